From an optimization exercise on the open Yosys and OpenROAD flow, aimed at small area, a short achievable clock period and few clock cycles; shortcuts taken in it are not production practice.
Function was checked by simulation only, so behaviour that the tests miss may differ from the original.
Runs are listed by start time; runs that overlapped did not see each other's results, and the first one shown may already differ from the original design.
Some runs may be left out. An edit can pass the tests and still lose a function that they never use.
No activity file was given, so power comes from the tool's default toggle rates.

==> design/flow/design.v <==
package gaps_pkg;
  localparam int GRID_W     = 8;
  localparam int GRID_H     = 8;
  localparam int COORD_W    = 3;
  localparam int CELL_W     = 6;
  localparam int CELLS      = GRID_W * GRID_H;
  localparam int LIST_DEPTH = 64;
  localparam int FRAC_BITS  = 8;
  localparam int MAX_OUT    = 64;
  localparam int G_W        = 7;
  localparam int D2_W       = 7;
  localparam int DIRS       = 8;
  localparam logic       OP_LOAD   = 1'b0;
  localparam logic       OP_QUERY  = 1'b1;
  localparam logic [1:0] CODE_WALK = 2'd0;
  localparam logic [1:0] CODE_WALL = 2'd1;
  localparam logic [4*DIRS-1:0] STEP_DX = 32'h1FF10F01;
  localparam logic [4*DIRS-1:0] STEP_DY = 32'h1F1FF010;
  typedef struct packed {
    logic in_rdy;
    logic grid_wr;
    logic q_init;
    logic goal_rd;
    logic open_seed;
    logic scan_clr;
    logic scan_step;
    logic pop;
    logic nb_rd;
    logic nb_next;
    logic sq_start;
    logic child_wr;
    logic bt_take;
    logic em_init;
    logic em_load;
    logic em_next;
    logic fail_load;
  } gaps_cmd_t;
  typedef struct packed {
    logic in_vld;
    logic in_op;
    logic goal_wall;
    logic live_zero;
    logic scan_more;
    logic scan_pend;
    logic closed_full;
    logic cur_goal;
    logic nb_in;
    logic d_last;
    logic child_ok;
    logic sq_done;
    logic bt_stop;
    logic out_vld;
    logic out_last;
  } gaps_sts_t;
endpackage
module gaps_ram #(
  parameter int W = 8,
  parameter int D = 64
) (
  input  logic                 clk,
  input  logic                 we,
  input  logic [$clog2(D)-1:0] waddr,
  input  logic [W-1:0]         wdata,
  input  logic [$clog2(D)-1:0] raddr,
  output logic [W-1:0]         rdata
);
  logic [W-1:0] mem [D];
  always_ff @(posedge clk) begin
    if (we) begin
      mem[waddr] <= wdata;
    end
    rdata <= mem[raddr];
  end
endmodule
module gaps_sqrt #(
  parameter int R_W = 24
) (
  input  logic             clk,
  input  logic             rst_n,
  input  logic             start,
  input  logic [R_W-1:0]   rad,
  output logic             busy,
  output logic             done,
  output logic [R_W/2-1:0] root
);
  localparam int H_W   = R_W / 2;
  localparam int RM    = H_W + 3;
  localparam int CNT_W = $clog2(H_W + 1);
  logic [R_W-1:0]   rad_r;
  logic [RM-1:0]    rem_r;
  logic [H_W-1:0]   root_r;
  logic [CNT_W-1:0] cnt_r;
  logic             busy_r;
  logic             done_r;
  logic [RM-1:0]    rem_sh;
  logic [RM-1:0]    trial;
  logic             ge;
  assign rem_sh = {rem_r[RM-3:0], rad_r[R_W-1:R_W-2]};
  assign trial  = {1'b0, root_r, 2'b01};
  assign ge     = (rem_sh >= trial);
  always_ff @(posedge clk) begin
    if (!rst_n) begin
      busy_r <= 1'b0;
      done_r <= 1'b0;
      cnt_r  <= '0;
    end else begin
      done_r <= 1'b0;
      if (start) begin
        busy_r <= 1'b1;
        cnt_r  <= '0;
      end else if (busy_r) begin
        cnt_r <= cnt_r + CNT_W'(1);
        if (cnt_r == CNT_W'(H_W - 1)) begin
          busy_r <= 1'b0;
          done_r <= 1'b1;
        end
      end
    end
  end
  always_ff @(posedge clk) begin
    if (start) begin
      rad_r  <= rad;
      rem_r  <= '0;
      root_r <= '0;
    end else if (busy_r) begin
      rad_r  <= {rad_r[R_W-3:0], 2'b00};
      rem_r  <= ge ? (rem_sh - trial) : rem_sh;
      root_r <= {root_r[H_W-2:0], ge};
    end
  end
  assign busy = busy_r;
  assign done = done_r;
  assign root = root_r;
endmodule
module gaps_ctrl (
  input  logic                clk,
  input  logic                rst_n,
  input  gaps_pkg::gaps_sts_t sts,
  output gaps_pkg::gaps_cmd_t cmd
);
  localparam logic [3:0] S_IDLE = 4'd0;
  localparam logic [3:0] S_GCHK = 4'd1;
  localparam logic [3:0] S_GDAT = 4'd2;
  localparam logic [3:0] S_SEL  = 4'd3;
  localparam logic [3:0] S_SCAN = 4'd4;
  localparam logic [3:0] S_POP  = 4'd5;
  localparam logic [3:0] S_EXP  = 4'd6;
  localparam logic [3:0] S_EXPW = 4'd7;
  localparam logic [3:0] S_SQ   = 4'd8;
  localparam logic [3:0] S_BTR  = 4'd9;
  localparam logic [3:0] S_BTD  = 4'd10;
  localparam logic [3:0] S_EMI  = 4'd11;
  localparam logic [3:0] S_EMR  = 4'd12;
  localparam logic [3:0] S_EML  = 4'd13;
  localparam logic [3:0] S_EMW  = 4'd14;
  localparam logic [3:0] S_FAIL = 4'd15;
  logic [3:0] state_r;
  logic [3:0] state_nxt;
  always_comb begin
    cmd       = '0;
    state_nxt = state_r;
    case (state_r)
      S_IDLE: begin
        cmd.in_rdy = 1'b1;
        if (sts.in_vld) begin
          if (sts.in_op == gaps_pkg::OP_QUERY) begin
            cmd.q_init = 1'b1;
            state_nxt  = S_GCHK;
          end else begin
            cmd.grid_wr = 1'b1;
          end
        end
      end
      S_GCHK: begin
        cmd.goal_rd = 1'b1;
        state_nxt   = S_GDAT;
      end
      S_GDAT: begin
        if (sts.goal_wall) begin
          state_nxt = S_FAIL;
        end else begin
          cmd.open_seed = 1'b1;
          state_nxt     = S_SEL;
        end
      end
      S_SEL: begin
        if (sts.live_zero) begin
          state_nxt = S_FAIL;
        end else begin
          cmd.scan_clr = 1'b1;
          state_nxt    = S_SCAN;
        end
      end
      S_SCAN: begin
        if (!sts.scan_more && !sts.scan_pend) begin
          state_nxt = S_POP;
        end else begin
          cmd.scan_step = 1'b1;
        end
      end
      S_POP: begin
        if (sts.closed_full) begin
          state_nxt = S_FAIL;
        end else begin
          cmd.pop   = 1'b1;
          state_nxt = sts.cur_goal ? S_BTR : S_EXP;
        end
      end
      S_EXP: begin
        if (sts.nb_in) begin
          cmd.nb_rd = 1'b1;
          state_nxt = S_EXPW;
        end else if (sts.d_last) begin
          state_nxt = S_SEL;
        end else begin
          cmd.nb_next = 1'b1;
        end
      end
      S_EXPW: begin
        if (sts.child_ok) begin
          cmd.sq_start = 1'b1;
          state_nxt    = S_SQ;
        end else if (sts.d_last) begin
          state_nxt = S_SEL;
        end else begin
          cmd.nb_next = 1'b1;
          state_nxt   = S_EXP;
        end
      end
      S_SQ: begin
        if (sts.sq_done) begin
          cmd.child_wr = 1'b1;
          if (sts.d_last) begin
            state_nxt = S_SEL;
          end else begin
            cmd.nb_next = 1'b1;
            state_nxt   = S_EXP;
          end
        end
      end
      S_BTR: begin
        state_nxt = S_BTD;
      end
      S_BTD: begin
        cmd.bt_take = 1'b1;
        state_nxt   = sts.bt_stop ? S_EMI : S_BTR;
      end
      S_EMI: begin
        cmd.em_init = 1'b1;
        state_nxt   = S_EMR;
      end
      S_EMR: begin
        state_nxt = S_EML;
      end
      S_EML: begin
        cmd.em_load = 1'b1;
        state_nxt   = S_EMW;
      end
      S_EMW: begin
        if (!sts.out_vld) begin
          if (sts.out_last) begin
            state_nxt = S_IDLE;
          end else begin
            cmd.em_next = 1'b1;
            state_nxt   = S_EMR;
          end
        end
      end
      S_FAIL: begin
        cmd.fail_load = 1'b1;
        state_nxt     = S_EMW;
      end
      default: begin
        state_nxt = S_IDLE;
      end
    endcase
  end
  always_ff @(posedge clk) begin
    if (!rst_n) begin
      state_r <= S_IDLE;
    end else begin
      state_r <= state_nxt;
    end
  end
endmodule
module gaps_dp #(
  parameter int LIST_DEPTH = gaps_pkg::LIST_DEPTH,
  parameter int FRAC_BITS  = gaps_pkg::FRAC_BITS
) (
  input  logic                clk,
  input  logic                rst_n,
  input  gaps_pkg::gaps_cmd_t cmd,
  output gaps_pkg::gaps_sts_t sts,
  input  logic                in_valid,
  input  logic                in_op,
  input  logic [2:0]          in_cell_x,
  input  logic [2:0]          in_cell_y,
  input  logic [1:0]          in_cell_value,
  input  logic [2:0]          in_start_x,
  input  logic [2:0]          in_start_y,
  input  logic [2:0]          in_goal_x,
  input  logic [2:0]          in_goal_y,
  input  logic                out_ready,
  output logic                out_valid,
  output logic [2:0]          out_path_x,
  output logic [2:0]          out_path_y,
  output logic                out_found,
  output logic                out_last
);
  localparam int CELL_W  = gaps_pkg::CELL_W;
  localparam int CELLS   = gaps_pkg::CELLS;
  localparam int G_W     = gaps_pkg::G_W;
  localparam int CW      = $clog2(LIST_DEPTH);
  localparam int LC_W    = $clog2(LIST_DEPTH + 1);
  localparam int SL_W    = $clog2(CELLS);
  localparam int SC_W    = $clog2(CELLS + 1);
  localparam int RAD_RAW = gaps_pkg::D2_W + 2 * FRAC_BITS;
  localparam int R_W     = RAD_RAW + (RAD_RAW % 2);
  localparam int H_W     = R_W / 2;
  localparam int F_W     = G_W + FRAC_BITS;
  localparam int OW      = CELL_W + CW + G_W + F_W;
  localparam int CDW     = CELL_W + CW;
  logic [2:0]        sx_r, sy_r, gx_r, gy_r;
  logic [CELLS-1:0]  grid_vld_r;
  logic [CELLS-1:0]  open_flag_r;
  logic [CELLS-1:0]  closed_flag_r;
  logic [SL_W-1:0]   grid_rd_idx_r;
  logic [SC_W-1:0]   app_r;
  logic [SC_W-1:0]   scan_i_r;
  logic              scan_pend_r;
  logic [LC_W-1:0]   live_r;
  logic [LC_W-1:0]   closed_cnt_r;
  logic              best_vld_r;
  logic [F_W-1:0]    best_f_r;
  logic [G_W-1:0]    best_g_r;
  logic [CW-1:0]     best_par_r;
  logic [CELL_W-1:0] best_cell_r;
  logic [CELL_W-1:0] cur_cell_r;
  logic [G_W-1:0]    cur_g_r;
  logic [CW-1:0]     cur_idx_r;
  logic [2:0]        d_r;
  logic [CELL_W-1:0] nb_cell_r;
  logic [CW-1:0]     bt_idx_r;
  logic [LC_W-1:0]   len_r;
  logic [LC_W-1:0]   k_r;
  logic [LC_W-1:0]   n_r;
  logic              out_vld_r;
  logic [2:0]        out_x_r, out_y_r;
  logic              out_found_r;
  logic              out_last_r;
  logic [1:0]        grid_rd;
  logic [SL_W-1:0]   grid_raddr;
  logic [OW-1:0]     open_wdata, open_rd;
  logic [CDW-1:0]    closed_rd;
  logic [CELL_W-1:0] chain_rd;
  logic [CW-1:0]     em_addr;
  logic [CELL_W-1:0] start_cell, goal_cell;
  logic [1:0]        grid_code;
  logic [3:0]        step_dx, step_dy;
  logic [4:0]        nx, ny;
  logic              nb_in;
  logic [CELL_W-1:0] nb_cell;
  logic [2:0]        ddx, ddy;
  logic [5:0]        ex, ey;
  logic [6:0]        d2;
  logic [R_W-1:0]    rad;
  logic              sq_busy, sq_done;
  logic [H_W-1:0]    h;
  logic [G_W-1:0]    g1;
  logic [F_W-1:0]    f_child;
  logic [CELL_W-1:0] rd_cell;
  logic [CW-1:0]     rd_par;
  logic [G_W-1:0]    rd_g;
  logic [F_W-1:0]    rd_f;
  logic              take_best;
  logic [CELL_W-1:0] cl_cell;
  logic [CW-1:0]     cl_par;
  logic [LC_W-1:0]   n_val;
  assign start_cell = {sy_r, sx_r};
  assign goal_cell  = {gy_r, gx_r};
  assign step_dx = gaps_pkg::STEP_DX[4*d_r +: 4];
  assign step_dy = gaps_pkg::STEP_DY[4*d_r +: 4];
  assign nx      = {2'b00, cur_cell_r[2:0]} + {step_dx[3], step_dx};
  assign ny      = {2'b00, cur_cell_r[5:3]} + {step_dy[3], step_dy};
  assign nb_in   = !nx[4] && !ny[4] && (nx < 5'(gaps_pkg::GRID_W)) && (ny < 5'(gaps_pkg::GRID_H));
  assign nb_cell = {ny[2:0], nx[2:0]};
  assign grid_raddr = cmd.goal_rd ? goal_cell : nb_cell;
  assign grid_code  = grid_vld_r[grid_rd_idx_r] ? grid_rd : gaps_pkg::CODE_WALK;
  assign ddx = (nb_cell_r[2:0] >= gx_r) ? (nb_cell_r[2:0] - gx_r) : (gx_r - nb_cell_r[2:0]);
  assign ddy = (nb_cell_r[5:3] >= gy_r) ? (nb_cell_r[5:3] - gy_r) : (gy_r - nb_cell_r[5:3]);
  assign ex  = {3'b000, ddx};
  assign ey  = {3'b000, ddy};
  assign d2  = 7'(ex * ex) + 7'(ey * ey);
  assign rad = R_W'({d2, {(2 * FRAC_BITS){1'b0}}});
  assign g1      = cur_g_r + G_W'(1);
  assign f_child = F_W'({g1, {FRAC_BITS{1'b0}}}) + F_W'(h);
  assign rd_f    = open_rd[F_W-1:0];
  assign rd_g    = open_rd[F_W +: G_W];
  assign rd_par  = open_rd[F_W+G_W +: CW];
  assign rd_cell = open_rd[F_W+G_W+CW +: CELL_W];
  assign take_best = scan_pend_r && open_flag_r[rd_cell] && (!best_vld_r || (best_f_r > rd_f));
  assign cl_par  = closed_rd[CW-1:0];
  assign cl_cell = closed_rd[CW +: CELL_W];
  assign open_wdata = cmd.open_seed ? {start_cell, {CW{1'b0}}, {G_W{1'b0}}, {F_W{1'b0}}}
                                    : {nb_cell_r, cur_idx_r, g1, f_child};
  assign em_addr = CW'(len_r - LC_W'(1) - k_r);
  assign n_val   = (32'(len_r) > 32'(gaps_pkg::MAX_OUT)) ? LC_W'(gaps_pkg::MAX_OUT) : len_r;
  gaps_ram #(.W(2), .D(CELLS)) u_grid (
    .clk   (clk),
    .we    (cmd.grid_wr),
    .waddr ({in_cell_y, in_cell_x}),
    .wdata (in_cell_value),
    .raddr (grid_raddr),
    .rdata (grid_rd)
  );
  gaps_ram #(.W(OW), .D(CELLS)) u_open (
    .clk   (clk),
    .we    (cmd.open_seed || cmd.child_wr),
    .waddr (app_r[SL_W-1:0]),
    .wdata (open_wdata),
    .raddr (scan_i_r[SL_W-1:0]),
    .rdata (open_rd)
  );
  gaps_ram #(.W(CDW), .D(LIST_DEPTH)) u_closed (
    .clk   (clk),
    .we    (cmd.pop),
    .waddr (closed_cnt_r[CW-1:0]),
    .wdata ({best_cell_r, best_par_r}),
    .raddr (bt_idx_r),
    .rdata (closed_rd)
  );
  gaps_ram #(.W(CELL_W), .D(LIST_DEPTH)) u_chain (
    .clk   (clk),
    .we    (cmd.bt_take),
    .waddr (len_r[CW-1:0]),
    .wdata (cl_cell),
    .raddr (em_addr),
    .rdata (chain_rd)
  );
  gaps_sqrt #(.R_W(R_W)) u_sqrt (
    .clk   (clk),
    .rst_n (rst_n),
    .start (cmd.sq_start),
    .rad   (rad),
    .busy  (sq_busy),
    .done  (sq_done),
    .root  (h)
  );
  always_ff @(posedge clk) begin
    if (!rst_n) begin
      grid_vld_r    <= '0;
      open_flag_r   <= '0;
      closed_flag_r <= '0;
      app_r         <= '0;
      scan_i_r      <= '0;
      scan_pend_r   <= 1'b0;
      live_r        <= '0;
      closed_cnt_r  <= '0;
      best_vld_r    <= 1'b0;
      d_r           <= '0;
      len_r         <= '0;
      k_r           <= '0;
      n_r           <= '0;
      out_vld_r     <= 1'b0;
    end else begin
      if (cmd.grid_wr) begin
        grid_vld_r[{in_cell_y, in_cell_x}] <= 1'b1;
      end
      if (cmd.q_init) begin
        open_flag_r   <= '0;
        closed_flag_r <= '0;
        app_r         <= '0;
        live_r        <= '0;
        closed_cnt_r  <= '0;
      end
      if (cmd.open_seed) begin
        open_flag_r[start_cell] <= 1'b1;
        app_r  <= app_r + SC_W'(1);
        live_r <= live_r + LC_W'(1);
      end
      if (cmd.scan_clr) begin
        scan_i_r    <= '0;
        scan_pend_r <= 1'b0;
        best_vld_r  <= 1'b0;
      end
      if (cmd.scan_step) begin
        scan_pend_r <= (scan_i_r < app_r);
        if (scan_i_r < app_r) begin
          scan_i_r <= scan_i_r + SC_W'(1);
        end
        if (take_best) begin
          best_vld_r <= 1'b1;
        end
      end
      if (cmd.pop) begin
        open_flag_r[best_cell_r]   <= 1'b0;
        closed_flag_r[best_cell_r] <= 1'b1;
        live_r       <= live_r - LC_W'(1);
        closed_cnt_r <= closed_cnt_r + LC_W'(1);
        d_r          <= '0;
        len_r        <= '0;
      end
      if (cmd.nb_next) begin
        d_r <= d_r + 3'd1;
      end
      if (cmd.child_wr) begin
        open_flag_r[nb_cell_r] <= 1'b1;
        app_r  <= app_r + SC_W'(1);
        live_r <= live_r + LC_W'(1);
      end
      if (cmd.bt_take) begin
        len_r <= len_r + LC_W'(1);
      end
      if (cmd.em_init) begin
        k_r <= '0;
        n_r <= n_val;
      end
      if (cmd.em_next) begin
        k_r <= k_r + LC_W'(1);
      end
      if (cmd.em_load || cmd.fail_load) begin
        out_vld_r <= 1'b1;
      end else if (out_ready) begin
        out_vld_r <= 1'b0;
      end
    end
  end
  always_ff @(posedge clk) begin
    grid_rd_idx_r <= grid_raddr;
    if (cmd.q_init) begin
      sx_r <= in_start_x;
      sy_r <= in_start_y;
      gx_r <= in_goal_x;
      gy_r <= in_goal_y;
    end
    if (cmd.scan_step && take_best) begin
      best_f_r    <= rd_f;
      best_g_r    <= rd_g;
      best_par_r  <= rd_par;
      best_cell_r <= rd_cell;
    end
    if (cmd.pop) begin
      cur_cell_r <= best_cell_r;
      cur_g_r    <= best_g_r;
      cur_idx_r  <= closed_cnt_r[CW-1:0];
      bt_idx_r   <= closed_cnt_r[CW-1:0];
    end
    if (cmd.nb_rd) begin
      nb_cell_r <= nb_cell;
    end
    if (cmd.bt_take) begin
      bt_idx_r <= cl_par;
    end
    if (cmd.em_load) begin
      out_x_r     <= chain_rd[2:0];
      out_y_r     <= chain_rd[5:3];
      out_found_r <= 1'b1;
      out_last_r  <= (k_r == n_r - LC_W'(1));
    end else if (cmd.fail_load) begin
      out_x_r     <= sx_r;
      out_y_r     <= sy_r;
      out_found_r <= 1'b0;
      out_last_r  <= 1'b1;
    end
  end
  always_comb begin
    sts             = '0;
    sts.in_vld      = in_valid;
    sts.in_op       = in_op;
    sts.goal_wall   = (grid_code == gaps_pkg::CODE_WALL);
    sts.live_zero   = (live_r == '0);
    sts.scan_more   = (scan_i_r < app_r);
    sts.scan_pend   = scan_pend_r;
    sts.closed_full = (closed_cnt_r >= LC_W'(LIST_DEPTH));
    sts.cur_goal    = (best_cell_r == goal_cell);
    sts.nb_in       = nb_in;
    sts.d_last      = (d_r == 3'd7);
    sts.child_ok    = (grid_code == gaps_pkg::CODE_WALK) && !open_flag_r[nb_cell_r] &&
                      !closed_flag_r[nb_cell_r] && (live_r < LC_W'(LIST_DEPTH));
    sts.sq_done     = sq_done;
    sts.bt_stop     = (cl_cell == start_cell) || (len_r + LC_W'(1) == LC_W'(LIST_DEPTH)) ||
                      (LC_W'(cl_par) >= closed_cnt_r);
    sts.out_vld     = out_vld_r;
    sts.out_last    = out_last_r;
  end
  assign out_valid  = out_vld_r;
  assign out_path_x = out_x_r;
  assign out_path_y = out_y_r;
  assign out_found  = out_found_r;
  assign out_last   = out_last_r;
endmodule
module grid_astar_path_search_core #(
  parameter int LIST_DEPTH = gaps_pkg::LIST_DEPTH,
  parameter int FRAC_BITS  = gaps_pkg::FRAC_BITS
) (
  input  logic       clk,
  input  logic       rst_n,
  input  logic       in_valid,
  output logic       in_ready,
  input  logic       in_op,
  input  logic [2:0] in_cell_x,
  input  logic [2:0] in_cell_y,
  input  logic [1:0] in_cell_value,
  input  logic [2:0] in_start_x,
  input  logic [2:0] in_start_y,
  input  logic [2:0] in_goal_x,
  input  logic [2:0] in_goal_y,
  input  logic       out_ready,
  output logic       out_valid,
  output logic [2:0] out_path_x,
  output logic [2:0] out_path_y,
  output logic       out_found,
  output logic       out_last
);
  gaps_pkg::gaps_cmd_t cmd;
  gaps_pkg::gaps_sts_t sts;
  gaps_ctrl u_ctrl (
    .clk   (clk),
    .rst_n (rst_n),
    .sts   (sts),
    .cmd   (cmd)
  );
  gaps_dp #(
    .LIST_DEPTH (LIST_DEPTH),
    .FRAC_BITS  (FRAC_BITS)
  ) u_dp (
    .clk           (clk),
    .rst_n         (rst_n),
    .cmd           (cmd),
    .sts           (sts),
    .in_valid      (in_valid),
    .in_op         (in_op),
    .in_cell_x     (in_cell_x),
    .in_cell_y     (in_cell_y),
    .in_cell_value (in_cell_value),
    .in_start_x    (in_start_x),
    .in_start_y    (in_start_y),
    .in_goal_x     (in_goal_x),
    .in_goal_y     (in_goal_y),
    .out_ready     (out_ready),
    .out_valid     (out_valid),
    .out_path_x    (out_path_x),
    .out_path_y    (out_path_y),
    .out_found     (out_found),
    .out_last      (out_last)
  );
  assign in_ready = cmd.in_rdy;
endmodule
==> design/flow/run.sh <==
#!/bin/bash
# synth_recipe.tcl (not shown) runs the flow's synth.tcl, then flattens the netlist and writes it again
# the make line also repeats each setting of config.mk as NAME=value (left out here)
make -C /OpenROAD-flow-scripts/flow DESIGN_CONFIG=/design/flow/config.mk WORK_HOME=/design/flow/orfs CLKGATE_MAP_FILE= SYNTH_SCRIPT=/design/flow/synth_recipe.tcl finish
==> design/flow/config.mk <==
export PLATFORM = sky130hd
export DESIGN_NAME = grid_astar_path_search_core
export DESIGN_NICKNAME = grid_astar_path_search_core
export VERILOG_FILES = /design/flow/design.v
export SDC_FILE = /design/flow/constraint.sdc
export NUM_CORES = 4
export LEC_CHECK = 0
export CAP_MARGIN = 20
export CORE_MARGIN = 2
export CORE_UTILIZATION = 40
export SLEW_MARGIN = 20
==> design/flow/constraint.sdc <==
create_clock -name core_clock -period 6.5 [get_ports {clk}]
set_input_delay 1.3000 -clock core_clock [delete_from_list [all_inputs] [get_ports {clk}]]
set_output_delay 1.3000 -clock core_clock [all_outputs]
set_load 0.01 [all_outputs]
==> results.yml, run 1 <==
pwr:
  clockPowerShare: 0.391
  power_density_mw_per_mm2: 329
  total_power_mw: 57.6
  p_int_mw: 43.6
  p_seq_frac: 0.503
  worst_ir_drop_vdd_v: 0.000337
  leakage_nw: 53.9
  swShare: 0.243
  power_switching_mw: 14.0
  comb_power_share: 0.106
floorplanning:
  rows: 227
  die_w_um: 624
  io_pins: 35
  fp.dieH_um: 624
  core-area_mm2: 0.383
  initial_core_util: 0.402
  die-area_mm2: 0.390
timing:
  rsz0062_at_grt: "false"
  fin_tns_setup_ps: 0
  finalCriticalPeriod_ps: 5250
  min_period_over_period: 0.808
  max_freq_mhz: 190
  finalHoldViolCount: 0
  worstMarginPinSlew_ps: 1240
  hold_slack_ps: 379
  maxSlewHeadroom: 0.170
  drv_slew: 0
  fin_skew_ps: 66.7
  setup_viol: 0
detailed_routing:
  drtIter0Drc: 8927
  vias_per_cell: 5.74
  final_antenna_net_count: 0
  totalWireLength_um: 372000
  drcViolationCount: 0
  num_vias: 76900
  dr.pass1.iters: 6
  wire_per_inst_um: 27.8
cts:
  cts_root_buffer: "clkbuf_16"
  cts_hold_buf: 0
  post_cts_resized: 0
  clockBufferDepth: 4
  numCtsBuffers: 397
  clk_pin_slew_ps: 60
  cts_tree: "done"
  clock_latency_ps: 980
  clock_sinks: 3891
  post-cts-setup-buffers: 0
  cts_max_level: 5
placement:
  port_buffers: 34
  routabilityCongestion: 0.879
  dpl.hpwl_um: 228000
  placed_area_mm2: 0.162
critical_path:
  regToRegStartpoint: "u_dp.grid_rd_idx_r[2]$_DFF_P_"
  crit_path_end: "u_dp.u_open.mem[20][29]$_DFFE_PP_"
  rr_worst_depth: 10
  critical_path.startpoint: "u_dp.grid_rd_idx_r[2]$_DFF_P_"
  endpoint_kind: "flop"
  crit_type: "flop to flop"
  r2r_end: "u_dp.u_open.mem[20][29]$_DFFE_PP_"
  critPathLaunchType: "flop"
  crit_required_ps: 7110
  cp.arrival_ps: 5870
  crit_fanout: 23
  r2r_slack_ps: 1250
synth:
  yosys_warnings: 7
  async_reset_ff_frac: 0
  syn_inst: 7784
  synth_edf_count: 3547
  syn_area_per_cell_um2: 19.8
  synthesis.nets: 7923
  yosysUniqueCellTypes: 83
  ys_seq_area_frac: 0.737
  synth_seq_cells: 3891
  ys.flop_type: "edfxtp_1"
  synth.cell_area_mm2: 0.154
worst_hold_path:
  hold_class: "flop to flop"
global_route:
  grt_max_degree: 159
  grtUsageTotal: 0.189
  antenna_found_initial: 21
  grt_pass1_vias: 78000
  grt_overflow: 0
  grt_pass1_wl_um: 546000
cells_and_area:
  post-route-util: 0.458
  n_fill_cell: 31700
  fin_area_mm2: 0.175
  drive_gt1_frac: 0.257
  fin_nets: 8159
  syn_to_final_growth_pct: 13.7
run:
  maxCapViolCount: 0
outcome:
  outcome: "no timing/DRC/antenna violations"
-- cells by family (layout without fill, tap and decap cells) --
group           count (synthesis)  after routing  synth area share
simple gates                 1304           1304            0.0383
compound gates                589            589            0.0243
fa+ha+maj                     114            114           0.00971
buf+inv                       564           1143            0.0141
flops                        3891           3891             0.737
mux                          1240           1240             0.172
other cells                     0              8                 0
xor+xnor                       82             82           0.00467
-- worst min-delay path by stage --
| stage | start | to | depth (start not counted) |
|---|---|---|---|
| 6_report | u_dp.u_open.rdata[21]$_DFF_P_ | u_dp.best_g_r[6]$_DFFE_PP_ | 0 |
| 5_1_grt | u_dp.u_open.rdata[21]$_DFF_P_ | u_dp.best_g_r[6]$_DFFE_PP_ | 0 |
| 4_1_cts | u_dp.u_open.rdata[21]$_DFF_P_ | u_dp.best_g_r[6]$_DFFE_PP_ | 0 |
| 3_5_place_dp | u_dp.u_open.rdata[15]$_DFF_P_ | u_dp.best_g_r[0]$_DFFE_PP_ | 0 |
| 3_3_place_gp | u_dp.u_open.rdata[25]$_DFF_P_ | u_dp.best_par_r[3]$_DFFE_PP_ | 0 |
| 2_1_floorplan | u_dp.u_open.rdata[15]$_DFF_P_ | u_dp.best_g_r[0]$_DFFE_PP_ | 0 |
-- layer usage --
| layer | part of all wire | wire [um] | global-route usage | vias to the layer above |
|---|---|---|---|---|
| met5 | 0.000021 | 8 | 0 | - |
| met4 | 0.030 | 11100 | 0.0578 | 2 |
| met3 | 0.071 | 26400 | 0.0314 | 644 |
| met2 | 0.47 | 176000 | 0.298 | 2941 |
| met1 | 0.43 | 159000 | 0.269 | 40900 |
| li1 | - | - | - | 32400 |
-- final cells by class --
| cell class | count | area, um^2 | share of cell area |
|---|---|---|---|
| flip-flops and latches | 3891 | 113000 | 0.648 |
| multi-input cells | 3329 | 39400 | 0.225 |
| clock buffers | 495 | 10600 | 0.0606 |
| well taps | 5038 | 6300 | 0.0360 |
| repair buffers | 277 | 2580 | 0.0148 |
| clock inverters | 247 | 2270 | 0.0130 |
| inverters | 124 | 468 | 0.00267 |
| diodes | 8 | 20.0 | 0.000114 |
-- registers in the layout (all words and copies together), names as in the netlist, 13 cells and up --
register / cells
u_dp.u_grid.mem: 128
u_dp.u_sqrt.rem_r: 13
u_dp.u_closed.mem: 768
u_dp.best_f_r: 15
u_dp.u_chain.mem: 384
u_dp.grid_vld_r: 64
u_dp.closed_flag_r: 64
u_dp.open_flag_r: 64
u_dp.u_open.mem: 2176
u_dp.u_open.rdata: 34
-- critical path, cell delays in order (launching register included) --
cell and delay (ps):
dfxtp_1 770, buf_4 400, mux2i_1 270, a22oi_1 90, a41oi_1 260, nand4b_1 180, nand4b_1 450, a21oi_4 230
or4_1 950, nor2_4 870, buf_4 360
-- cells in the mapped netlist, types with 28 or more instances --
cell type / number / share of area
nor2b_1: 38 / 0.0015
nand2_1: 258 / 0.0063
mux2i_1: 102 / 0.0066
nand4_1: 32 / 0.0013
dfxtp_1: 344 / 0.045
xnor2_1: 48 / 0.0027
nor3_1: 87 / 0.0028
nor2_1: 568 / 0.014
edfxtp_1: 3547 / 0.69
buf_1: 95 / 0.0023
o21ai_1: 64 / 0.0021
mux4_2: 1121 / 0.16
xor2_1: 34 / 0.0019
o21ai_0: 44 / 0.0014
and2_1: 39 / 0.0016
clkbuf_1: 316 / 0.0077
o21a_1: 28 / 0.0014
inv_1: 116 / 0.0028
nand3_1: 153 / 0.0050
a21oi_1: 147 / 0.0048
ha_1: 105 / 0.0085
a211oi_1: 48 / 0.0023
a31oi_1: 92 / 0.0037
-- power by group through the flow --
stage                     Clock (mW)  Sequential (mW)  Combinational [mW]
after floorplan                    0             29.5                3.59
after global routing            23.9             29.0                6.52
after global placement             0             29.5                5.94
after detailed placement           0             29.5                6.10
final                           22.5             29.0                6.08
after CTS                       23.0             29.0                6.10
-- cell usage in the layout (no fill, tap or decap), drive strengths merged, types with 27 or more instances in the layout --
cell type,synthesis,routed
edfxtp,3547,3547
mux4,1121,1121
nor2,568,568
clkbuf,316,495
dfxtp,344,344
nand2,258,258
buf,124,246
clkinv,3,193
nand3,153,153
a21oi,147,147
inv,121,130
o21ai,108,108
ha,105,105
mux2i,102,102
a31oi,92,92
nor3,87,87
a211oi,48,48
xnor2,48,48
and2,39,39
nor2b,38,38
bufinv,0,35
xor2,34,34
nand4,32,32
clkdlybuf4s50,0,31
o21a,28,28
nand2b,27,27
-- per-stage QoR --
stage | setup WS, ps | cells
6_report | 1250 | 13400
5_1_grt | 1020 | 13400
4_1_cts | 1230 | 13400
3_5_place_dp | 1330 | 12700
3_3_place_gp | 1370 | 12600
2_1_floorplan | 627 | 7784
Testbench counts, summed over its fixed seeds: cycles 243,270.
==> inputs of run 2 (changes only) <==
==> design/flow/design.v (replaced) <==
package gaps_pkg;
  localparam logic [23:0] STEP_DX = {3'd1, 3'd7, 3'd7, 3'd1, 3'd0, 3'd7, 3'd0, 3'd1};
  localparam logic [23:0] STEP_DY = {3'd1, 3'd7, 3'd1, 3'd7, 3'd7, 3'd0, 3'd1, 3'd0};
endpackage
module gaps_olist #(
  parameter int N = 52
) (
  input  logic        clk,
  input  logic        init,
  input  logic [5:0]  init_cell,
  input  logic        ins,
  input  logic [14:0] x_f,
  input  logic [5:0]  x_cell,
  input  logic        pop,
  output logic        top_v,
  output logic [14:0] top_f,
  output logic [5:0]  top_cell
);
  logic [N-1:0] v_r;
  logic [14:0]  f_r    [N];
  logic [5:0]   cell_r [N];
  logic [N-1:0] le;
  logic [N-1:0] le_prev;    
  always_comb begin
    for (int i = 0; i < N; i++) begin
      le[i] = v_r[i] && (f_r[i] <= x_f);
    end
    le_prev = {le[N-2:0], 1'b1};
  end
  always_ff @(posedge clk) begin
    if (init) begin
      v_r       <= '0;
      v_r[0]    <= 1'b1;
      f_r[0]    <= '0;
      cell_r[0] <= init_cell;
    end else if (pop) begin
      for (int i = 0; i < N; i++) begin
        if (i == N - 1) begin
          v_r[i] <= 1'b0;
        end else begin
          v_r[i]    <= v_r[i+1];
          f_r[i]    <= f_r[i+1];
          cell_r[i] <= cell_r[i+1];
        end
      end
    end else if (ins) begin
      for (int i = 0; i < N; i++) begin
        if (!le[i]) begin
          if (le_prev[i]) begin
            v_r[i]    <= 1'b1;
            f_r[i]    <= x_f;
            cell_r[i] <= x_cell;
          end else begin
            v_r[i]    <= v_r[i-1];
            f_r[i]    <= f_r[i-1];
            cell_r[i] <= cell_r[i-1];
          end
        end
      end
    end
  end
  assign top_v    = v_r[0];
  assign top_f    = f_r[0];
  assign top_cell = cell_r[0];
endmodule
module gaps_sqrt (
  input  logic [2:0]  dx,
  input  logic [2:0]  dy,
  output logic [11:0] h
);
  always_comb begin
    case ({dy, dx})
      6'd0: h = 12'd0;
      6'd1: h = 12'd256;
      6'd2: h = 12'd512;
      6'd3: h = 12'd768;
      6'd4: h = 12'd1024;
      6'd5: h = 12'd1280;
      6'd6: h = 12'd1536;
      6'd7: h = 12'd1792;
      6'd8: h = 12'd256;
      6'd9: h = 12'd362;
      6'd10: h = 12'd572;
      6'd11: h = 12'd809;
      6'd12: h = 12'd1055;
      6'd13: h = 12'd1305;
      6'd14: h = 12'd1557;
      6'd15: h = 12'd1810;
      6'd16: h = 12'd512;
      6'd17: h = 12'd572;
      6'd18: h = 12'd724;
      6'd19: h = 12'd923;
      6'd20: h = 12'd1144;
      6'd21: h = 12'd1378;
      6'd22: h = 12'd1619;
      6'd23: h = 12'd1863;
      6'd24: h = 12'd768;
      6'd25: h = 12'd809;
      6'd26: h = 12'd923;
      6'd27: h = 12'd1086;
      6'd28: h = 12'd1280;
      6'd29: h = 12'd1492;
      6'd30: h = 12'd1717;
      6'd31: h = 12'd1949;
      6'd32: h = 12'd1024;
      6'd33: h = 12'd1055;
      6'd34: h = 12'd1144;
      6'd35: h = 12'd1280;
      6'd36: h = 12'd1448;
      6'd37: h = 12'd1639;
      6'd38: h = 12'd1846;
      6'd39: h = 12'd2063;
      6'd40: h = 12'd1280;
      6'd41: h = 12'd1305;
      6'd42: h = 12'd1378;
      6'd43: h = 12'd1492;
      6'd44: h = 12'd1639;
      6'd45: h = 12'd1810;
      6'd46: h = 12'd1999;
      6'd47: h = 12'd2202;
      6'd48: h = 12'd1536;
      6'd49: h = 12'd1557;
      6'd50: h = 12'd1619;
      6'd51: h = 12'd1717;
      6'd52: h = 12'd1846;
      6'd53: h = 12'd1999;
      6'd54: h = 12'd2172;
      6'd55: h = 12'd2360;
      6'd56: h = 12'd1792;
      6'd57: h = 12'd1810;
      6'd58: h = 12'd1863;
      6'd59: h = 12'd1949;
      6'd60: h = 12'd2063;
      6'd61: h = 12'd2202;
      6'd62: h = 12'd2360;
      6'd63: h = 12'd2534;
      default: h = 12'd0;
    endcase
  end
endmodule
module grid_astar_path_search_core (
  input  logic       clk,
  input  logic       rst_n,
  input  logic       in_valid,
  output logic       in_ready,
  input  logic       in_op,
  input  logic [2:0] in_cell_x,
  input  logic [2:0] in_cell_y,
  input  logic [1:0] in_cell_value,
  input  logic [2:0] in_start_x,
  input  logic [2:0] in_start_y,
  input  logic [2:0] in_goal_x,
  input  logic [2:0] in_goal_y,
  input  logic       out_ready,
  output logic       out_valid,
  output logic [2:0] out_path_x,
  output logic [2:0] out_path_y,
  output logic       out_found,
  output logic       out_last
);
  localparam logic [2:0] S_IDLE = 3'd0;
  localparam logic [2:0] S_POP  = 3'd1;
  localparam logic [2:0] S_EXP  = 3'd2;
  localparam logic [2:0] S_BT   = 3'd3;
  localparam logic [2:0] S_FW   = 3'd4;
  logic [2:0]  st_r;
  logic [63:0] walk_r;             
  logic [63:0] wall_r;             
  logic [63:0] seen_r;             
  logic [2:0]  par_r [64];         
  logic [2:0]  sx_r, sy_r, gx_r, gy_r;
  logic [5:0]  start_cell, goal_cell;
  logic [5:0]  cur_r;
  logic [6:0]  g1_r;               
  logic        first_r;            
  logic [7:0]  mask_r;             
  logic        xv_r;               
  logic [14:0] xf_r;
  logic [5:0]  xcell_r;
  logic [2:0]  xdir_r;
  logic [5:0]  wc_r;
  logic [2:0]  bd_r;
  logic        ov_r;
  logic [2:0]  ox_r, oy_r;
  logic        of_r, ol_r;
  logic        out_free;
  logic        ol_init, ol_ins, ol_pop;
  logic        top_v;
  logic [14:0] top_f;
  logic [5:0]  top_cell;
  assign start_cell = {sy_r, sx_r};
  assign goal_cell  = {gy_r, gx_r};
  assign out_free   = !ov_r || out_ready;
  logic [63:0] free_c;
  logic [7:0]  nb_mask;
  assign free_c = walk_r & ~seen_r;
  always_comb begin
    logic [3:0] nx, ny;
    for (int d = 0; d < 8; d++) begin
      nx = {1'b0, top_cell[2:0]} + {gaps_pkg::STEP_DX[3*d+2], gaps_pkg::STEP_DX[3*d +: 3]};
      ny = {1'b0, top_cell[5:3]} + {gaps_pkg::STEP_DY[3*d+2], gaps_pkg::STEP_DY[3*d +: 3]};
      nb_mask[d] = !nx[3] && !ny[3] && free_c[{ny[2:0], nx[2:0]}];
    end
  end
  logic [2:0]  nd;
  always_comb begin
    nd = 3'd0;
    for (int d = 7; d >= 0; d--) begin
      if (mask_r[d]) nd = 3'(d);
    end
  end
  logic [2:0] cx, cy;
  logic [5:0] child;
  assign cx    = cur_r[2:0] + gaps_pkg::STEP_DX[3*nd +: 3];
  assign cy    = cur_r[5:3] + gaps_pkg::STEP_DY[3*nd +: 3];
  assign child = {cy, cx};
  logic [5:0]  hc;
  logic [2:0]  hdx, hdy;
  logic [11:0] h;
  assign hc  = (st_r == S_POP) ? top_cell : child;
  assign hdx = (hc[2:0] >= gx_r) ? (hc[2:0] - gx_r) : (gx_r - hc[2:0]);
  assign hdy = (hc[5:3] >= gy_r) ? (hc[5:3] - gy_r) : (gy_r - hc[5:3]);
  gaps_sqrt u_h (
    .dx (hdx),
    .dy (hdy),
    .h  (h)
  );
  logic [2:0] bpx, bpy;
  logic [5:0] bp;                  
  logic [2:0] fnx, fny;
  logic [5:0] fn;                  
  logic [5:0] pr_addr;
  logic [2:0] pr;
  assign bpx     = wc_r[2:0] - gaps_pkg::STEP_DX[3*bd_r +: 3];
  assign bpy     = wc_r[5:3] - gaps_pkg::STEP_DY[3*bd_r +: 3];
  assign bp      = {bpy, bpx};
  assign pr_addr = (st_r == S_POP) ? top_cell : (st_r == S_BT) ? bp : wc_r;
  assign pr      = par_r[pr_addr];
  assign fnx     = wc_r[2:0] + gaps_pkg::STEP_DX[3*pr +: 3];
  assign fny     = wc_r[5:3] + gaps_pkg::STEP_DY[3*pr +: 3];
  assign fn      = {fny, fnx};
  logic goal_wall, at_goal;
  assign goal_wall = wall_r[goal_cell];
  assign at_goal   = (top_cell == goal_cell);
  assign in_ready = (st_r == S_IDLE);
  assign ol_init  = (st_r == S_IDLE) && in_valid && in_op;
  assign ol_pop   = (st_r == S_POP) && !goal_wall && top_v && !at_goal;
  assign ol_ins   = (st_r == S_EXP) && xv_r;
  gaps_olist #(.N(52)) u_open (
    .clk       (clk),
    .init      (ol_init),
    .init_cell ({in_start_y, in_start_x}),
    .ins       (ol_ins),
    .x_f       (xf_r),
    .x_cell    (xcell_r),
    .pop       (ol_pop),
    .top_v     (top_v),
    .top_f     (top_f),
    .top_cell  (top_cell)
  );
  always_ff @(posedge clk) begin
    if (!rst_n) begin
      st_r   <= S_IDLE;
      walk_r <= '1;
      wall_r <= '0;
      ov_r   <= 1'b0;
    end else begin
      if (out_ready) ov_r <= 1'b0;
      case (st_r)
        S_IDLE: begin
          if (in_valid) begin
            if (!in_op) begin
              walk_r[{in_cell_y, in_cell_x}] <= (in_cell_value == 2'd0);
              wall_r[{in_cell_y, in_cell_x}] <= (in_cell_value == 2'd1);
            end else begin
              st_r <= S_POP;
            end
          end
        end
        S_POP: begin
          if (goal_wall || !top_v) begin
            if (out_free) begin
              ov_r <= 1'b1;
              st_r <= S_IDLE;
            end
          end else if (at_goal) begin
            if (out_free) begin
              ov_r <= 1'b1;
              st_r <= (top_f[14:8] == 7'd0) ? S_IDLE : S_BT;
            end
          end else if (nb_mask != 8'd0) begin
            st_r <= S_EXP;
          end
        end
        S_EXP: begin
          if (mask_r == 8'd0) st_r <= S_POP;
        end
        S_BT: begin
          if (bp == start_cell) st_r <= S_FW;
        end
        S_FW: begin
          if (out_free) begin
            ov_r <= 1'b1;
            if (fn == goal_cell) st_r <= S_IDLE;
          end
        end
        default: st_r <= S_IDLE;
      endcase
    end
  end
  always_ff @(posedge clk) begin
    case (st_r)
      S_IDLE: begin
        if (in_valid && in_op) begin
          sx_r   <= in_start_x;
          sy_r   <= in_start_y;
          gx_r   <= in_goal_x;
          gy_r   <= in_goal_y;
          seen_r <= 64'd1 << {in_start_y, in_start_x};
          first_r <= 1'b1;
        end
      end
      S_POP: begin
        cur_r  <= top_cell;
        g1_r   <= first_r ? 7'd1 : top_f[14:8] - {3'd0, h[11:8]} + 7'd1;
        first_r <= 1'b0;
        mask_r <= nb_mask;
        xv_r   <= 1'b0;
        wc_r   <= top_cell;
        bd_r   <= pr;
        if (out_free) begin
          ox_r <= sx_r;
          oy_r <= sy_r;
          of_r <= !(goal_wall || !top_v);
          ol_r <= (goal_wall || !top_v) || (top_f[14:8] == 7'd0);
        end
      end
      S_EXP: begin
        if (xv_r) begin
          seen_r[xcell_r] <= 1'b1;
          par_r[xcell_r]  <= xdir_r;
        end
        xv_r <= (mask_r != 8'd0);
        if (mask_r != 8'd0) begin
          xf_r         <= {g1_r + {3'd0, h[11:8]}, h[7:0]};
          xcell_r      <= child;
          xdir_r       <= nd;
          mask_r[nd]   <= 1'b0;
        end
      end
      S_BT: begin
        par_r[bp] <= bd_r;
        bd_r      <= pr;
        wc_r      <= bp;
      end
      S_FW: begin
        if (out_free) begin
          wc_r <= fn;
          ox_r <= fn[2:0];
          oy_r <= fn[5:3];
          of_r <= 1'b1;
          ol_r <= (fn == goal_cell);
        end
      end
      default: ;
    endcase
  end
  assign out_valid  = ov_r;
  assign out_path_x = ox_r;
  assign out_path_y = oy_r;
  assign out_found  = of_r;
  assign out_last   = ol_r;
endmodule
==> run 2 against run 1 <==
  * Still clean on timing, DRC and antenna
  * Cell area down 37%
  * Global-route usage up 6.6 points
  * Fmax down 15%
  * Setup slack worse by 940 ps
  * Area after synthesis down 35%
  * First-iteration DRC count down 14%
==> results.yml, run 2 <==
timing:
  fin_skew_ps: 68.1
  rsz0062_at_grt: "true"
  max_freq_mhz: 162
  setup_viol: 0
  min_period_over_period: 0.952
  finalHoldViolCount: 0
  maxSlewHeadroom: 0.215
  finalCriticalPeriod_ps: 6190
  worstMarginPinSlew_ps: 1170
  drv_slew: 0
  fin_tns_setup_ps: 0
synth:
  yosysTopAreaCellShare: 0.423
  synthesis.nets: 10500
  synth_edf_count: 1409
  async_reset_ff_frac: 0
  ys_seq_area_frac: 0.463
  yosysUniqueCellTypes: 91
  syn_inst: 9658
  synth_top_area_cell: "edfxtp_1"
  yosys-top-cells-count: "o21ai_0 (1438), nand2_1 (1418), edfxtp_1 (1409)"
  synth.most_common_cell: "o21ai_0"
  yosys_warnings: 6
  syn_area_per_cell_um2: 10.3
  synth.cell_area_mm2: 0.0999
  ys.flop_type: "edfxtp_1"
  synthTopCellsByArea: "edfxtp_1 (42%), mux2i_1 (11%), ha_1 (11%), o21ai_0 (7.2%), nand2_1 (5.3%)"
  synth_seq_cells: 1608
global_route:
  grt_pass1_wl_um: 499000
  grt_pass1_vias: 80200
  grt_max_degree: 265
  grtUsageTotal: 0.255
  grt_overflow: 0
  antenna_found_initial: 3
critical_path:
  crit_fanout: 12
  cp.arrival_ps: 6810
  cpPeakStageDelay_ps: 530
  path_buf_inv: 2
  rr_worst_depth: 22
  path_cells: "inv_1, ha_1, or3_1, ha_2, fa_1, nand2b_1, o211a_2, or2_1, buf_4, a21oi_1, a22oi_1, a211oi_1, a22oi_1, o211ai_1, ha_1, or3b_1, nand2_1, fa_1, xnor2_1, nor4_1, o21ai_1, o31ai_1"
  regToRegStartpoint: "bd_r[0]$_DFFE_PP_"
  endpoint_kind: "flop"
  r2r_slack_ps: 310
  critPathSlowestCell: "fa_1"
  critPathTopFamily: "adder cells"
  crit_type: "flop to flop"
  crit_required_ps: 7120
  critPathLaunchType: "flop"
  r2r_end: "ol_r$_DFFE_PP_"
detailed_routing:
  drcViolationCount: 0
  vias_per_cell: 6.12
  dr.pass1.iters: 7
  wire_per_inst_um: 26.0
  totalWireLength_um: 337000
  final_antenna_net_count: 0
  num_vias: 79300
  drtIter0Drc: 7712
cells_and_area:
  drive_gt1_frac: 0.0816
  syn_to_final_growth_pct: 10.9
  final_cell_mix: "nand2_1 (1411), edfxtp_1 (1409), o21ai_0 (1406)"
  reg_top3: "u_open.f_r (780), u_open.cell_r (312), par_r (192)"
  largest_register: "u_open.f_r"
  largest_reg_flops: 780
  mostFrequentLayoutCell: "nand2_1"
  fin_nets: 10400
cts:
  clk_pin_slew_ps: 60
  cts_max_level: 4
  clock_sinks: 1608
  numCtsBuffers: 181
  clockBufferDepth: 3
  cts_tree: "done"
  cts_root_buffer: "clkbuf_16"
  clock_latency_ps: 870
floorplanning:
  core-area_mm2: 0.248
  io_pins: 35
  fp.dieH_um: 504
  rows: 183
  die_w_um: 504
  initial_core_util: 0.402
  die-area_mm2: 0.254
placement:
  dpl.hpwl_um: 229000
  port_buffers: 34
  routabilityCongestion: 0.918
run:
  maxCapViolCount: 0
outcome:
  outcome: "no timing/DRC/antenna violations"
worst_hold_path:
  hold_path_startpoint: "wall_r[40]$_SDFFE_PN0P_"
  hold-path-endpoint: "wall_r[40]$_SDFFE_PN0P_"
  hold_class: "flop to flop"
  hold_depth: 2
run 2: cell count changes after synthesis, sizes merged, moves of 156 or more:
cell    before   now
clkbuf     316   503
o21a        28   184
nor2       568   311
nand2      258  1420
mux4      1121    62
a21o        18   191
a21oi      147   334
mux2i      102  1060
ha         105   839
o21ai      108  1464
edfxtp    3547  1409
run 2: tightest hold or removal path: cells and delay by family, from the launching register on:
| family | cells | cell delay, ps |
|---|---|---|
| AOI/OAI and AO/OA | 1 | 60 |
| and+or+nand+nor | 1 | 50 |
| DFF | 1 | 310 |
run 2: per-stage QoR:
stage	util	setup WS, ps	cells	area (um^2)	hold WS [ps]
after floorplan	-	41.1	9658	99900	421
after global placement	0.421	22.0	12600	105000	447
after detailed placement	0.421	90.7	12600	105000	458
after CTS	0.445	6.56	13000	111000	468
after global routing	0.446	-55.4	13000	111000	496
final	0.446	310	13000	111000	470
run 2: timing repair:
| item | in CTS | in global routing |
|---|---|---|
| setup endpoints to repair | 0 | 11 |
| setup buffers | 0 | 5 |
| hold buffers | 0 | 0 |
| resized for setup | 0 | 25 |
run 2: how the worst max path moves through the flow:
| stage | start | endpoint | slack, ps | cells after the start |
|---|---|---|---|---|
| after floorplan | bd_r[0]$_DFFE_PP_ | st_r[2]$_SDFFE_PN0P_ | 40 | 26 |
| after global placement | mask_r[4]$_DFFE_PP_ | g1_r[6]$_SDFFCE_PP0P_ | 20 | 32 |
| after detailed placement | mask_r[4]$_DFFE_PP_ | g1_r[6]$_SDFFCE_PP0P_ | 90 | 32 |
| after CTS | mask_r[4]$_DFFE_PP_ | g1_r[6]$_SDFFCE_PP0P_ | 7 | 32 |
| after global routing | mask_r[6]$_DFFE_PP_ | g1_r[6]$_SDFFCE_PP0P_ | -60 | 34 |
| final | bd_r[0]$_DFFE_PP_ | ol_r$_DFFE_PP_ | 310 | 22 |
run 2: cell type report:
type                    instances  area (um^2)
multi-input cells            7241        51300
inverters                     152          588
flip-flops and latches       1608        46300
diodes                          3         7.51
clock buffers                 247         4910
fillers                     23300       138000
well taps                    3330         4170
clock inverters                90         1030
repair buffers                294         2490
run 2: layer usage:
metal,vias to the layer above,track usage,share of wire
met2,3180,0.433,0.48
met4,0,0.122,0.052
met1,39300,0.316,0.40
li1,35800,-,-
met5,-,0,0
met3,995,0.0384,0.064
run 2: logic make-up (layout without fill, tap and decap cells):
logic type,after synthesis,count (layout),share of synthesized area
AO/OA/AOI/OAI,2647,2647,0.154
buffers and inverters,809,783,0.0322
other,0,3,0
XOR/XNOR,63,63,0.00581
adder cells (fa/ha/maj),851,851,0.107
multiplexers,1153,1153,0.124
AND/OR/NAND/NOR,2527,2527,0.113
flip-flops,1608,1608,0.463
Testbench counts for the RTL of run 2, summed over its fixed seeds: cycles 25,372.
Power of run 2 is not shown: the default activity estimate is doubtful for this run.
==> inputs of run 3 (changes only) <==
==> design/flow/design.v (replaced) <==
package gaps_pkg;
  localparam logic [23:0] STEP_DX = {3'd1, 3'd7, 3'd7, 3'd1, 3'd0, 3'd7, 3'd0, 3'd1};
  localparam logic [23:0] STEP_DY = {3'd1, 3'd7, 3'd1, 3'd7, 3'd7, 3'd0, 3'd1, 3'd0};
endpackage
module gaps_olist #(
  parameter int N = 49
) (
  input  logic        clk,
  input  logic        init,
  input  logic [5:0]  init_cell,
  input  logic        ins,
  input  logic [11:0] x_f,
  input  logic [5:0]  x_cell,
  input  logic        pop,
  output logic        top_v,
  output logic [11:0] top_f,
  output logic [5:0]  top_cell,
  output logic        top_le         
);
  localparam int W = 18;
  logic [N-1:0] v_r;
  logic [W-1:0] e_r [N];          
  logic [N-1:0] le;
  logic [N-1:0] le_prev;          
  logic [N-1:0] le_next;          
  logic [W-1:0] xe;
  assign xe = init ? {12'd0, init_cell} : {x_f, x_cell};
  function automatic logic f_le(input logic [11:0] a, input logic [11:0] b);
    logic [15:0] g, l;
    logic [7:0]  g1, l1;
    logic [3:0]  g2, l2;
    logic [1:0]  g3, l3;
    g = {4'd0, a & ~b};
    l = {4'd0, ~a & b};
    for (int k = 0; k < 8; k++) begin
      g1[k] = g[2*k+1] | (~l[2*k+1] & g[2*k]);
      l1[k] = l[2*k+1] | (~g[2*k+1] & l[2*k]);
    end
    for (int k = 0; k < 4; k++) begin
      g2[k] = g1[2*k+1] | (~l1[2*k+1] & g1[2*k]);
      l2[k] = l1[2*k+1] | (~g1[2*k+1] & l1[2*k]);
    end
    for (int k = 0; k < 2; k++) begin
      g3[k] = g2[2*k+1] | (~l2[2*k+1] & g2[2*k]);
      l3[k] = l2[2*k+1] | (~g2[2*k+1] & l2[2*k]);
    end
    f_le = !(g3[1] | (~l3[1] & g3[0]));
  endfunction
  always_comb begin
    for (int i = 0; i < N; i++) begin
      le[i] = v_r[i] & f_le(e_r[i][W-1:6], x_f);
    end
    le_prev = {le[N-2:0], 1'b1};
    le_next = {1'b0, le[N-1:1]};
  end
  always_ff @(posedge clk) begin
    for (int i = 0; i < N; i++) begin
      logic s_x, s_prev, s_next, s_hold;
      logic [W-1:0] prev_e, next_e;
      logic prev_v, next_v;
      prev_e = (i == 0) ? '0 : e_r[(i == 0) ? 0 : i-1];
      prev_v = (i == 0) ? 1'b0 : v_r[(i == 0) ? 0 : i-1];
      next_e = (i == N-1) ? '0 : e_r[(i == N-1) ? i : i+1];
      next_v = (i == N-1) ? 1'b0 : v_r[(i == N-1) ? i : i+1];
      if (init) begin
        s_x    = (i == 0);
        s_prev = 1'b0;
        s_next = 1'b0;
      end else if (ins && pop) begin
        s_x    = le[i] && !le_next[i];
        s_prev = 1'b0;
        s_next = le_next[i];
      end else if (ins) begin
        s_x    = !le[i] && le_prev[i];
        s_prev = !le_prev[i];
        s_next = 1'b0;
      end else begin
        s_x    = 1'b0;
        s_prev = 1'b0;
        s_next = pop;
      end
      s_hold = !s_x && !s_prev && !s_next;
      e_r[i] <= ({W{s_hold}} & e_r[i]) | ({W{s_prev}} & prev_e) |
                ({W{s_next}} & next_e) | ({W{s_x}} & xe);
      v_r[i] <= init ? (i == 0) :
                ((s_hold & v_r[i]) | (s_prev & prev_v) | (s_next & next_v) | s_x);
    end
  end
  assign top_v    = v_r[0];
  assign top_f    = e_r[0][W-1:6];
  assign top_cell = e_r[0][5:0];
  assign top_le   = le[0];
endmodule
module gaps_sqrt (
  input  logic [2:0] dx,
  input  logic [2:0] dy,
  output logic [8:0] h
);
  always_comb begin
    case ({dy, dx})
      6'd0: h = {4'd0, 5'd0};    
      6'd1: h = {4'd1, 5'd0};    
      6'd2: h = {4'd2, 5'd0};    
      6'd3: h = {4'd3, 5'd0};    
      6'd4: h = {4'd4, 5'd0};    
      6'd5: h = {4'd5, 5'd0};    
      6'd6: h = {4'd6, 5'd0};    
      6'd7: h = {4'd7, 5'd0};    
      6'd8: h = {4'd1, 5'd0};    
      6'd9: h = {4'd1, 5'd15};    
      6'd10: h = {4'd2, 5'd9};    
      6'd11: h = {4'd3, 5'd6};    
      6'd12: h = {4'd4, 5'd5};    
      6'd13: h = {4'd5, 5'd4};    
      6'd14: h = {4'd6, 5'd3};    
      6'd15: h = {4'd7, 5'd2};    
      6'd16: h = {4'd2, 5'd0};    
      6'd17: h = {4'd2, 5'd9};    
      6'd18: h = {4'd2, 5'd24};    
      6'd19: h = {4'd3, 5'd19};    
      6'd20: h = {4'd4, 5'd16};    
      6'd21: h = {4'd5, 5'd13};    
      6'd22: h = {4'd6, 5'd12};    
      6'd23: h = {4'd7, 5'd11};    
      6'd24: h = {4'd3, 5'd0};    
      6'd25: h = {4'd3, 5'd6};    
      6'd26: h = {4'd3, 5'd19};    
      6'd27: h = {4'd4, 5'd10};    
      6'd28: h = {4'd5, 5'd0};    
      6'd29: h = {4'd5, 5'd24};    
      6'd30: h = {4'd6, 5'd22};    
      6'd31: h = {4'd7, 5'd20};    
      6'd32: h = {4'd4, 5'd0};    
      6'd33: h = {4'd4, 5'd5};    
      6'd34: h = {4'd4, 5'd16};    
      6'd35: h = {4'd5, 5'd0};    
      6'd36: h = {4'd5, 5'd21};    
      6'd37: h = {4'd6, 5'd14};    
      6'd38: h = {4'd7, 5'd7};    
      6'd39: h = {4'd8, 5'd1};    
      6'd40: h = {4'd5, 5'd0};    
      6'd41: h = {4'd5, 5'd4};    
      6'd42: h = {4'd5, 5'd13};    
      6'd43: h = {4'd5, 5'd24};    
      6'd44: h = {4'd6, 5'd14};    
      6'd45: h = {4'd7, 5'd2};    
      6'd46: h = {4'd7, 5'd23};    
      6'd47: h = {4'd8, 5'd18};    
      6'd48: h = {4'd6, 5'd0};    
      6'd49: h = {4'd6, 5'd3};    
      6'd50: h = {4'd6, 5'd12};    
      6'd51: h = {4'd6, 5'd22};    
      6'd52: h = {4'd7, 5'd7};    
      6'd53: h = {4'd7, 5'd23};    
      6'd54: h = {4'd8, 5'd17};    
      6'd55: h = {4'd9, 5'd8};    
      6'd56: h = {4'd7, 5'd0};    
      6'd57: h = {4'd7, 5'd2};    
      6'd58: h = {4'd7, 5'd11};    
      6'd59: h = {4'd7, 5'd20};    
      6'd60: h = {4'd8, 5'd1};    
      6'd61: h = {4'd8, 5'd18};    
      6'd62: h = {4'd9, 5'd8};    
      6'd63: h = {4'd9, 5'd25};    
      default: h = 9'd0;
    endcase
  end
endmodule
module gaps_sqrt_hi (
  input  logic [2:0] dx,
  input  logic [2:0] dy,
  output logic [3:0] h
);
  always_comb begin
    case ({dy, dx})
      6'd0: h = 4'd0;
      6'd1: h = 4'd1;
      6'd2: h = 4'd2;
      6'd3: h = 4'd3;
      6'd4: h = 4'd4;
      6'd5: h = 4'd5;
      6'd6: h = 4'd6;
      6'd7: h = 4'd7;
      6'd8: h = 4'd1;
      6'd9: h = 4'd1;
      6'd10: h = 4'd2;
      6'd11: h = 4'd3;
      6'd12: h = 4'd4;
      6'd13: h = 4'd5;
      6'd14: h = 4'd6;
      6'd15: h = 4'd7;
      6'd16: h = 4'd2;
      6'd17: h = 4'd2;
      6'd18: h = 4'd2;
      6'd19: h = 4'd3;
      6'd20: h = 4'd4;
      6'd21: h = 4'd5;
      6'd22: h = 4'd6;
      6'd23: h = 4'd7;
      6'd24: h = 4'd3;
      6'd25: h = 4'd3;
      6'd26: h = 4'd3;
      6'd27: h = 4'd4;
      6'd28: h = 4'd5;
      6'd29: h = 4'd5;
      6'd30: h = 4'd6;
      6'd31: h = 4'd7;
      6'd32: h = 4'd4;
      6'd33: h = 4'd4;
      6'd34: h = 4'd4;
      6'd35: h = 4'd5;
      6'd36: h = 4'd5;
      6'd37: h = 4'd6;
      6'd38: h = 4'd7;
      6'd39: h = 4'd8;
      6'd40: h = 4'd5;
      6'd41: h = 4'd5;
      6'd42: h = 4'd5;
      6'd43: h = 4'd5;
      6'd44: h = 4'd6;
      6'd45: h = 4'd7;
      6'd46: h = 4'd7;
      6'd47: h = 4'd8;
      6'd48: h = 4'd6;
      6'd49: h = 4'd6;
      6'd50: h = 4'd6;
      6'd51: h = 4'd6;
      6'd52: h = 4'd7;
      6'd53: h = 4'd7;
      6'd54: h = 4'd8;
      6'd55: h = 4'd9;
      6'd56: h = 4'd7;
      6'd57: h = 4'd7;
      6'd58: h = 4'd7;
      6'd59: h = 4'd7;
      6'd60: h = 4'd8;
      6'd61: h = 4'd8;
      6'd62: h = 4'd9;
      6'd63: h = 4'd9;
      default: h = 4'd0;
    endcase
  end
endmodule
module grid_astar_path_search_core (
  input  logic       clk,
  input  logic       rst_n,
  input  logic       in_valid,
  output logic       in_ready,
  input  logic       in_op,
  input  logic [2:0] in_cell_x,
  input  logic [2:0] in_cell_y,
  input  logic [1:0] in_cell_value,
  input  logic [2:0] in_start_x,
  input  logic [2:0] in_start_y,
  input  logic [2:0] in_goal_x,
  input  logic [2:0] in_goal_y,
  input  logic       out_ready,
  output logic       out_valid,
  output logic [2:0] out_path_x,
  output logic [2:0] out_path_y,
  output logic       out_found,
  output logic       out_last
);
  localparam logic [2:0] S_IDLE = 3'd0;
  localparam logic [2:0] S_POP  = 3'd1;          
  localparam logic [2:0] S_EXP  = 3'd2;          
  localparam logic [2:0] S_HAND = 3'd3;          
  localparam logic [2:0] S_ONE  = 3'd5;          
  localparam logic [1:0] B_IDLE = 2'd0;
  localparam logic [1:0] B_RUN  = 2'd1;          
  localparam logic [1:0] B_WAIT = 2'd2;          
  localparam int         SD     = 16;            
  logic [2:0]  st_r;
  logic [63:0] walk_r;             
  logic [63:0] wall_r;             
  logic [63:0] seen_r;             
  logic [2:0]  par_r [64];         
  logic [2:0]  sx_r, sy_r, gx_r, gy_r;
  logic [2:0]  ax_r [10];          
  logic [2:0]  ay_r [10];          
  logic        first_r;            
  logic        sg_r;               
  logic [5:0]  start_cell;
  logic [5:0]  cur_r;
  logic [6:0]  g1_r;               
  logic [7:0]  mask_r;             
  logic [2:0]  adx_r [3];          
  logic [2:0]  ady_r [3];          
  logic        xv_r;               
  logic [11:0] xf_r;               
  logic [5:0]  xcell_r;
  logic [2:0]  xdir_r;
  logic        onef_r;             
  logic [2:0]  hdir_r;             
  logic [1:0]  bst_r;
  logic [5:0]  bstart_r;           
  logic        bfirst_r;           
  logic [5:0]  wc_r;               
  logic [2:0]  bd_r;               
  logic [5:0]  sc_r;               
  logic [5:0]  bcur_r;             
  logic [2:0]  bdir_r;             
  logic [2:0]  stk_r [SD];
  logic [4:0]  sn_r;               
  logic        sovf_r;             
  logic        eb_r;               
  logic        efin_r;             
  logic [5:0]  ec_r;               
  logic        ov_r;
  logic [2:0]  ox_r, oy_r;
  logic        of_r, ol_r;
  logic        out_free;
  logic        beat_ok;            
  logic        ol_init, ol_ins, ol_pop;
  logic        top_v, top_le;
  logic [11:0] top_f;
  logic [5:0]  top_cell;
  assign start_cell = {sy_r, sx_r};
  assign out_free   = !ov_r || out_ready;
  assign beat_ok    = out_free && !eb_r;
  function automatic logic [2:0] absdiff(input logic [2:0] a, input logic [2:0] b);
    absdiff = (a >= b) ? (a - b) : (b - a);
  endfunction
  function automatic logic [5:0] nbr(input logic [5:0] c, input logic [2:0] d, input logic back);
    logic [1:0] sx, sy;            
    logic [2:0] x, y;
    case (d)
      3'd0:    begin sx = 2'd2; sy = 2'd1; end    
      3'd1:    begin sx = 2'd1; sy = 2'd2; end    
      3'd2:    begin sx = 2'd0; sy = 2'd1; end    
      3'd3:    begin sx = 2'd1; sy = 2'd0; end    
      3'd4:    begin sx = 2'd2; sy = 2'd0; end    
      3'd5:    begin sx = 2'd0; sy = 2'd2; end    
      3'd6:    begin sx = 2'd0; sy = 2'd0; end    
      default: begin sx = 2'd2; sy = 2'd2; end    
    endcase
    if (back) begin
      sx = 2'd2 - sx;
      sy = 2'd2 - sy;
    end
    x = (sx == 2'd2) ? c[2:0] + 3'd1 : (sx == 2'd0) ? c[2:0] - 3'd1 : c[2:0];
    y = (sy == 2'd2) ? c[5:3] + 3'd1 : (sy == 2'd0) ? c[5:3] - 3'd1 : c[5:3];
    nbr = {y, x};
  endfunction
  logic exp_go, ins_now, last_ins, pop_here;
  assign exp_go   = (st_r == S_EXP) && (bst_r == B_IDLE);      
  assign ins_now  = exp_go && xv_r;
  assign last_ins = ins_now && (mask_r == 8'd0);               
  assign pop_here = (st_r == S_POP) || (last_ins && top_le);   
  logic [63:0] free_c;
  assign free_c = walk_r & ~seen_r;
  logic [9:0] rows [3];            
  logic [7:0] nb_mask;
  always_comb begin
    logic [2:0] xm;                
    logic [2:0] ym;                
    logic [7:0] frow [10];         
    for (int k = 0; k < 3; k++) begin
      xm[k] = (xcell_r[2:0] == top_cell[2:0] + 3'(k) - 3'd1);
      ym[k] = (xcell_r[5:3] == top_cell[5:3] + 3'(k) - 3'd1);
    end
    frow[0] = 8'd0;
    frow[9] = 8'd0;
    for (int j = 0; j < 8; j++) frow[j+1] = free_c[8*j +: 8];
    for (int k = 0; k < 3; k++) begin
      logic [7:0] rk [8];
      for (int j = 0; j < 8; j++) rk[j] = frow[j+k];
      rows[k] = {1'b0, rk[top_cell[5:3]], 1'b0};
    end
    for (int d = 0; d < 8; d++) begin
      logic [1:0] kx, ky;
      logic [7:0] bk;
      kx = 2'(gaps_pkg::STEP_DX[3*d +: 3] + 3'd1);
      ky = 2'(gaps_pkg::STEP_DY[3*d +: 3] + 3'd1);
      for (int j = 0; j < 8; j++) bk[j] = rows[ky][j+kx];
      nb_mask[d] = bk[top_cell[2:0]] &&
                   !(ins_now && xm[kx] && ym[ky]);
    end
  end
  logic [2:0] axk [3][8];
  logic [2:0] ayk [3][8];
  always_comb begin
    for (int k = 0; k < 3; k++) begin
      for (int c = 0; c < 8; c++) begin
        axk[k][c] = ax_r[c + k];
        ayk[k][c] = ay_r[c + k];
      end
    end
  end
  logic [7:0] gsel;
  logic       hit;
  logic [2:0] gdir;
  always_comb begin
    gdir = '0;
    for (int d = 0; d < 8; d++) begin
      logic [1:0] kx, ky;
      kx      = 2'(gaps_pkg::STEP_DX[3*d +: 3] + 3'd1);
      ky      = 2'(gaps_pkg::STEP_DY[3*d +: 3] + 3'd1);
      gsel[d] = (axk[kx][top_cell[2:0]] == 3'd0) && (ayk[ky][top_cell[5:3]] == 3'd0);
      gdir    = gdir | ({3{gsel[d]}} & 3'(d));
    end
  end
  assign hit = ((gsel & nb_mask) != 8'd0);
  logic [7:0] lo;
  logic [2:0] nd;
  logic [5:0] child;
  logic [2:0] cdx, cdy;            
  always_comb begin
    lo    = '0;
    nd    = '0;
    child = '0;
    cdx   = '0;
    cdy   = '0;
    for (int d = 0; d < 8; d++) begin
      logic [1:0] kx, ky;
      kx    = 2'(gaps_pkg::STEP_DX[3*d +: 3] + 3'd1);
      ky    = 2'(gaps_pkg::STEP_DY[3*d +: 3] + 3'd1);
      lo[d] = mask_r[d] && ((mask_r & ((8'd1 << d) - 8'd1)) == 8'd0);
      nd    = nd | ({3{lo[d]}} & 3'(d));
      child = child | ({6{lo[d]}} & nbr(cur_r, 3'(d), 1'b0));
      cdx   = cdx | ({3{lo[d]}} & adx_r[kx]);
      cdy   = cdy | ({3{lo[d]}} & ady_r[ky]);
    end
  end
  logic [8:0]  h;
  logic [3:0]  h_top;
  gaps_sqrt u_h (
    .dx (cdx),
    .dy (cdy),
    .h  (h)
  );
  gaps_sqrt_hi u_h_top (
    .dx (axk[1][top_cell[2:0]]),
    .dy (ayk[1][top_cell[5:3]]),
    .h  (h_top)
  );
  logic [2:0] pr;
  logic [5:0] bp;
  assign pr = par_r[wc_r];
  assign bp = nbr(wc_r, pr, 1'b1);
  logic [5:0] en;
  assign en = nbr(ec_r, stk_r[0], 1'b0);
  logic goal_wall;
  assign goal_wall = wall_r[{gy_r, gx_r}];
  logic bt_go, bt_end, bt_ovf, b_idle, hand_pop, hand_wait, one_go, send;
  assign b_idle    = (bst_r == B_IDLE);
  assign bt_go     = (bst_r == B_RUN) && (!bfirst_r || beat_ok);
  assign bt_ovf    = sovf_r || (sn_r == 5'(SD));    
  assign bt_end    = bt_go && (wc_r == sc_r);
  assign hand_pop  = pop_here && b_idle;            
  assign hand_wait = (st_r == S_HAND) && b_idle;    
  assign one_go    = (st_r == S_ONE) && beat_ok && b_idle;
  assign send      = eb_r && out_free;
  logic take;
  assign in_ready = (st_r == S_IDLE);
  assign take     = in_ready && in_valid;
  assign ol_init  = take && in_op;
  assign ol_pop   = pop_here;
  assign ol_ins   = ins_now;
  gaps_olist #(.N(49)) u_open (
    .clk       (clk),
    .init      (ol_init),
    .init_cell ({in_start_y, in_start_x}),
    .ins       (ol_ins),
    .x_f       (xf_r),
    .x_cell    (xcell_r),
    .pop       (ol_pop),
    .top_v     (top_v),
    .top_f     (top_f),
    .top_cell  (top_cell),
    .top_le    (top_le)
  );
  always_ff @(posedge clk) begin
    if (!rst_n) begin
      st_r   <= S_IDLE;
      walk_r <= '1;
      wall_r <= '0;
      ov_r   <= 1'b0;
      eb_r   <= 1'b0;
      sn_r   <= '0;
      bst_r  <= B_IDLE;
    end else begin
      if (out_ready) ov_r <= 1'b0;
      if (send || one_go || (bt_go && bfirst_r)) ov_r <= 1'b1;
      if (send) begin
        sn_r <= sn_r - 5'd1;
        if (sn_r == 5'd1) eb_r <= 1'b0;
      end
      if (bt_go && sn_r != 5'(SD)) sn_r <= sn_r + 5'd1;
      if (bt_end) eb_r <= 1'b1;
      case (st_r)
        S_IDLE: ;
        S_POP, S_EXP: begin
          if (pop_here) begin
            if ((st_r == S_POP) && (goal_wall || !top_v || (first_r && sg_r))) st_r <= S_ONE;
            else if (hit)                  st_r <= b_idle ? S_IDLE : S_HAND;
            else if (nb_mask != 8'd0)      st_r <= S_EXP;
            else                           st_r <= S_POP;
          end else if (last_ins) begin
            st_r <= S_POP;
          end
        end
        S_HAND: begin
          if (b_idle) st_r <= S_IDLE;
        end
        S_ONE: begin
          if (one_go) st_r <= S_IDLE;
        end
        default: st_r <= S_IDLE;
      endcase
      case (bst_r)
        B_IDLE: if ((pop_here && (st_r != S_POP || !(goal_wall || !top_v || (first_r && sg_r))) &&
                     hit) || hand_wait) bst_r <= B_RUN;
        B_RUN:  if (bt_end) bst_r <= bt_ovf ? B_WAIT : B_IDLE;
        B_WAIT: if (!eb_r) bst_r <= B_RUN;
        default: bst_r <= B_IDLE;
      endcase
      if (take) begin
        if (!in_op) begin
          walk_r[{in_cell_y, in_cell_x}] <= (in_cell_value == 2'd0);
          wall_r[{in_cell_y, in_cell_x}] <= (in_cell_value == 2'd1);
        end else begin
          st_r <= S_POP;
        end
      end
    end
  end
  always_ff @(posedge clk) begin
    if (take && in_op) begin
      sx_r    <= in_start_x;
      sy_r    <= in_start_y;
      gx_r    <= in_goal_x;
      gy_r    <= in_goal_y;
      seen_r  <= 64'd1 << {in_start_y, in_start_x};
      for (int c = 0; c < 10; c++) begin
        ax_r[c] <= (c == 0 || c == 9) ? 3'd7 : absdiff(3'(c - 1), in_goal_x);
        ay_r[c] <= (c == 0 || c == 9) ? 3'd7 : absdiff(3'(c - 1), in_goal_y);
      end
      first_r <= 1'b1;
      sg_r    <= (in_start_x == in_goal_x) && (in_start_y == in_goal_y);
    end
    if (ins_now) begin
      seen_r[xcell_r] <= 1'b1;
      par_r[xcell_r] <= xdir_r;
    end
    if (exp_go) begin
      xv_r <= (mask_r != 8'd0);
      if (mask_r != 8'd0) begin
        xf_r    <= {g1_r + {3'd0, h[8:5]}, h[4:0]};
        xcell_r <= child;
        xdir_r  <= nd;
        mask_r  <= mask_r & ~lo;
      end
    end
    if (pop_here) begin
      cur_r   <= top_cell;
      g1_r    <= first_r ? 7'd1 : top_f[11:5] - {3'd0, h_top} + 7'd1;
      first_r <= 1'b0;
      mask_r  <= nb_mask;
      xv_r    <= 1'b0;
      for (int k = 0; k < 3; k++) begin
        adx_r[k] <= axk[k][top_cell[2:0]];
        ady_r[k] <= ayk[k][top_cell[5:3]];
      end
      onef_r   <= first_r && sg_r && !goal_wall;
      hdir_r   <= gdir;
    end
    if (hand_pop || hand_wait) begin
      bfirst_r <= 1'b1;
      wc_r     <= hand_pop ? top_cell : cur_r;
      bd_r     <= hand_pop ? gdir : hdir_r;
      bcur_r   <= hand_pop ? top_cell : cur_r;
      bdir_r   <= hand_pop ? gdir : hdir_r;
      sc_r     <= start_cell;
      bstart_r <= start_cell;
      sovf_r   <= 1'b0;
    end
    if (bst_r == B_WAIT) begin
      wc_r   <= bcur_r;
      bd_r   <= bdir_r;
      sc_r   <= ec_r;
      sovf_r <= 1'b0;
    end
    if (bt_go) begin
      bfirst_r <= 1'b0;
      if (bfirst_r) ec_r <= bstart_r;
      bd_r <= pr;
      wc_r <= bp;
      for (int i = SD - 1; i > 0; i--) stk_r[i] <= stk_r[i-1];
      stk_r[0] <= bd_r;
      if (sn_r == 5'(SD)) sovf_r <= 1'b1;
      efin_r <= !bt_ovf;
    end
    if (send) begin
      for (int i = 0; i < SD - 1; i++) stk_r[i] <= stk_r[i+1];
      ec_r <= en;
    end
    if (one_go || (bt_go && bfirst_r)) begin
      ox_r <= one_go ? sx_r : bstart_r[2:0];
      oy_r <= one_go ? sy_r : bstart_r[5:3];
      of_r <= one_go ? onef_r : 1'b1;
      ol_r <= one_go;
    end else if (send) begin
      ox_r <= en[2:0];
      oy_r <= en[5:3];
      of_r <= 1'b1;
      ol_r <= efin_r && (sn_r == 5'd1);
    end
  end
  assign out_valid  = ov_r;
  assign out_path_x = ox_r;
  assign out_path_y = oy_r;
  assign out_found  = of_r;
  assign out_last   = ol_r;
endmodule
--- a/design/flow/config.mk
+++ b/design/flow/config.mk
@@ -5,7 +5,9 @@
 export SDC_FILE = /design/flow/constraint.sdc
 export NUM_CORES = 4
 export LEC_CHECK = 0
+export ABC_CLOCK_PERIOD_IN_PS = 3500
 export CAP_MARGIN = 20
 export CORE_MARGIN = 2
 export CORE_UTILIZATION = 40
+export SETUP_SLACK_MARGIN = 2.0
 export SLEW_MARGIN = 20
==> run 3 against run 2 <==
  * Still clean on timing, DRC and antenna
  * Count of clock-buffer cells in the layout is 1 higher
  * Synthesized cell count is 8.9% lower
  * Core utilization is 0.81 points higher
  * Via count hardly changed
  * Sequential share of layout area is 4.0 points lower
  * Critical path depth is 10 lower
  * Global-route usage is 6.4 points higher
  * Cell count is 12% lower
  * Wire length is 3.6% higher
  * Die area is 18% lower
  * Critical path type unchanged
==> results.yml, run 3 <==
outcome:
  outcome: "no timing/DRC/antenna violations"
floorplanning:
  fp.dieH_um: 456
  core-area_mm2: 0.203
  die_w_um: 456
  initial_core_util: 0.403
  die-area_mm2: 0.208
  io_pins: 35
  rows: 165
synth:
  synthTopCellsByArea: "dfxtp_1 (28%), edfxtp_1 (15%), a221o_1 (6.7%), nand2_1 (5.9%), a222oi_1 (4.4%)"
  yosysUniqueCellTypes: 113
  synth_seq_cells: 1535
  ys_seq_area_frac: 0.425
  syn_area_per_cell_um2: 9.27
  ys.flop_type: "dfxtp_1"
  syn_inst: 8801
  synth.most_common_cell: "nand2_1"
  yosysTopAreaCellShare: 0.279
  yosys_warnings: 29
  synth_edf_count: 396
  async_reset_ff_frac: 0
  synth.cell_area_mm2: 0.0816
  yosys-top-cells-count: "nand2_1 (1286), dfxtp_1 (1139), a221o_1 (547)"
  synthesis.nets: 8911
  synth_top_area_cell: "dfxtp_1"
detailed_routing:
  drtIter0Drc: 13600
  num_vias: 79300
  wire_per_inst_um: 30.5
  vias_per_cell: 6.93
  totalWireLength_um: 349000
  final_antenna_net_count: 0
  dr.pass1.iters: 14
  drcViolationCount: 0
timing:
  fin_tns_setup_ps: 0
  setup_viol: 0
  max_freq_mhz: 223
  rsz0062_at_grt: "true"
  finalCriticalPeriod_ps: 4470
  maxSlewHeadroom: 0.149
  worstMarginPinSlew_ps: 1270
  min_period_over_period: 0.688
  finalHoldViolCount: 0
  drv_slew: 0
  fin_skew_ps: 40.1
cells_and_area:
  reg_top3: "u_open.e_r (882), par_r (192)"
  mostFrequentLayoutCell: "nand2_1"
  largest_register: "u_open.e_r"
  drive_gt1_frac: 0.117
  fin_nets: 8725
  multiInputGateArea_mm2: 0.0436
  seqCellArea_mm2: 0.0347
  largest_reg_flops: 882
  fin_area_mm2: 0.0920
  n_fill_cell: 19100
  syn_to_final_growth_pct: 12.7
  post-route-util: 0.454
  final_cell_mix: "nand2_1 (1267), dfxtp_1 (1134), a221o_1 (547)"
placement:
  routabilityCongestion: 1.01
  port_buffers: 34
  dpl.hpwl_um: 236000
  placed_area_mm2: 0.0845
pwr:
  power_density_mw_per_mm2: 445
  leakage_nw: 32.8
  worst_ir_drop_vdd_v: 0.000352
global_route:
  grt_max_degree: 78
  grt_pass1_wl_um: 504000
  grt_pass1_vias: 72600
  grtUsageTotal: 0.318
  grt_overflow: 0
  antenna_found_initial: 13
critical_path:
  crit_fanout: 31
  r2r_end: "u_open.v_r[14]$_SDFF_PP0_"
  critPathLaunchType: "flop"
  endpoint_kind: "flop"
  crit_type: "flop to flop"
  regToRegStartpoint: "xf_r[0]$_DFFE_PP_"
  rr_worst_depth: 12
  r2r_slack_ps: 2030
  crit_required_ps: 7190
  cp.arrival_ps: 5170
cts:
  numCtsBuffers: 174
  cts_hold_buf: 0
  clk_pin_slew_ps: 60
  clock_latency_ps: 860
  cts_tree: "done"
  cts_root_buffer: "clkbuf_16"
  clock_sinks: 1535
  clockBufferDepth: 3
  cts_max_level: 4
worst_hold_path:
  hold_class: "flop to flop"
  hold_depth: 0
  hold_path_startpoint: "stk_r[14][0]$_DFFE_PP_"
  hold-path-endpoint: "stk_r[15][0]$_DFFE_PP_"
run:
  maxCapViolCount: 0
run 3: changes by cell type after synthesis, sizes merged, moves of 282 or more:
cell and change:
mux2i -1022, edfxtp -1013, dfxtp +940, o21ai -936
ha -758, a221o +545, a222oi +360, a22o +282
run 3: final cells by class:
type / instances / share of cell area
antenna: 6 / 0.000163
clock buffer: 248 / 0.0552
clock inverter: 71 / 0.00796
inverter: 271 / 0.0117
multi-input combinational: 6237 / 0.474
sequential: 1535 / 0.377
tap: 2672 / 0.0364
timing repair buffer: 396 / 0.0373
run 3: logic make-up after synthesis:
| logic type | count (synthesis) | synth area share |
|---|---|---|
| and+or+nand+nor | 2652 | 0.147 |
| DFF | 1535 | 0.425 |
| adders and majority gates | 310 | 0.0413 |
| buffers and inverters | 1034 | 0.0520 |
| AOI/OAI and AO/OA | 3071 | 0.297 |
| muxes | 140 | 0.0311 |
| xor gates and xnor gates | 59 | 0.00633 |
run 3: timing repair:
item | in CTS | in global routing
cloned | 3 | 3
gates resized for setup | 97 | 120
setup buffers | 31 | 52
pin swaps | 16 | 25
setup endpoints to repair | 852 | 727
run 3: where the power goes:
| group | switching (mW) | leakage [nW] | internal [mW] |
|---|---|---|---|
| Clock | 4.36 | 2.87 | 5.84 |
| Sequential | 4.22 | 12.9 | 12.5 |
| Combinational | 8.34 | 17.0 | 5.61 |
| Total | 16.9 | 32.8 | 24.0 |
run 3: critical path, stage by stage (launching register included):
cell	delay, ps
edfxtp_1	370
buf_12	270
buf_6	280
nor2b_1	80
maj3_2	310
maj3_2	310
maj3_2	330
maj3_2	310
maj3_2	310
a211o_1	390
a32o_4	470
a221o_1	450
o21a_1	360
run 3: how the worst max path moves through the flow:
stage,to,startpoint,slack [ps]
2_1_floorplan,g1_r[5]$_SDFFCE_PP0P_,u_open.e_r[0][0]$_DFF_P_,1960
3_3_place_gp,u_open.e_r[6][4]$_DFF_P_,xf_r[1]$_DFFE_PP_,1340
3_5_place_dp,u_open.e_r[17][4]$_DFF_P_,xf_r[4]$_DFFE_PP_,1260
4_1_cts,u_open.e_r[43][8]$_DFF_P_,xf_r[1]$_DFFE_PP_,1990
5_1_grt,g1_r[5]$_SDFFCE_PP0P_,u_open.e_r[0][4]$_DFF_P_,1880
6_report,u_open.v_r[14]$_SDFF_PP0_,xf_r[0]$_DFFE_PP_,2030
run 3: through the flow:
step	hold WS, ps	std cells	total power [mW]	setup slack [ps]
2_1_floorplan	424	8801	23.9	1960
3_3_place_gp	442	11000	29.2	1340
3_5_place_dp	450	11000	29.4	1260
4_1_cts	458	11400	39.8	1990
5_1_grt	474	11400	42.4	1880
6_report	457	11400	40.9	2030
run 3: per-layer routing:
| metal | vias to the layer above | part of all wire | track usage | wire, um |
|---|---|---|---|---|
| met5 | - | 0.00054 | 0 | 189 |
| met4 | 20 | 0.061 | 0.167 | 21100 |
| met3 | 1041 | 0.12 | 0.0769 | 40400 |
| met2 | 5482 | 0.42 | 0.473 | 148000 |
| met1 | 38900 | 0.40 | 0.428 | 139000 |
| li1 | 33900 | - | - | - |
Testbench counts for the RTL of run 3, summed over its fixed seeds: cycles 17,017.
==> inputs of run 4 (changes only) <==
--- a/design/flow/config.mk
+++ b/design/flow/config.mk
@@ -7,7 +7,9 @@
 export LEC_CHECK = 0
 export ABC_CLOCK_PERIOD_IN_PS = 3500
 export CAP_MARGIN = 20
+export CELL_PAD_IN_SITES_DETAIL_PLACEMENT = 1
 export CORE_MARGIN = 2
-export CORE_UTILIZATION = 40
+export CORE_UTILIZATION = 30
+export PLACE_DENSITY = 0.45
 export SETUP_SLACK_MARGIN = 2.0
 export SLEW_MARGIN = 20
==> run 4 against run 3 <==
  * Combinational power grew 5%
  * Sequential power is essentially flat
  * Register-to-register slack is essentially flat
  * Non-clock buffer count grew 45
  * Global-route usage shrank 5.2 points
  * Critical path type unchanged
  * Die area grew 33%
  * Count of clock-buffer cells in the layout grew 44
  * Fmax is essentially flat
  * Highest routed layer unchanged
  * Cell area grew 2.6%
  * Still clean on timing, DRC and antenna
==> results.yml, run 4 <==
synth:
  yosys-top-cells-count: "nand2_1 (1286), dfxtp_1 (1139), a221o_1 (547)"
  synth_top_area_cell: "dfxtp_1"
  yosysTopAreaCellShare: 0.279
  synth.cell_area_mm2: 0.0816
  async_reset_ff_frac: 0
  syn_area_per_cell_um2: 9.27
  ys_seq_area_frac: 0.425
  syn_inst: 8801
  synth_seq_cells: 1535
  synthTopCellsByArea: "dfxtp_1 (28%), edfxtp_1 (15%), a221o_1 (6.7%), nand2_1 (5.9%), a222oi_1 (4.4%)"
  synth_edf_count: 396
  yosys_warnings: 29
  yosysUniqueCellTypes: 113
  synth.most_common_cell: "nand2_1"
  ys.flop_type: "dfxtp_1"
  synthesis.nets: 8911
critical_path:
  path_cells: "nand2b_1, maj3_1, maj3_1, maj3_1, o211a_4, and2_4, nor2_4, buf_6, buf_4, a21oi_1, buf_4, a222oi_1, o21ai_1"
  crit_type: "flop to flop"
  cp.arrival_ps: 5150
  critPathTopFamily: "compound AO/OA/AOI/OAI gates"
  crit_fanout: 18
  crit_required_ps: 7180
  endpoint_kind: "flop"
  critPathSlowestCell: "a222oi_1"
  cpPeakStageDelay_ps: 560
  timing.critical_path.mode_cell: "maj3_1"
  critPathLaunchType: "flop"
  path_buf_inv: 3
run:
  maxCapViolCount: 0
placement:
  port_buffers: 34
  placed_area_mm2: 0.0860
  routabilityCongestion: 0.907
  dpl_worst_slack_ps: 1010
  dpl.hpwl_um: 264000
cells_and_area:
  syn_to_final_growth_pct: 15.6
  reg_top3: "u_open.e_r (882), par_r (192)"
  largest_reg_flops: 882
  fin_area_mm2: 0.0943
  mostFrequentLayoutCell: "nand2_1"
  drive_gt1_frac: 0.124
  n_fill_cell: 30400
  final_cell_mix: "nand2_1 (1269), dfxtp_1 (1134), a221o_1 (547)"
  largest_register: "u_open.e_r"
  fin_nets: 8788
timing:
  worstMarginPinSlew_ps: 1200
  drv_slew: 0
  fin_ws_ps: 2030
  maxSlewHeadroom: 0.194
  min_period_over_period: 0.688
  fin_skew_ps: 91.2
  finalCriticalPeriod_ps: 4470
  hold_slack_ps: 454
  setup_viol: 0
  rsz0062_at_grt: "true"
  finalHoldViolCount: 0
  fin_tns_setup_ps: 0
  max_freq_mhz: 223
cts:
  clock_latency_ps: 880
  clockBufferDepth: 4
  clock_sinks: 1535
  clk_pin_slew_ps: 60
  cts_max_level: 4
  numCtsBuffers: 194
  cts_hold_buf: 0
  cts_root_buffer: "clkbuf_16"
  cts_tree: "done"
floorplanning:
  initial_core_util: 0.301
  fp.dieH_um: 526
  io_pins: 35
  rows: 191
  die-area_mm2: 0.276
  die_w_um: 526
  core-area_mm2: 0.271
detailed_routing:
  final_antenna_net_count: 0
  dr.pass1.iters: 11
  vias_per_cell: 6.36
  drcViolationCount: 0
  num_vias: 79000
  wire_per_inst_um: 31.2
  drtIter0Drc: 9947
  totalWireLength_um: 387000
pwr:
  worst_ir_drop_vdd_v: 0.000213
  power_density_mw_per_mm2: 447
  leakage_nw: 33.3
  total_power_mw: 42.2
worst_hold_path:
  hold_class: "flop to flop"
global_route:
  grt_pass1_wl_um: 559000
  antenna_found_initial: 15
  grtUsageTotal: 0.266
  grt_max_degree: 77
  grt_overflow: 0
  grt_pass1_vias: 78000
outcome:
  outcome: "no timing/DRC/antenna violations"
## run 4: cell counts after synthesis
Identical to the previous run, type by type.
## run 4: report_power, final
group / internal (mW) / leakage, nW / switching (mW) / total, mW
registers: 12.5 / 12.9 / 3.93 / 16.5
logic: 5.74 / 17.3 / 8.86 / 14.6
clock network: 6.62 / 3.15 / 4.48 / 11.1
## run 4: cells by family (layout without fill, tap and decap cells)
family | count (synthesis) | in the layout | synth area share
other | 0 | 9 | 0
buffers and inverters | 1034 | 1057 | 0.0520
AND/OR/NAND/NOR | 2652 | 2653 | 0.147
XOR/XNOR | 59 | 59 | 0.00633
multiplexers | 140 | 140 | 0.0311
AO/OA/AOI/OAI | 3071 | 3073 | 0.297
flip-flops | 1535 | 1535 | 0.425
adder cells (fa/ha/maj) | 310 | 310 | 0.0413
## run 4: through the flow
stage,utilization,instances
final,0.348,12400
after global routing,0.348,12400
after CTS,0.345,12400
after detailed placement,0.318,12000
after global placement,0.318,12000
after floorplan,-,8801
## run 4: worst paths after layout
| path | cells past startpoint | slack (ps) | from | to |
|---|---|---|---|---|
| worst max register to register | 13 | 2030 | xf_r[8]$_DFFE_PP_ | u_open.e_r[1][3]$_DFF_P_ |
| worst max-delay path | 13 | 2030 | xf_r[8]$_DFFE_PP_ | u_open.e_r[1][3]$_DFF_P_ |
| worst min-delay path | 2 | 450 | wall_r[36]$_SDFFE_PN0P_ | wall_r[36]$_SDFFE_PN0P_ |
| worst min register to register | 2 | 450 | wall_r[36]$_SDFFE_PN0P_ | wall_r[36]$_SDFFE_PN0P_ |
## run 4: cell type report
type                       count  area [um^2]  share of cell area
tap                         3570         4470              0.0474
inverter                     271         1080              0.0115
clock inverter                53          667             0.00707
antenna                        9         22.5            0.000239
multi-input combinational   6235        43700               0.464
timing repair buffer         441         3940              0.0417
clock buffer                 292         5710              0.0606
sequential                  1535        34700               0.368
## run 4: timing repair
action	in CTS	in global routing
endpoints found under the setup margin	961	686
resized for setup	119	96
setup buffers	54	38
pin swaps	18	20
cloned	5	3
## run 4: tightest hold or removal path, stage by stage (launching register included)
cell and delay (ps):
dfxtp_1 310, nand2_1 50, a21oi_1 50
## run 4: per-layer routing
metal  routed length (um)  share of wire  GRT usage
met5                    8       0.000021          0
met4                21700          0.056      0.133
met3                28100          0.073     0.0416
met2               174000           0.45      0.421
met1               163000           0.42      0.352

-- afterwards: timing with drivers on the ports --
The flow's constraints put no driver on any port. The routed layouts listed below were extracted and timed again, unchanged, in two steps.
Step 1 (the two cells are an assumption about what drives the block):
set clk [get_ports {clk}]
set_driving_cell -lib_cell sky130_fd_sc_hd__clkbuf_16 $clk
set_driving_cell -lib_cell sky130_fd_sc_hd__buf_2 [delete_from_list [all_inputs] $clk]
Step 2 also shifts input and output timing later by t, the mid clock arrival at the registers, as if the neighbouring blocks saw the same clock.
a / b / c = ideal / step 1 / step 2; a / b = the first two.
run	t (ns)	slack for setup (ns)	worst setup path after step 2
run 1	1.047	1.245 / 1.245 / 1.245	register to register
run 2	0.923	0.310 / 0.310 / 0.310	register to register
run 3	0.921	2.025 / 2.025 / 1.493	input to register
run 4	0.929	2.025 / 2.025 / 1.423	input to register
After both steps every run listed still meets setup and hold. For run 4, which loses most, drivers alone change the setup slack by 0.000 ns; drivers and shift together by -0.602 ns.
